What follows belongs to an exercise in optimizing a design on an open flow for small area, a short achievable clock period and few clock cycles per item; a production flow would make more cautious choices.
Function was checked by simulation only, so behaviour that the tests miss may differ from the original.
Runs are listed by start time; runs that overlapped did not see each other's results, and the first one shown may already differ from the original design.
Not every run is shown, and edits may drop behaviour that the tests do not exercise.
Power is estimated from default activity; no workload was simulated.

## flow/design.v

```verilog
package rmft_pkg;
  localparam logic [9:0] MAX_IP = 10'd1000;
  localparam logic [1:0] RK_DROP    = 2'd0;
  localparam logic [1:0] RK_FORWARD = 2'd1;
  localparam logic [1:0] RK_SEND    = 2'd2;
  localparam logic [2:0] K_FWD     = 3'd0;
  localparam logic [2:0] K_DROP    = 3'd1;
  localparam logic [2:0] K_LEFT    = 3'd2;
  localparam logic [2:0] K_RIGHT   = 3'd3;
  localparam logic [2:0] K_QUERY   = 3'd4;
  localparam logic [2:0] K_SUPPR   = 3'd5;
  localparam logic [2:0] K_DONE    = 3'd6;
  localparam logic [2:0] K_OVF     = 3'd7;
  localparam logic [1:0] OP_LOOKUP = 2'd0;
  localparam logic [1:0] OP_ADD    = 2'd1;
  localparam logic [1:0] OP_RECALC = 2'd2;
  function automatic logic [2:0] rule_res(input logic [1:0] kind, input logic port);
    rule_res = (kind == RK_FORWARD) ? K_FWD :
               (kind == RK_SEND) ? (port ? K_RIGHT : K_LEFT) : K_DROP;
  endfunction
endpackage
module range_match_flow_table (
  input  logic        clk,
  input  logic        rst_n,
  input  logic        in_valid,
  output logic        in_ready,
  input  logic [63:0] in_data,
  output logic        out_valid,
  input  logic        out_ready,
  output logic [43:0] out_data,
  input  logic        cfg_valid,
  output logic        cfg_ready,
  input  logic [10:0] cfg_data
);
  logic [9:0]  own_lo, own_hi;
  logic [42:0] rules [1:15];        
  logic [15:0] hits  [16];
  logic [19:0] qry   [16];          
  logic [15:1] rv;                  
  logic [15:0] qv;                  
  logic [15:0] pv;                  
  logic [15:0] e0m;                 
  logic        iv;
  logic [1:0]  iop;
  logic [9:0]  a1, a2, b1, b2;
  logic [1:0]  ik;
  logic        ip;
  logic        rep;
  logic [15:0] rrem;                
  logic [15:0] rnew;                
  logic [3:0]  rnidx;
  logic [2:0]  rnkind;
  logic        rovf;
  logic        hv;
  logic [2:0]  hk;
  logic [9:0]  hs, hd;
  logic [3:0]  hidx;
  logic        hinc, hlast;
  logic        ov, sv;
  logic [43:0] od, sd;
  logic adv;
  assign adv       = !sv;
  assign in_ready  = !iv || (!rep && !sv);
  assign cfg_ready = 1'b1;
  assign out_valid = ov;
  assign out_data  = od;
  logic [9:0] sl [16], sh [16], dl [16], dh [16];
  logic [1:0] rk [16];
  logic       rp [16];
  always_comb begin
    sl[0] = 10'd0; sh[0] = rmft_pkg::MAX_IP; dl[0] = own_lo; dh[0] = own_hi;
    rk[0] = rmft_pkg::RK_FORWARD; rp[0] = 1'b0;
    for (int i = 1; i < 16; i++)
      {sl[i], sh[i], dl[i], dh[i], rk[i], rp[i]} = rules[i];
  end
  logic [15:0] mm, dup, pin, qhit, ru;
  assign ru = {rv, 1'b1};
  always_comb begin
    for (int i = 0; i < 16; i++) begin
      mm[i]  = ru[i] && a1 >= sl[i] && a2 <= sh[i] &&
               b1 >= dl[i] && b2 <= dh[i];
      dup[i] = ru[i] && a1 == sl[i] && a2 == sh[i] &&
               b1 == dl[i] && b2 == dh[i] && ik == rk[i];
    end
    for (int j = 0; j < 16; j++) begin
      pin[j]  = qry[j][19:10] >= a1 && qry[j][19:10] <= a2 &&
                qry[j][9:0] >= b1 && qry[j][9:0] <= b2;
      qhit[j] = qv[j] && qry[j] == {a1, b1};
    end
  end
  logic [15:0] msel;
  logic [3:0]  midx;
  logic [2:0]  mkind;
  always_comb begin
    logic [15:0] above;
    above = '0;
    for (int i = 14; i >= 0; i--) above[i] = above[i+1] | mm[i+1];
    msel = mm & ~above;
    midx = '0;
    mkind = '0;
    for (int i = 0; i < 16; i++) if (msel[i]) begin
      midx  = midx | 4'(i);
      mkind = mkind | rmft_pkg::rule_res(rk[i], rp[i]);
    end
  end
  logic [15:0] rnext;      
  logic        rfull, isdup, store;
  logic [15:0] rmask, rlow, rrem_low;
  logic [3:0]  nidx;
  always_comb begin
    rnext = {rv[14:1], 1'b1, 1'b0} & ~{rv, 1'b1};
    rfull = rv[15];
    isdup = |dup;
    store = !isdup && !rfull;
    rmask = pv & ((store ? pin : 16'd0) | e0m);
    rlow  = rmask & ~(rmask - 16'd1);
    rrem_low = rrem & ~(rrem - 16'd1);
    nidx = '0;
    for (int i = 1; i < 16; i++) if (rnext[i]) nidx = nidx | 4'(i);
  end
  logic [15:0] qnext;
  assign qnext = {qv[14:0], 1'b1} & ~qv;
  logic [15:0] psel;
  logic        psel_new;
  logic [19:0] ppair;
  always_comb begin
    psel = rep ? rrem_low : rlow;
    psel_new = rep ? |(rrem_low & rnew) : |(rlow & pin) && store;
    ppair = '0;
    for (int j = 0; j < 16; j++) if (psel[j]) ppair = ppair | qry[j];
  end
  logic        p_emit, p_inc, p_last, p_record, p_append;
  logic [2:0]  p_kind;
  logic [9:0]  p_src, p_dst;
  logic [3:0]  p_idx;
  always_comb begin
    p_emit = 1'b0; p_inc = 1'b0; p_last = 1'b1; p_record = 1'b0; p_append = 1'b0;
    p_kind = rmft_pkg::K_DONE; p_src = a1; p_dst = b1; p_idx = '0;
    if (rep) begin
      p_emit = 1'b1;
      if (|rrem) begin
        p_inc  = 1'b1;
        p_last = 1'b0;
        p_kind = psel_new ? rnkind : rmft_pkg::K_FWD;
        p_idx  = psel_new ? rnidx : 4'd0;
        {p_src, p_dst} = ppair;
      end else begin
        p_kind = rovf ? rmft_pkg::K_OVF : rmft_pkg::K_DONE;
        p_src = '0; p_dst = '0;
      end
    end else if (iv) begin
      case (iop)
        rmft_pkg::OP_LOOKUP: begin
          p_emit = 1'b1;
          if (|mm) begin
            p_inc  = 1'b1;
            p_kind = mkind;
            p_idx  = midx;
          end else if (|qhit) p_kind = rmft_pkg::K_SUPPR;
          else if (qv[15]) p_kind = rmft_pkg::K_OVF;
          else begin
            p_kind = rmft_pkg::K_QUERY;
            p_record = 1'b1;
          end
        end
        rmft_pkg::OP_ADD: begin
          p_emit = 1'b1;
          p_append = store;
          if (|rmask) begin
            p_inc  = 1'b1;
            p_last = 1'b0;
            p_kind = psel_new ? rmft_pkg::rule_res(ik, ip) : rmft_pkg::K_FWD;
            p_idx  = psel_new ? nidx : 4'd0;
            {p_src, p_dst} = ppair;
          end else begin
            p_kind = (!isdup && rfull) ? rmft_pkg::K_OVF : rmft_pkg::K_DONE;
            p_src = '0; p_dst = '0;
          end
        end
        default: ;
      endcase
    end
  end
  always_ff @(posedge clk) begin
    if (!rst_n) begin
      iv     <= 1'b0;
      own_lo <= 10'd0;
      own_hi <= rmft_pkg::MAX_IP;
    end else if (cfg_valid) begin
      iv  <= 1'b1;
      iop <= rmft_pkg::OP_RECALC;
      a1  <= 10'd0;
      a2  <= rmft_pkg::MAX_IP;
      b1  <= cfg_data[10] ? own_lo : cfg_data[9:0];
      b2  <= cfg_data[10] ? cfg_data[9:0] : own_hi;
      if (cfg_data[10]) own_hi <= cfg_data[9:0];
      else own_lo <= cfg_data[9:0];
    end else if (in_valid && in_ready) begin
      iv  <= 1'b1;
      iop <= in_data[63] ? rmft_pkg::OP_ADD : rmft_pkg::OP_LOOKUP;
      a1  <= in_data[63] ? in_data[42:33] : in_data[62:53];
      a2  <= in_data[63] ? in_data[32:23] : in_data[62:53];
      b1  <= in_data[63] ? in_data[22:13] : in_data[52:43];
      b2  <= in_data[63] ? in_data[12:3]  : in_data[52:43];
      ik  <= in_data[2:1];
      ip  <= in_data[0];
    end else if (adv && !rep) iv <= 1'b0;
  end
  always_ff @(posedge clk) begin
    if (!rst_n) begin
      rv  <= '0;
      qv  <= '0;
      pv  <= '0;
      e0m <= '0;
      rep <= 1'b0;
      hv  <= 1'b0;
    end else if (adv) begin
      hv <= p_emit;
      if (p_emit) begin
        hk    <= p_kind;
        hs    <= p_src;
        hd    <= p_dst;
        hidx  <= p_idx;
        hinc  <= p_inc;
        hlast <= p_last;
      end
      if (rep) begin
        rrem <= rrem & ~rrem_low;
        if (!(|rrem)) rep <= 1'b0;
      end else if (iv) begin
        if (iop == rmft_pkg::OP_RECALC) e0m <= pin & pv;
        if (p_record) begin
          qv <= qv | qnext;
          pv <= pv | qnext;
        end
        if (iop == rmft_pkg::OP_ADD) begin
          pv <= pv & ~rmask;
          if (p_append) rv <= rv | rnext[15:1];
          if (|rmask) begin
            rep    <= 1'b1;
            rrem   <= rmask & ~rlow;
            rnew   <= store ? pin : 16'd0;
            rnidx  <= nidx;
            rnkind <= rmft_pkg::rule_res(ik, ip);
            rovf   <= !isdup && rfull;
          end
        end
      end
    end
  end
  always_ff @(posedge clk) begin
    for (int j = 0; j < 16; j++)
      if (adv && !rep && iv && p_record && qnext[j]) qry[j] <= {a1, b1};
    for (int i = 1; i < 16; i++)
      if (adv && !rep && iv && iop == rmft_pkg::OP_ADD && p_append && rnext[i])
        rules[i] <= {a1, a2, b1, b2, ik, ip};
  end
  logic [15:0] hcur, hnew;
  always_comb begin
    hcur = hits[hidx];
    hnew = (hcur == 16'hFFFF) ? hcur : hcur + 16'd1;
  end
  always_ff @(posedge clk) begin
    for (int i = 0; i < 16; i++)
      if (!rst_n) hits[i] <= 16'd0;
      else if (adv && hv && hinc && hidx == 4'(i)) hits[i] <= hnew;
  end
  logic [43:0] hres;
  assign hres = {hk, hs, hd, hidx, hinc ? hnew : 16'd0, hlast};
  logic push, pop;
  assign push = adv && hv;
  assign pop  = ov && out_ready;
  always_ff @(posedge clk) begin
    if (!rst_n) begin
      ov <= 1'b0;
      sv <= 1'b0;
    end else if (!ov || pop) begin
      if (sv) begin
        od <= sd;
        ov <= 1'b1;
        sv <= 1'b0;
      end else if (push) begin
        od <= hres;
        ov <= 1'b1;
      end else ov <= 1'b0;
    end else if (push) begin
      sd <= hres;
      sv <= 1'b1;
    end
  end
endmodule
```

## flow/config.mk

```make
export PLATFORM = sky130hd
export DESIGN_NAME = range_match_flow_table
export DESIGN_NICKNAME = range_match_flow_table
export VERILOG_FILES = /design/flow/design.v
export SDC_FILE = /design/flow/constraint.sdc
export NUM_CORES = 4
export LEC_CHECK = 0
export CAP_MARGIN = 20
export CORE_MARGIN = 2
export CORE_UTILIZATION = 40
export PLACE_DENSITY = 0.6
export SLEW_MARGIN = 20
```

## flow/constraint.sdc

```tcl
create_clock -name core_clock -period 9.0 [get_ports {clk}]
set_input_delay 1.8000 -clock core_clock [delete_from_list [all_inputs] [get_ports {clk}]]
set_output_delay 1.8000 -clock core_clock [all_outputs]
set_load 0.01 [all_outputs]
```

## flow/run.sh

```bash
#!/bin/bash
# synth_recipe.tcl (not shown) runs the flow's synth.tcl, then flattens the netlist and writes it again
# the make line also repeats each setting of config.mk as NAME=value (left out here)
make -C /OpenROAD-flow-scripts/flow DESIGN_CONFIG=/design/flow/config.mk WORK_HOME=/design/flow/orfs CLKGATE_MAP_FILE= SYNTH_SCRIPT=/design/flow/synth_recipe.tcl finish
```

==> run summary, run 1 <==
post-synthesis instance total -> 8053
vias in the first global route -> 66.3k
Fillers -> 19.8k
CTS tree -> done
Max Root-Sink Buffers -> 3
EDFF count, synth -> 1164
top cells by area, synth -> edfxtp_1 (40%), ha_1 (18%), dfxtp_1 (7.8%), inv_1 (3.4%), a21oi_1 (3.0%)
final WL -> 331000 um
Initial Util -> 40.3%
Leakage -> 40.6 nW
# Max-Cap Violations -> 0
Synth warnings -> 10
Final Slew Violations -> 0
Post-DP HPWL -> 238000 um
DR vias/cell -> 6.14
kind of critical path -> reg -> reg
Crit Path Max Fanout -> 20
critical path required time -> 9.47 ns
pre-CTS WS -> 2.08 ns
setup violators final -> 0
num rows -> 171
initial antenna violation count -> 19
post-synthesis xor/xnor area fraction -> 0.434%
RePlAce Congestion -> 1.02
critical path endpoint category -> flop
setup TNS -> 0 ns
Seq/Total Area, Yosys -> 47.7%
leading area contributor after synthesis -> edfxtp_1
PortBufs -> 125
mean area per synthesized cell -> 10.9 um2
grt total ovfl -> 0
core area -> 218000 um2
Min-Delay Path Class -> reg -> reg
multiplexer share of the synthesized area -> 1.23%
largest net degree at the start of global routing -> 170
cells along the critical path -> inv_1 > buf_4 > ha_1 > nand2b_1 > a21oi_1 > nor2b_1 > a2111oi_0 > nor4_1 > nor2b_1 > nand4_1 > or3_1 > buf_4 > nor2_2 > buf_4 > nand3_1 > inv_1
Tmin final -> 7.02 ns
nets@finish -> 9682
final design utilization -> 45.8%
Hold Vio Cnt, Final -> 0
Die Y -> 472 um
routed len/inst -> 29.1 um
first-pass GRT wire length -> 471000 um
Synth cell types -> 120
CTS buffer count -> 171
clk_skew -> 0.0712 ns
Adder-Cell Fraction of Synth Area -> 18.0%
Least-Margin Pin Slew -> 1.28 ns
DIE AREA -> 223000 um2
cell seen most often among critical-path stages -> buf_4
ys flop type -> edfxtp_1
Setup Buffers After CTS -> 0
Pwr per Cell Area -> 166 nW/um2
P&R area growth vs syn -> 13.5%
worst path bufs/invs -> 5
Yosys top cell area share -> 39.8%
part of the cycle the worst path needs -> 78.0%
commonest non-fill, non-tap cells in the layout -> ha_1 (1261), edfxtp_1 (1164), inv_1 (791)
total of cells resized after clock tree synthesis -> 0
CTS Root Buffer Type -> clkbuf_16
Final Power -> 16.5 mW
GRT Util Overall -> 28.9%
maximum VDD drop -> 0.221 mV
slowest stage delay, CP -> 0.93 ns
fmax -> 0.142 GHz
Clk Latency, worst-skew pair -> 0.88 ns
H-tree levels -> 4
R2R setup slack -> 1.98 ns
Syn Std Cell Area -> 87700 um2
IO Pins -> 127
main combinational cell family by area after synthesis -> adder cells
Compound-Gate Fraction of Synth Area -> 16.5%
relative slew slack -> 14.8%
CP delay by family, top -> simple AND/OR/NAND/NOR gates
share of cells above drive strength 1 -> 7.86%
RSZ-0062 raised after global routing -> false
Reg clk slew, reported paths -> 0.06 ns
hold buffer count at CTS -> 0
post-synthesis simple-gate area fraction -> 11.4%
DR pass1 iterations -> 7
via count -> 69.6k
arrival time at the worst endpoint -> 7.49 ns
Async S/R FF share, synth -> 0%
residual DRC count -> 0
DRT antenna net count -> 0
clock sinks -> 1508
Die X -> 472 um
Iter 0 DRT Violations -> 8047
Synth Register Bits -> 1508
critical path's slowest cell -> edfxtp_1
CP Launch Type -> flop
commonest non-fill, non-tap cell in the layout -> ha_1
fin worst setup slack -> 1.98 ns
Synthesized Nets -> 9394
status -> finished clean
-- power breakdown --
group          internal (mW)  switching [mW]
combinational          0.559            1.14
clock                   4.14            3.10
sequential              7.55          0.0472
-- worst register-to-register path: cells and delay by family (launching register included) --
| kind | cells | cell delay, ns |
|---|---|---|
| and+or+nand+nor | 8 | 2.49 |
| buffers and inverters | 5 | 1.81 |
| AOI/OAI and AO/OA | 2 | 1.04 |
| DFF | 1 | 0.93 |
| adders and majority gates | 1 | 0.34 |
-- cell usage after synthesis (35+ instances only) --
library cell / count
a22o_1: 46
a21o_1: 169
a22oi_1: 110
nor2b_1: 107
o21ai_0: 396
nor3_1: 118
clkbuf_1: 168
and2_1: 66
ha_1: 1261
a31oi_1: 36
nor2_1: 256
a21boi_0: 78
nand4_1: 240
and3_1: 35
inv_1: 798
dfxtp_1: 344
a211oi_1: 97
a221oi_1: 75
nor4_1: 56
a21oi_1: 525
edfxtp_1: 1164
o31ai_1: 51
a221o_1: 69
nand2b_1: 121
buf_2: 48
mux2i_1: 57
o211a_1: 62
nand2_1: 602
o211ai_1: 62
nand3_1: 211
mux2_2: 41
o21a_1: 54
-- per-layer routing --
| layer | up-vias | GRT usage, % | share of wire (%) |
|---|---|---|---|
| li1 | 31100 | - | - |
| met1 | 34300 | 38.3 | 41 |
| met2 | 3442 | 44.8 | 44 |
| met3 | 774 | 5.15 | 8.4 |
| met4 | 6 | 15.5 | 6.1 |
| met5 | - | 0 | 0.010 |
-- cells by family (layout without fill, tap and decap cells) --
family	Yosys count	after routing
mux	101	101
compound gates	2127	2127
xor+xnor	40	40
other cells	1	5
flops	1508	1508
fa+ha+maj	1261	1261
buf+inv	1054	1488
simple gates	1961	1961
-- stage by stage --
| step | instances | area [um2] | hold slack [ns] |
|---|---|---|---|
| after floorplan | 8053 | 87700 | 0.422 |
| after global placement | 11000 | 93700 | 0.440 |
| after detailed placement | 11000 | 93700 | 0.447 |
| after CTS | 11300 | 99600 | 0.455 |
| after global routing | 11300 | 99600 | 0.469 |
| final | 11300 | 99600 | 0.454 |
-- path summary, 6_finish.rpt --
| path | start | endpoint | cells past startpoint |
|---|---|---|---|
| worst min-delay path | hits[13][10]$_SDFFE_PN0P_ | hits[13][10]$_SDFFE_PN0P_ | 2 |
| worst max register to register | a1[0]$_SDFFCE_PP0P_ | qry[10][7]$_DFFE_PP_ | 16 |
| worst min register to register | hits[13][10]$_SDFFE_PN0P_ | hits[13][10]$_SDFFE_PN0P_ | 2 |
| worst max-delay path | a1[0]$_SDFFCE_PP0P_ | qry[10][7]$_DFFE_PP_ | 16 |
-- registers in the layout, indices dropped and copies added (netlist names), 3 cells and up --
signal	cells
od	44
qry	320
own_lo	10
b1	10
hs	10
b2	10
own_hi	10
pv	16
sd	44
a1	10
qv	16
hk	3
hits	256
e0m	16
rnidx	4
rules	645
hidx	4
hd	10
rv	15
rrem	15
rnew	15
a2	10
-- final cells by class --
cell class | instances | area (um2) | share of cell area, %
diodes | 4 | 10.0 | 0.0101
clock buffers | 231 | 4740 | 4.76
clock inverters | 88 | 1070 | 1.07
inverters | 801 | 3010 | 3.02
multi-input cells | 5491 | 42100 | 42.3
flip-flops and latches | 1508 | 41800 | 42.0
well taps | 2854 | 3570 | 3.59
repair buffers | 368 | 3220 | 3.24
Testbench counts, summed over its fixed seeds: cycles 4,478, items 4,096.
==> inputs of run 2 (changes only) <==
--- a/flow/design.v
+++ b/flow/design.v
@@ -19,4 +19,24 @@
                (kind == RK_SEND) ? (port ? K_RIGHT : K_LEFT) : K_DROP;
   endfunction
+  function automatic logic ge10(input logic [9:0] a, input logic [9:0] b);
+    logic r;
+    r = 1'b1;
+    for (int i = 0; i < 10; i++) r = (a[i] ^ b[i]) ? a[i] : r;
+    ge10 = r;
+  endfunction
+  function automatic logic [1:0] gee10(input logic [9:0] a, input logic [9:0] b);
+    logic r;
+    logic [9:0] e;
+    e = ~(a ^ b);
+    r = 1'b1;
+    for (int i = 0; i < 10; i++) r = e[i] ? r : a[i];
+    gee10 = {r, &e};
+  endfunction
+  function automatic logic [15:0] low1(input logic [15:0] m);
+    logic [15:0] below;
+    below[0] = 1'b0;
+    for (int i = 1; i < 16; i++) below[i] = below[i-1] | m[i-1];
+    low1 = m & ~below;
+  endfunction
 endpackage
 module range_match_flow_table (
@@ -46,5 +66,11 @@
   logic [1:0]  ik;
   logic        ip;
-  logic        rep;
+  logic        v2;
+  logic [1:0]  op2;
+  logic [9:0]  s2, d2;
+  logic [1:0]  k2;
+  logic        p2;
+  logic [15:0] mraw, draw, praw;
+  logic        rbusy;               
   logic [15:0] rrem;                
   logic [15:0] rnew;                
@@ -59,7 +85,9 @@
   logic        ov, sv;
   logic [43:0] od, sd;
-  logic adv;
+  logic adv, p2_go, p1_go;
   assign adv       = !sv;
-  assign in_ready  = !iv || (!rep && !sv);
+  assign p2_go     = adv && v2 && !rbusy;           
+  assign p1_go     = iv && (!v2 || (adv && !rbusy));  
+  assign in_ready  = !iv || !v2 || (!sv && !rbusy);
   assign cfg_ready = 1'b1;
   assign out_valid = ov;
@@ -74,25 +102,33 @@
       {sl[i], sh[i], dl[i], dh[i], rk[i], rp[i]} = rules[i];
   end
-  logic [15:0] mm, dup, pin, qhit, ru;
-  assign ru = {rv, 1'b1};
+  logic [15:0] mraw_n, draw_n, praw_n;
   always_comb begin
-    for (int i = 0; i < 16; i++) begin
-      mm[i]  = ru[i] && a1 >= sl[i] && a2 <= sh[i] &&
-               b1 >= dl[i] && b2 <= dh[i];
-      dup[i] = ru[i] && a1 == sl[i] && a2 == sh[i] &&
-               b1 == dl[i] && b2 == dh[i] && ik == rk[i];
-    end
-    for (int j = 0; j < 16; j++) begin
-      pin[j]  = qry[j][19:10] >= a1 && qry[j][19:10] <= a2 &&
-                qry[j][9:0] >= b1 && qry[j][9:0] <= b2;
-      qhit[j] = qv[j] && qry[j] == {a1, b1};
+    logic [1:0] c1, c2, c3, c4;
+    c3 = rmft_pkg::gee10(b1, own_lo);
+    c4 = rmft_pkg::gee10(own_hi, b2);
+    mraw_n[0] = rmft_pkg::ge10(rmft_pkg::MAX_IP, a2) && c3[1] && c4[1];
+    draw_n[0] = a1 == 10'd0 && a2 == rmft_pkg::MAX_IP && c3[0] && c4[0] &&
+                ik == rmft_pkg::RK_FORWARD;
+    for (int i = 1; i < 16; i++) begin
+      c1 = rmft_pkg::gee10(a1, sl[i]);
+      c2 = rmft_pkg::gee10(sh[i], a2);
+      c3 = rmft_pkg::gee10(b1, dl[i]);
+      c4 = rmft_pkg::gee10(dh[i], b2);
+      mraw_n[i] = c1[1] && c2[1] && c3[1] && c4[1];
+      draw_n[i] = c1[0] && c2[0] && c3[0] && c4[0] && ik == rk[i];
     end
+    for (int j = 0; j < 16; j++)
+      praw_n[j] = rmft_pkg::ge10(qry[j][19:10], a1) && rmft_pkg::ge10(a2, qry[j][19:10]) &&
+                  rmft_pkg::ge10(qry[j][9:0], b1) && rmft_pkg::ge10(b2, qry[j][9:0]);
   end
-  logic [15:0] msel;
+  logic [15:0] ru;
+  assign ru = {rv, 1'b1};
+  logic [15:0] mm, msel;
   logic [3:0]  midx;
   logic [2:0]  mkind;
   always_comb begin
     logic [15:0] above;
-    above = '0;
+    mm = mraw & ru;
+    above[15] = 1'b0;
     for (int i = 14; i >= 0; i--) above[i] = above[i+1] | mm[i+1];
     msel = mm & ~above;
@@ -105,4 +141,5 @@
   end
   logic [15:0] rnext;      
+  logic [15:0] qnext;      
   logic        rfull, isdup, store;
   logic [15:0] rmask, rlow, rrem_low;
@@ -110,21 +147,18 @@
   always_comb begin
     rnext = {rv[14:1], 1'b1, 1'b0} & ~{rv, 1'b1};
+    qnext = {qv[14:0], 1'b1} & ~qv;
     rfull = rv[15];
-    isdup = |dup;
+    isdup = |(draw & ru);
     store = !isdup && !rfull;
-    rmask = pv & ((store ? pin : 16'd0) | e0m);
-    rlow  = rmask & ~(rmask - 16'd1);
-    rrem_low = rrem & ~(rrem - 16'd1);
+    rmask = pv & ((store ? praw : 16'd0) | e0m);
+    rlow  = rmft_pkg::low1(rmask);
+    rrem_low = rmft_pkg::low1(rrem);
     nidx = '0;
     for (int i = 1; i < 16; i++) if (rnext[i]) nidx = nidx | 4'(i);
   end
-  logic [15:0] qnext;
-  assign qnext = {qv[14:0], 1'b1} & ~qv;
   logic [15:0] psel;
-  logic        psel_new;
   logic [19:0] ppair;
   always_comb begin
-    psel = rep ? rrem_low : rlow;
-    psel_new = rep ? |(rrem_low & rnew) : |(rlow & pin) && store;
+    psel = rbusy ? rrem_low : rlow;
     ppair = '0;
     for (int j = 0; j < 16; j++) if (psel[j]) ppair = ppair | qry[j];
@@ -136,12 +170,12 @@
   always_comb begin
     p_emit = 1'b0; p_inc = 1'b0; p_last = 1'b1; p_record = 1'b0; p_append = 1'b0;
-    p_kind = rmft_pkg::K_DONE; p_src = a1; p_dst = b1; p_idx = '0;
-    if (rep) begin
+    p_kind = rmft_pkg::K_DONE; p_src = s2; p_dst = d2; p_idx = '0;
+    if (rbusy) begin
       p_emit = 1'b1;
       if (|rrem) begin
         p_inc  = 1'b1;
         p_last = 1'b0;
-        p_kind = psel_new ? rnkind : rmft_pkg::K_FWD;
-        p_idx  = psel_new ? rnidx : 4'd0;
+        p_kind = |(rrem_low & rnew) ? rnkind : rmft_pkg::K_FWD;
+        p_idx  = |(rrem_low & rnew) ? rnidx : 4'd0;
         {p_src, p_dst} = ppair;
       end else begin
@@ -149,6 +183,6 @@
         p_src = '0; p_dst = '0;
       end
-    end else if (iv) begin
-      case (iop)
+    end else if (v2) begin
+      case (op2)
         rmft_pkg::OP_LOOKUP: begin
           p_emit = 1'b1;
@@ -157,5 +191,5 @@
             p_kind = mkind;
             p_idx  = midx;
-          end else if (|qhit) p_kind = rmft_pkg::K_SUPPR;
+          end else if (|(praw & qv)) p_kind = rmft_pkg::K_SUPPR;
           else if (qv[15]) p_kind = rmft_pkg::K_OVF;
           else begin
@@ -170,6 +204,6 @@
             p_inc  = 1'b1;
             p_last = 1'b0;
-            p_kind = psel_new ? rmft_pkg::rule_res(ik, ip) : rmft_pkg::K_FWD;
-            p_idx  = psel_new ? nidx : 4'd0;
+            p_kind = (store && |(rlow & praw)) ? rmft_pkg::rule_res(k2, p2) : rmft_pkg::K_FWD;
+            p_idx  = (store && |(rlow & praw)) ? nidx : 4'd0;
             {p_src, p_dst} = ppair;
           end else begin
@@ -182,4 +216,9 @@
     end
   end
+  logic [15:0] rslot, qslot;
+  assign rslot = (adv && !rbusy && v2 && op2 == rmft_pkg::OP_ADD && p_append) ?
+                 {rnext[14:0], 1'b0} : rnext;
+  assign qslot = (adv && !rbusy && v2 && op2 == rmft_pkg::OP_LOOKUP && p_record) ?
+                 {qnext[14:0], 1'b0} : qnext;
   always_ff @(posedge clk) begin
     if (!rst_n) begin
@@ -205,14 +244,34 @@
       ik  <= in_data[2:1];
       ip  <= in_data[0];
-    end else if (adv && !rep) iv <= 1'b0;
+    end else if (p1_go) iv <= 1'b0;
+  end
+  always_ff @(posedge clk) begin
+    if (!rst_n) v2 <= 1'b0;
+    else if (p1_go) v2 <= 1'b1;
+    else if (p2_go) v2 <= 1'b0;
+    if (p1_go) begin
+      op2  <= iop;
+      s2   <= a1;
+      d2   <= b1;
+      k2   <= ik;
+      p2   <= ip;
+      mraw <= mraw_n;
+      draw <= draw_n;
+      praw <= praw_n;
+    end
+    for (int i = 1; i < 16; i++)
+      if (p1_go && iop == rmft_pkg::OP_ADD && rslot[i])
+        rules[i] <= {a1, a2, b1, b2, ik, ip};
+    for (int j = 0; j < 16; j++)
+      if (p1_go && iop == rmft_pkg::OP_LOOKUP && qslot[j]) qry[j] <= {a1, b1};
   end
   always_ff @(posedge clk) begin
     if (!rst_n) begin
-      rv  <= '0;
-      qv  <= '0;
-      pv  <= '0;
-      e0m <= '0;
-      rep <= 1'b0;
-      hv  <= 1'b0;
+      rv    <= '0;
+      qv    <= '0;
+      pv    <= '0;
+      e0m   <= '0;
+      rbusy <= 1'b0;
+      hv    <= 1'b0;
     end else if (adv) begin
       hv <= p_emit;
@@ -225,22 +284,22 @@
         hlast <= p_last;
       end
-      if (rep) begin
+      if (rbusy) begin
         rrem <= rrem & ~rrem_low;
-        if (!(|rrem)) rep <= 1'b0;
-      end else if (iv) begin
-        if (iop == rmft_pkg::OP_RECALC) e0m <= pin & pv;
+        if (!(|rrem)) rbusy <= 1'b0;
+      end else if (v2) begin
+        if (op2 == rmft_pkg::OP_RECALC) e0m <= praw & pv;
         if (p_record) begin
           qv <= qv | qnext;
           pv <= pv | qnext;
         end
-        if (iop == rmft_pkg::OP_ADD) begin
+        if (op2 == rmft_pkg::OP_ADD) begin
           pv <= pv & ~rmask;
           if (p_append) rv <= rv | rnext[15:1];
           if (|rmask) begin
-            rep    <= 1'b1;
+            rbusy  <= 1'b1;
             rrem   <= rmask & ~rlow;
-            rnew   <= store ? pin : 16'd0;
+            rnew   <= store ? praw : 16'd0;
             rnidx  <= nidx;
-            rnkind <= rmft_pkg::rule_res(ik, ip);
+            rnkind <= rmft_pkg::rule_res(k2, p2);
             rovf   <= !isdup && rfull;
           end
@@ -249,11 +308,4 @@
     end
   end
-  always_ff @(posedge clk) begin
-    for (int j = 0; j < 16; j++)
-      if (adv && !rep && iv && p_record && qnext[j]) qry[j] <= {a1, b1};
-    for (int i = 1; i < 16; i++)
-      if (adv && !rep && iv && iop == rmft_pkg::OP_ADD && p_append && rnext[i])
-        rules[i] <= {a1, a2, b1, b2, ik, ip};
-  end
   logic [15:0] hcur, hnew;
   always_comb begin
@@ -261,8 +313,9 @@
     hnew = (hcur == 16'hFFFF) ? hcur : hcur + 16'd1;
   end
+  logic [15:0] hwd;
+  assign hwd = rst_n ? hnew : 16'd0;
   always_ff @(posedge clk) begin
     for (int i = 0; i < 16; i++)
-      if (!rst_n) hits[i] <= 16'd0;
-      else if (adv && hv && hinc && hidx == 4'(i)) hits[i] <= hnew;
+      if (!rst_n || (adv && hv && hinc && hidx == 4'(i))) hits[i] <= hwd;
   end
   logic [43:0] hres;
--- a/flow/config.mk
+++ b/flow/config.mk
@@ -8,5 +8,6 @@
 export CAP_MARGIN = 20
 export CORE_MARGIN = 2
-export CORE_UTILIZATION = 40
-export PLACE_DENSITY = 0.6
+export CORE_UTILIZATION = 50
+export PLACE_DENSITY = 0.65
+export SETUP_SLACK_MARGIN = 5
 export SLEW_MARGIN = 20
==> run 2 against run 1 <==
  * Still clean
  * Non-clock buffer count increased by 166
  * Critical path depth down 4
  * Clock skew fell by 0.031 ns
  * Via count is 1.3% lower
  * Routed wire length increased by 12%
  * Setup slack gained 2.9 ns
  * Count of clock-buffer cells in the layout decreased by 21
  * Register-to-register slack improved by 2.9 ns
==> run summary, run 2 <==
status -> finished clean
post-route cell area -> 95800 um2
CTS buffer count -> 172
leading area contributor after synthesis -> edfxtp_1
multi-input combinational cell area -> 33600 um2
largest net degree at the start of global routing -> 75
Die Y -> 409 um
Regs by FF count -> rules x645, qry x320, hits x256
Synth warnings -> 10
worst hold path depth -> 0
num rows -> 148
Final Slew Violations -> 0
PortBufs -> 125
GRT Util Overall -> 42.8%
register bank with the most flops -> rules
Pwr per Cell Area -> 183 nW/um2
Yosys top cell area share -> 54.8%
nets@finish -> 7504
mean area per synthesized cell -> 11.6 um2
Least-Margin Pin Slew -> 1.17 ns
routed len/inst -> 38.4 um
commonest non-fill, non-tap cells in the layout -> edfxtp_1 (1493), nand2_1 (570), maj3_1 (425)
DR pass1 iterations -> 13
final cell count without fillers -> 9695
kind of critical path -> reg -> reg
CP Launch Type -> flop
Async S/R FF share, synth -> 0%
placed inst area -> 86700 um2
maximum VDD drop -> 0.229 mV
RSZ-0062 raised after global routing -> true
commonest cells in the netlist -> edfxtp_1 (1493), nand2_1 (576), maj3_1 (426), a21oi_1 (383), o21ai_0 (333)
top cells by area, synth -> edfxtp_1 (55%), maj3_1 (5.2%), nand2_1 (2.6%), a21oi_1 (2.3%), dfxtp_1 (2.2%)
top-count cell post-synth -> edfxtp_1
P&R area growth vs syn -> 17.0%
arrival time at the worst endpoint -> 4.69 ns
CTS tree -> done
final WL -> 372000 um
H-tree levels -> 4
EDFF count, synth -> 1493
relative slew slack -> 21.5%
r2r worst-path depth -> 12
Syn Std Cell Area -> 81800 um2
# Max-Cap Violations -> 0
Clk Latency, worst-skew pair -> 0.86 ns
ys flop type -> edfxtp_1
Reg clk slew, reported paths -> 0.06 ns
clock power share -> 43.3%
DIE AREA -> 167000 um2
Post-DP HPWL -> 245000 um
CTS Root Buffer Type -> clkbuf_16
residual DRC count -> 0
post-synthesis instance total -> 7066
critical path endpoint category -> flop
setup TNS -> 0 ns
via count -> 68.7k
Seq/Total Area, Yosys -> 57.0%
Max Root-Sink Buffers -> 3
Leakage -> 32.2 nW
commonest non-fill, non-tap cell in the layout -> edfxtp_1
Iter 0 DRT Violations -> 11.7k
core area -> 163000 um2
Fillers -> 13.4k
share of cells above drive strength 1 -> 14.2%
fmax -> 0.244 GHz
Sequential Power Share -> 47.1%
DR vias/cell -> 7.09
final design utilization -> 58.9%
clock sinks -> 1582
IO Pins -> 127
setup violators final -> 0
net switching power figure -> 4.48 mW
hold buffer count at CTS -> 0
Crit Path Max Fanout -> 39
Die X -> 409 um
FF+latch area -> 46600 um2
fin worst setup slack -> 4.90 ns
RePlAce Congestion -> 1.04
Tmin final -> 4.10 ns
first-pass GRT wire length -> 503000 um
part of the cycle the worst path needs -> 45.6%
grt total ovfl -> 0
Synth cell types -> 103
Synthesized Nets -> 7209
Hold Vio Cnt, Final -> 0
Initial Util -> 50.3%
Largest register FFs -> 645
Comb pwr share -> 9.6%
Pint -> 13.1 mW
initial antenna violation count -> 33
Synth Register Bits -> 1582
pre-CTS WS -> 3.47 ns
vias in the first global route -> 64.2k
placed cells -> 9203
DRT antenna net count -> 0
Min-Delay Path Class -> reg -> reg
critical path required time -> 9.59 ns
switch share -> 25.5%
clk_skew -> 0.0397 ns
[run 2: cell count changes in the layout (fill, tap and decap cells not counted), sizes merged, moves of 109 or more]
cell    change
a21o      -154
a21oi     -141
buf       +145
dfxtp     -255
edfxtp    +329
ha       -1198
inv       -476
maj3      +458
nand4     -109
o22ai     +112
xnor2     +168
[run 2: stage by stage]
stage                     power [mW]  hold WS (ns)
after detailed placement        9.93         0.434
after CTS                       17.5         0.447
final                           17.6         0.446
after global routing            17.9         0.466
after global placement          9.93         0.431
after floorplan                 9.18         0.421
[run 2: kinds of logic (layout without fill, tap and decap cells)]
family          Yosys count  in the layout  synth area share [%]
other cells               1             14               0.00458
compound gates         1857           1859                  15.9
mux                      99             99                  1.35
buf+inv                 749           1187                  3.62
xor+xnor                298            298                  3.19
flops                  1582           1582                  57.0
fa+ha+maj               521            521                  6.61
simple gates           1959           1960                  12.4
[run 2: path summary, 6_finish.rpt]
kind / from / to / slack, ns
min: hk[2]$_DFFE_PP_ / sd[43]$_DFFE_PP_ / 0.45
min reg2reg: hk[2]$_DFFE_PP_ / sd[43]$_DFFE_PP_ / 0.45
max reg2reg: rrem[1]$_SDFFCE_PP0P_ / hd[8]$_DFFE_PP_ / 4.90
max: rrem[1]$_SDFFCE_PP0P_ / hd[8]$_DFFE_PP_ / 4.90
[run 2: worst max-delay path, cell delays in order (launching register included)]
cell      delay (ns)
edfxtp_1        0.35
clkbuf_8        0.33
nor4b_1         0.13
buf_4           0.19
and2_1          0.16
buf_4           0.24
a222oi_1        0.76
nand3_1         0.19
a221oi_1        0.32
nand4_1         0.25
a221oi_2        0.34
nand3_1         0.26
o31a_1          0.32
[run 2: what timing repair did]
action | CTS | global route
gates cloned | 12 | 15
endpoints found under the setup margin | 827 | 791
pin swaps | 27 | 34
gates resized for setup | 206 | 121
setup buffers | 74 | 58
[run 2: final cells by class]
| type | count | share of cell area [%] |
|---|---|---|
| diodes | 13 | 0.0340 |
| well taps | 2175 | 2.84 |
| repair buffers | 534 | 5.66 |
| inverters | 331 | 1.40 |
| flip-flops and latches | 1582 | 48.7 |
| clock buffers | 210 | 4.78 |
| multi-input cells | 4738 | 35.1 |
| clock inverters | 110 | 1.47 |
| repair inverters | 2 | 0.0170 |
[run 2: power by group through the flow]
stage,Clock (mW),Sequential (mW),Combinational (mW)
global route,7.88,8.27,1.70
global placement,0,8.43,1.50
floorplan,0,8.42,0.755
detailed placement,0,8.42,1.51
CTS,7.61,8.27,1.57
finish,7.60,8.27,1.68
[run 2: layer usage]
layer / global-route usage, % / part of all wire (%)
met3: 14.4 / 14
met1: 57.2 / 38
met4: 24.1 / 6.5
met2: 61.0 / 42
met5: 0 / 0.031
Testbench counts for the RTL of run 2, summed over its fixed seeds: cycles 4,542, items 4,096.
==> inputs of run 3 (changes only) <==
--- a/flow/design.v
+++ b/flow/design.v
@@ -72,4 +72,5 @@
   logic        p2;
   logic [15:0] mraw, draw, praw;
+  logic        hit2, qhit2, qfull2, rec2, store2, ovf2;
   logic        rbusy;               
   logic [15:0] rrem;                
@@ -122,6 +123,19 @@
                   rmft_pkg::ge10(qry[j][9:0], b1) && rmft_pkg::ge10(b2, qry[j][9:0]);
   end
-  logic [15:0] ru;
-  assign ru = {rv, 1'b1};
+  logic [15:0] ru, rnext, qnext, ru_eff, qv_eff;
+  logic        p2_append, p2_record;
+  assign ru    = {rv, 1'b1};
+  assign rnext = {rv[14:1], 1'b1, 1'b0} & ~{rv, 1'b1};
+  assign qnext = {qv[14:0], 1'b1} & ~qv;
+  assign p2_append = p2_go && op2 == rmft_pkg::OP_ADD && store2;
+  assign p2_record = p2_go && op2 == rmft_pkg::OP_LOOKUP && rec2;
+  assign ru_eff = ru | (p2_append ? rnext : 16'd0);
+  assign qv_eff = qv | (p2_record ? qnext : 16'd0);
+  logic hit_n, qhit_n, dup_n;
+  always_comb begin
+    hit_n  = |(mraw_n & ru_eff);
+    qhit_n = |(praw_n & qv_eff);
+    dup_n  = |(draw_n & ru_eff);
+  end
   logic [15:0] mm, msel;
   logic [3:0]  midx;
@@ -140,16 +154,8 @@
     end
   end
-  logic [15:0] rnext;      
-  logic [15:0] qnext;      
-  logic        rfull, isdup, store;
   logic [15:0] rmask, rlow, rrem_low;
   logic [3:0]  nidx;
   always_comb begin
-    rnext = {rv[14:1], 1'b1, 1'b0} & ~{rv, 1'b1};
-    qnext = {qv[14:0], 1'b1} & ~qv;
-    rfull = rv[15];
-    isdup = |(draw & ru);
-    store = !isdup && !rfull;
-    rmask = pv & ((store ? praw : 16'd0) | e0m);
+    rmask = pv & ((store2 ? praw : 16'd0) | e0m);
     rlow  = rmft_pkg::low1(rmask);
     rrem_low = rmft_pkg::low1(rrem);
@@ -187,26 +193,24 @@
         rmft_pkg::OP_LOOKUP: begin
           p_emit = 1'b1;
-          if (|mm) begin
+          p_record = rec2;
+          if (hit2) begin
             p_inc  = 1'b1;
             p_kind = mkind;
             p_idx  = midx;
-          end else if (|(praw & qv)) p_kind = rmft_pkg::K_SUPPR;
-          else if (qv[15]) p_kind = rmft_pkg::K_OVF;
-          else begin
-            p_kind = rmft_pkg::K_QUERY;
-            p_record = 1'b1;
-          end
+          end else if (qhit2) p_kind = rmft_pkg::K_SUPPR;
+          else if (qfull2) p_kind = rmft_pkg::K_OVF;
+          else p_kind = rmft_pkg::K_QUERY;
         end
         rmft_pkg::OP_ADD: begin
           p_emit = 1'b1;
-          p_append = store;
+          p_append = store2;
           if (|rmask) begin
             p_inc  = 1'b1;
             p_last = 1'b0;
-            p_kind = (store && |(rlow & praw)) ? rmft_pkg::rule_res(k2, p2) : rmft_pkg::K_FWD;
-            p_idx  = (store && |(rlow & praw)) ? nidx : 4'd0;
+            p_kind = (store2 && |(rlow & praw)) ? rmft_pkg::rule_res(k2, p2) : rmft_pkg::K_FWD;
+            p_idx  = (store2 && |(rlow & praw)) ? nidx : 4'd0;
             {p_src, p_dst} = ppair;
           end else begin
-            p_kind = (!isdup && rfull) ? rmft_pkg::K_OVF : rmft_pkg::K_DONE;
+            p_kind = ovf2 ? rmft_pkg::K_OVF : rmft_pkg::K_DONE;
             p_src = '0; p_dst = '0;
           end
@@ -217,8 +221,6 @@
   end
   logic [15:0] rslot, qslot;
-  assign rslot = (adv && !rbusy && v2 && op2 == rmft_pkg::OP_ADD && p_append) ?
-                 {rnext[14:0], 1'b0} : rnext;
-  assign qslot = (adv && !rbusy && v2 && op2 == rmft_pkg::OP_LOOKUP && p_record) ?
-                 {qnext[14:0], 1'b0} : qnext;
+  assign rslot = (v2 && op2 == rmft_pkg::OP_ADD && store2) ? {rnext[14:0], 1'b0} : rnext;
+  assign qslot = (v2 && op2 == rmft_pkg::OP_LOOKUP && rec2) ? {qnext[14:0], 1'b0} : qnext;
   always_ff @(posedge clk) begin
     if (!rst_n) begin
@@ -259,10 +261,16 @@
       draw <= draw_n;
       praw <= praw_n;
+      hit2   <= hit_n;
+      qhit2  <= qhit_n;
+      qfull2 <= qv_eff[15];
+      rec2   <= !hit_n && !qhit_n && !qv_eff[15];
+      store2 <= !dup_n && !ru_eff[15];
+      ovf2   <= !dup_n && ru_eff[15];
     end
     for (int i = 1; i < 16; i++)
-      if (p1_go && iop == rmft_pkg::OP_ADD && rslot[i])
+      if (iv && iop == rmft_pkg::OP_ADD && rslot[i])
         rules[i] <= {a1, a2, b1, b2, ik, ip};
     for (int j = 0; j < 16; j++)
-      if (p1_go && iop == rmft_pkg::OP_LOOKUP && qslot[j]) qry[j] <= {a1, b1};
+      if (iv && iop == rmft_pkg::OP_LOOKUP && qslot[j]) qry[j] <= {a1, b1};
   end
   always_ff @(posedge clk) begin
@@ -299,8 +307,8 @@
             rbusy  <= 1'b1;
             rrem   <= rmask & ~rlow;
-            rnew   <= store ? praw : 16'd0;
+            rnew   <= store2 ? praw : 16'd0;
             rnidx  <= nidx;
             rnkind <= rmft_pkg::rule_res(k2, p2);
-            rovf   <= !isdup && rfull;
+            rovf   <= ovf2;
           end
         end
==> run 3 against run 2 <==
  * Synthesized cell count decreased by 0.16%
  * Setup slack improved by 0.017 ns
  * Sequential cell count decreased by 11
  * Register-to-register slack better by 0.02 ns
  * Worst hold slack better by 0.00069 ns
  * Via count is 1.8% lower
==> run summary, run 3 <==
residual DRC count -> 0
PortBufs -> 125
register bank with the most flops -> rules
critical path endpoint category -> flop
status -> finished clean
Async S/R FF share, synth -> 0%
kind of critical path -> reg -> reg
critical path's slowest cell -> nor4_1
Reg clk slew, reported paths -> 0.06 ns
Clk Latency, worst-skew pair -> 0.82 ns
Yosys top cell area share -> 55.7%
Final Slew Violations -> 0
worst path bufs/invs -> 3
CTS Root Buffer Type -> clkbuf_16
Synth warnings -> 10
Syn Std Cell Area -> 79900 um2
GRT Util Overall -> 39.5%
Die X -> 404 um
RSZ-0062 raised after global routing -> true
Final Power -> 17.5 mW
EDFF count, synth -> 1482
Iter 0 DRT Violations -> 12.5k
top-count cell post-synth -> edfxtp_1
fin worst setup slack -> 4.92 ns
DIE AREA -> 163000 um2
Tmin final -> 4.08 ns
critical path required time -> 9.58 ns
CP Launch Type -> flop
setup violators final -> 0
DR pass1 iterations -> 9
slowest stage delay, CP -> 0.85 ns
Min-Delay Path Class -> reg -> reg
DRT antenna net count -> 0
initial antenna violation count -> 26
grt total ovfl -> 0
top cells by area, synth -> edfxtp_1 (56%), nand2_1 (2.7%), maj3_1 (2.6%), a21oi_1 (2.6%), dfxtp_1 (2.2%)
via count -> 67.5k
DR vias/cell -> 7.11
ys flop type -> edfxtp_1
vias in the first global route -> 62.4k
cell seen most often among critical-path stages -> buf_6
Regs by FF count -> rules x645, qry x320, hits x256
CTS tree -> done
num rows -> 146
placed inst area -> 84300 um2
hold buffer count at CTS -> 0
first-pass GRT wire length -> 460000 um
cells along the critical path -> buf_6 > inv_4 > buf_6 > o21ai_0 > a211oi_1 > nand4_1 > nand3b_1 > nor4_1 > a31oi_1 > and4_1 > and2_1
clk_skew -> 0.0297 ns
post-route cell area -> 93300 um2
Crit Path Max Fanout -> 24
Leakage -> 31.6 nW
mean area per synthesized cell -> 11.3 um2
Seq/Total Area, Yosys -> 57.9%
final WL -> 338000 um
Initial Util -> 50.4%
arrival time at the worst endpoint -> 4.66 ns
IO Pins -> 127
Hold Vio Cnt, Final -> 0
Die Y -> 404 um
clock sinks -> 1571
Largest register FFs -> 645
post-synthesis instance total -> 7055
final design utilization -> 58.9%
Least-Margin Pin Slew -> 1.23 ns
setup TNS -> 0 ns
core area -> 159000 um2
part of the cycle the worst path needs -> 45.4%
fmax -> 0.245 GHz
Pwr per Cell Area -> 188 nW/um2
Synthesized Nets -> 7198
Synth Register Bits -> 1571
RePlAce Congestion -> 0.994
Synth cell types -> 99
largest net degree at the start of global routing -> 69
routed len/inst -> 35.6 um
H-tree levels -> 4
commonest non-fill, non-tap cells in the layout -> edfxtp_1 (1482), nand2_1 (562), a21oi_1 (385)
CTS buffer count -> 170
leading area contributor after synthesis -> edfxtp_1
commonest cells in the netlist -> edfxtp_1 (1482), nand2_1 (570), a21oi_1 (418), nor2_1 (402), inv_1 (353)
Post-DP HPWL -> 212000 um
share of cells above drive strength 1 -> 12.8%
pre-CTS WS -> 3.76 ns
Max Root-Sink Buffers -> 3
P&R area growth vs syn -> 16.8%
CP delay by family, top -> simple AND/OR/NAND/NOR gates
nets@finish -> 7407
maximum VDD drop -> 0.208 mV
# Max-Cap Violations -> 0
commonest non-fill, non-tap cell in the layout -> edfxtp_1
relative slew slack -> 18.1%
run 3: what timing repair did:
item	4_1_cts	5_1_grt
pin swaps	11	28
setup endpoints to repair	323	374
cloned	11	13
gates resized for setup	279	193
setup buffers	29	51
run 3: power by group:
group	leakage, nW	internal [mW]	switching, mW
combinational	14.3	0.556	1.34
clock	2.84	4.31	3.08
sequential	14.5	8.15	0.0748
total	31.6	13.0	4.49
run 3: worst paths after layout:
path              slack (ns)                to            start  depth (start not counted)
setup / recovery        4.92  store2$_DFFE_PP_  b2[3]$_DFFE_PP_                         11
hold / removal          0.45  sd[21]$_DFFE_PP_  hd[0]$_DFFE_PP_                          0
setup reg to reg        4.92  store2$_DFFE_PP_  b2[3]$_DFFE_PP_                         11
hold reg to reg         0.45  sd[21]$_DFFE_PP_  hd[0]$_DFFE_PP_                          0
run 3: area by class of cell:
class	count	area, um2
inverters	370	1540
fillers	12900	65200
well taps	2072	2590
multi-input cells	4701	32100
clock inverters	86	1080
diodes	12	30.0
repair buffers	450	4980
clock buffers	228	4740
flip-flops and latches	1571	46300
run 3: logic make-up (layout without fill, tap and decap cells):
family / after synthesis / in the layout / synth area share (%)
mux: 104 / 104 / 1.41
simple gates: 2143 / 2144 / 13.7
buf+inv: 786 / 1134 / 3.81
xor+xnor: 157 / 157 / 1.72
flops: 1571 / 1571 / 57.9
compound gates: 2013 / 2015 / 17.7
other cells: 1 / 13 / 0.00469
fa+ha+maj: 280 / 280 / 3.72
run 3: routing by layer:
metal | vias to the layer above | track usage, % | share of wire (%)
met5 | - | 0 | 0.026
met4 | 14 | 20.4 | 6.4
met3 | 1121 | 12.4 | 15
met2 | 5806 | 56.9 | 41
met1 | 32800 | 53.5 | 37
li1 | 27700 | - | -
run 3: stage by stage:
stage | instances | hold slack (ns)
5_1_grt | 9479 | 0.473
3_5_place_dp | 9059 | 0.431
2_1_floorplan | 7055 | 0.421
6_report | 9490 | 0.447
4_1_cts | 9413 | 0.445
3_3_place_gp | 9058 | 0.433
Testbench counts for the RTL of run 3, summed over its fixed seeds: cycles 4,542, items 4,096.
==> inputs of run 4 (changes only) <==
--- a/flow/design.v
+++ b/flow/design.v
@@ -71,6 +71,7 @@
   logic [1:0]  k2;
   logic        p2;
-  logic [15:0] mraw, draw, praw;
-  logic        hit2, qhit2, qfull2, rec2, store2, ovf2;
+  logic [15:0] msel2, praw;
+  logic        hita2, hitb2, qhita2, qhitb2, dupa2, dupb2;
+  logic        pa2, pr2;            
   logic        rbusy;               
   logic [15:0] rrem;                
@@ -123,28 +124,32 @@
                   rmft_pkg::ge10(qry[j][9:0], b1) && rmft_pkg::ge10(b2, qry[j][9:0]);
   end
-  logic [15:0] ru, rnext, qnext, ru_eff, qv_eff;
-  logic        p2_append, p2_record;
+  logic [15:0] ru, rnext, qnext;
   assign ru    = {rv, 1'b1};
   assign rnext = {rv[14:1], 1'b1, 1'b0} & ~{rv, 1'b1};
   assign qnext = {qv[14:0], 1'b1} & ~qv;
-  assign p2_append = p2_go && op2 == rmft_pkg::OP_ADD && store2;
-  assign p2_record = p2_go && op2 == rmft_pkg::OP_LOOKUP && rec2;
-  assign ru_eff = ru | (p2_append ? rnext : 16'd0);
-  assign qv_eff = qv | (p2_record ? qnext : 16'd0);
-  logic hit_n, qhit_n, dup_n;
-  always_comb begin
-    hit_n  = |(mraw_n & ru_eff);
-    qhit_n = |(praw_n & qv_eff);
-    dup_n  = |(draw_n & ru_eff);
-  end
-  logic [15:0] mm, msel;
+  logic [15:0] msel_n;
+  logic        hita_n, hitb_n, qhita_n, qhitb_n, dupa_n, dupb_n;
+  always_comb begin
+    logic [15:0] m, above;
+    m = mraw_n & ru;
+    above[15] = 1'b0;
+    for (int i = 14; i >= 0; i--) above[i] = above[i+1] | m[i+1];
+    msel_n  = m & ~above;
+    hita_n  = |m;
+    hitb_n  = |(mraw_n & rnext);
+    qhita_n = |(praw_n & qv);
+    qhitb_n = |(praw_n & qnext);
+    dupa_n  = |(draw_n & ru);
+    dupb_n  = |(draw_n & rnext);
+  end
+  logic hit, qhit, record;
+  assign hit    = hita2 || (hitb2 && pa2);
+  assign qhit   = qhita2 || (qhitb2 && pr2);
+  assign record = !hit && !qhit && !qv[15];
+  logic [15:0] msel;
   logic [3:0]  midx;
   logic [2:0]  mkind;
   always_comb begin
-    logic [15:0] above;
-    mm = mraw & ru;
-    above[15] = 1'b0;
-    for (int i = 14; i >= 0; i--) above[i] = above[i+1] | mm[i+1];
-    msel = mm & ~above;
+    msel = (hitb2 && pa2) ? (ru & ~{1'b0, ru[15:1]}) : msel2;
     midx = '0;
     mkind = '0;
@@ -154,8 +159,12 @@
     end
   end
+  logic        rfull, isdup, store;
   logic [15:0] rmask, rlow, rrem_low;
   logic [3:0]  nidx;
   always_comb begin
-    rmask = pv & ((store2 ? praw : 16'd0) | e0m);
+    rfull = rv[15];
+    isdup = dupa2 || (dupb2 && pa2);
+    store = !isdup && !rfull;
+    rmask = pv & ((store ? praw : 16'd0) | e0m);
     rlow  = rmft_pkg::low1(rmask);
     rrem_low = rmft_pkg::low1(rrem);
@@ -193,24 +202,24 @@
         rmft_pkg::OP_LOOKUP: begin
           p_emit = 1'b1;
-          p_record = rec2;
-          if (hit2) begin
+          p_record = record;
+          if (hit) begin
             p_inc  = 1'b1;
             p_kind = mkind;
             p_idx  = midx;
-          end else if (qhit2) p_kind = rmft_pkg::K_SUPPR;
-          else if (qfull2) p_kind = rmft_pkg::K_OVF;
+          end else if (qhit) p_kind = rmft_pkg::K_SUPPR;
+          else if (qv[15]) p_kind = rmft_pkg::K_OVF;
           else p_kind = rmft_pkg::K_QUERY;
         end
         rmft_pkg::OP_ADD: begin
           p_emit = 1'b1;
-          p_append = store2;
+          p_append = store;
           if (|rmask) begin
             p_inc  = 1'b1;
             p_last = 1'b0;
-            p_kind = (store2 && |(rlow & praw)) ? rmft_pkg::rule_res(k2, p2) : rmft_pkg::K_FWD;
-            p_idx  = (store2 && |(rlow & praw)) ? nidx : 4'd0;
+            p_kind = (store && |(rlow & praw)) ? rmft_pkg::rule_res(k2, p2) : rmft_pkg::K_FWD;
+            p_idx  = (store && |(rlow & praw)) ? nidx : 4'd0;
             {p_src, p_dst} = ppair;
           end else begin
-            p_kind = ovf2 ? rmft_pkg::K_OVF : rmft_pkg::K_DONE;
+            p_kind = (!isdup && rfull) ? rmft_pkg::K_OVF : rmft_pkg::K_DONE;
             p_src = '0; p_dst = '0;
           end
@@ -221,6 +230,6 @@
   end
   logic [15:0] rslot, qslot;
-  assign rslot = (v2 && op2 == rmft_pkg::OP_ADD && store2) ? {rnext[14:0], 1'b0} : rnext;
-  assign qslot = (v2 && op2 == rmft_pkg::OP_LOOKUP && rec2) ? {qnext[14:0], 1'b0} : qnext;
+  assign rslot = (v2 && op2 == rmft_pkg::OP_ADD && store) ? {rnext[14:0], 1'b0} : rnext;
+  assign qslot = (v2 && op2 == rmft_pkg::OP_LOOKUP && record) ? {qnext[14:0], 1'b0} : qnext;
   always_ff @(posedge clk) begin
     if (!rst_n) begin
@@ -258,13 +267,14 @@
       k2   <= ik;
       p2   <= ip;
-      mraw <= mraw_n;
-      draw <= draw_n;
-      praw <= praw_n;
-      hit2   <= hit_n;
-      qhit2  <= qhit_n;
-      qfull2 <= qv_eff[15];
-      rec2   <= !hit_n && !qhit_n && !qv_eff[15];
-      store2 <= !dup_n && !ru_eff[15];
-      ovf2   <= !dup_n && ru_eff[15];
+      msel2  <= msel_n;
+      praw   <= praw_n;
+      hita2  <= hita_n;
+      hitb2  <= hitb_n;
+      qhita2 <= qhita_n;
+      qhitb2 <= qhitb_n;
+      dupa2  <= dupa_n;
+      dupb2  <= dupb_n;
+      pa2    <= p2_go && op2 == rmft_pkg::OP_ADD && store;
+      pr2    <= p2_go && op2 == rmft_pkg::OP_LOOKUP && record;
     end
     for (int i = 1; i < 16; i++)
@@ -307,8 +317,8 @@
             rbusy  <= 1'b1;
             rrem   <= rmask & ~rlow;
-            rnew   <= store2 ? praw : 16'd0;
+            rnew   <= store ? praw : 16'd0;
             rnidx  <= nidx;
             rnkind <= rmft_pkg::rule_res(k2, p2);
-            rovf   <= ovf2;
+            rovf   <= !isdup && rfull;
           end
         end
--- a/flow/config.mk
+++ b/flow/config.mk
@@ -6,8 +6,11 @@
 export NUM_CORES = 4
 export LEC_CHECK = 0
+export ABC_AREA = 1
 export CAP_MARGIN = 20
 export CORE_MARGIN = 2
-export CORE_UTILIZATION = 50
-export PLACE_DENSITY = 0.65
+export CORE_UTILIZATION = 60
+export CTS_CLUSTER_DIAMETER = 80
+export CTS_CLUSTER_SIZE = 20
+export PLACE_DENSITY = 0.75
 export SETUP_SLACK_MARGIN = 5
 export SLEW_MARGIN = 20
==> run 4 against run 3 <==
  * Worst hold slack improved by 0.0094 ns
  * Combinational power fell by 15%
  * Sequential share of layout area rose by 3.5 points
  * Core utilization rose by 7.5 points
  * First-iteration DRC count fell by 12%
  * Die area fell by 17%
==> run summary, run 4 <==
status -> finished clean
placed cells -> 10.4k
Post-DP HPWL -> 180000 um
routed len/inst -> 25.7 um
hold buffer count at CTS -> 0
R2R Path Start -> a1[0]$_SDFFCE_PP0P_
commonest cells in the netlist -> nand2_1 (2297), edfxtp_1 (1484), inv_1 (1256), nor2_1 (758), o22ai_1 (652)
via count -> 67.6k
Final Slew Violations -> 0
Crit Path Max Fanout -> 50
Iter 0 DRT Violations -> 11.1k
EDFF count, synth -> 1484
R2R setup slack -> 5.01 ns
core area -> 132000 um2
Pwr per Cell Area -> 166 nW/um2
setup violators final -> 0
register bank with the most flops -> rules
Async S/R FF share, synth -> 0%
Regs by FF count -> rules x645, qry x320, hits x256
commonest non-fill, non-tap cell in the layout -> nand2_1
arrival time at the worst endpoint -> 4.42 ns
FF+latch area -> 46300 um2
num rows -> 133
Least-Margin Pin Slew -> 1.12 ns
kind of critical path -> in -> reg
r2r worst-path depth -> 12
Synth cell types -> 71
relative slew slack -> 25.4%
Worst Hold Path EP -> sd[34]$_DFFE_PP_
clock sinks -> 1573
critical path required time -> 9.40 ns
CTS buffer count -> 94
Synth warnings -> 10
top cells by area, synth -> edfxtp_1 (56%), nand2_1 (11%), inv_1 (5.9%), o22ai_1 (5.1%), nor2_1 (3.6%)
RSZ-0062 raised after global routing -> true
IO Pins -> 127
fmax -> 0.249 GHz
setup TNS -> 0 ns
largest net degree at the start of global routing -> 58
Hold Vio Cnt, Final -> 0
Min-Delay Path Class -> reg -> reg
multi-input combinational cell area -> 27500 um2
RR Endpoint -> dupb2$_DFFE_PP_
DR vias/cell -> 6.32
PortBufs -> 125
Syn Std Cell Area -> 79600 um2
post-synthesis instance total -> 8737
Seq/Total Area, Yosys -> 58.2%
Initial Util -> 60.5%
Max Root-Sink Buffers -> 3
GRT Util Overall -> 39.6%
Die X -> 368 um
H-tree levels -> 3
nets@finish -> 8991
CTS tree -> done
Largest register FFs -> 645
grt total ovfl -> 0
worst hold path depth -> 0
RePlAce Congestion -> 1.03
Die Y -> 368 um
ys flop type -> edfxtp_1
HP Start -> hs[3]$_DFFE_PP_
Leakage -> 35.3 nW
part of the cycle the worst path needs -> 44.7%
final WL -> 275000 um
commonest non-fill, non-tap cells in the layout -> nand2_1 (2293), edfxtp_1 (1484), inv_1 (1233)
initial antenna violation count -> 9
critical path endpoint category -> flop
share of cells above drive strength 1 -> 7.21%
clk_skew -> 0.0292 ns
Tmin final -> 4.02 ns
Synth Register Bits -> 1573
DRT antenna net count -> 0
final cell count without fillers -> 10.7k
P&R area growth vs syn -> 9.75%
# Max-Cap Violations -> 0
Synthesized Nets -> 8880
CP Launch Type -> input port
residual DRC count -> 0
CTS Root Buffer Type -> clkbuf_16
first-pass GRT wire length -> 397000 um
Fillers -> 10.2k
top-count cell post-synth -> nand2_1
Clk Latency, worst-skew pair -> 0.76 ns
Yosys top cell area share -> 56.0%
leading area contributor after synthesis -> edfxtp_1
mean area per synthesized cell -> 9.11 um2
maximum VDD drop -> 0.227 mV
DR pass1 iterations -> 10
DIE AREA -> 136000 um2
vias in the first global route -> 63.5k
Reg clk slew, reported paths -> 0.09 ns
[run 4: cell count changes after synthesis, moves of 108 or more]
cell and delta:
nor2_1 +356, nand3_1 +230, o22ai_1 +475, inv_1 +903, nand2b_1 -256, a221oi_1 -108
a21oi_1 -170, nor2b_1 -247, nand2_1 +1727, maj3_1 -210
[run 4: cell type report]
class	count	share of cell area, %
Timing Repair Buffer	384	4.02
Clock buffer	148	3.03
Clock inverter	23	0.305
Inverter	1288	5.58
Tap cell	1755	2.51
Antenna cell	12	0.0344
Multi-Input combinational cell	5507	31.5
Sequential cell	1573	53.1
[run 4: stage by stage]
stage | util, % | hold WS (ns) | power, mW | instance area [um2] | setup WS, ns
floorplan | - | 0.427 | 9.23 | 79700 | 5.08
global placement | 63.3 | 0.430 | 9.87 | 83400 | 4.20
detailed placement | 63.4 | 0.442 | 9.91 | 83400 | 4.08
CTS | 65.7 | 0.460 | 14.4 | 86500 | 4.87
global route | 66.3 | 0.473 | 14.8 | 87300 | 4.96
finish | 66.4 | 0.456 | 14.5 | 87400 | 4.98
[run 4: routing by layer]
layer	vias up	share of wire [%]	GRT usage [%]
li1	30000	-	-
met1	31700	36	51.3
met2	4786	44	60.4
met3	1041	13	8.00
met4	4	8.0	27.1
met5	-	0.0084	0
[run 4: critical path: stages]
cell,delay (ns)
buf_2,0.08
buf_4,0.63
clkinv_4,0.67
buf_4,0.51
nor3_1,0.52
[run 4: kinds of logic after synthesis]
| family | after synthesis | share of synthesized area, % |
|---|---|---|
| xor gates and xnor gates | 26 | 0.286 |
| other | 1 | 0.00471 |
| adders and majority gates | 63 | 0.990 |
| buffers and inverters | 1657 | 8.09 |
| DFF | 1573 | 58.2 |
| and+or+nand+nor | 3915 | 20.8 |
| muxes | 2 | 0.0252 |
| AOI/OAI and AO/OA | 1500 | 11.6 |
[run 4: power by group]
group / internal [mW] / switching [mW] / total, mW
Sequential: 8.17 / 0.0615 / 8.23
Clock: 2.10 / 2.54 / 4.64
Combinational: 0.403 / 1.21 / 1.61
[run 4: what timing repair did]
action | in CTS | in global routing
pin swaps | 0 | 15
gates resized for setup | 31 | 37
setup buffers | 4 | 63
cloned | 1 | 0
setup endpoints to repair | 295 | 486
[run 4: how the worst max path moves through the flow]
stage                       start                    end  slack (ns)  depth (start not counted)
6_report                    rst_n        ik[1]$_DFFE_PP_        4.98                          5
5_1_grt           dupb2$_DFFE_PP_        hs[7]$_DFFE_PP_        4.96                         15
4_1_cts        rbusy$_SDFFE_PN0N_               in_ready        4.87                          7
3_5_place_dp                rst_n        ik[1]$_DFFE_PP_        4.08                          5
3_3_place_gp                rst_n  hits[8][13]$_DFFE_PP_        4.20                          4
2_1_floorplan               rst_n     rnew[10]$_DFFE_PP_        5.08                          2
Testbench counts for the RTL of run 4, summed over its fixed seeds: cycles 4,542, items 4,096.
==> inputs of run 5 (changes only) <==
--- a/flow/config.mk
+++ b/flow/config.mk
@@ -10,6 +10,4 @@
 export CORE_MARGIN = 2
 export CORE_UTILIZATION = 60
-export CTS_CLUSTER_DIAMETER = 80
-export CTS_CLUSTER_SIZE = 20
 export PLACE_DENSITY = 0.75
 export SETUP_SLACK_MARGIN = 5
==> run 5 against run 4 <==
  * Still clean on timing, DRC and antenna
  * Largest power group unchanged
  * Non-clock buffer count is 4 lower
  * Critical path depth is 7 higher
  * Clock skew is 0.0066 ns lower
  * Synthesized cell count stayed put
  * Sequential cell count stayed put
  * Register-to-register slack worse by 0.02 ns
  * Setup slack better by 0.013 ns
  * Combinational power hardly changed
  * Design area is 2.8% higher
  * Core utilization is 1.8 points higher
  * Via count is 1.1% higher
==> run summary, run 5 <==
via count -> 68.3k
core area -> 132000 um2
relative slew slack -> 26.4%
commonest non-fill, non-tap cell in the layout -> nand2_1
DRT antenna net count -> 0
switch share -> 25.5%
Tmin final -> 4.01 ns
setup violators final -> 0
critical path endpoint category -> flop
DR vias/cell -> 6.31
Reg clk slew, reported paths -> 0.07 ns
routed len/inst -> 25.7 um
DIE AREA -> 136000 um2
status -> finished clean
EDFF count, synth -> 1484
arrival time at the worst endpoint -> 4.70 ns
Crit Path Max Fanout -> 45
Die Y -> 368 um
top cells by area, synth -> edfxtp_1 (56%), nand2_1 (11%), inv_1 (5.9%), o22ai_1 (5.1%), nor2_1 (3.6%)
Seq/Total Area, Yosys -> 58.2%
CTS Root Buffer Type -> clkbuf_16
grt total ovfl -> 0
mean area per synthesized cell -> 9.11 um2
share of cells above drive strength 1 -> 8.41%
Async S/R FF share, synth -> 0%
Fillers -> 9875
initial antenna violation count -> 5
Yosys top cell area share -> 56.0%
CTS buffer count -> 164
largest net degree at the start of global routing -> 58
H-tree levels -> 4
Pint -> 12.5 mW
Pwr per Cell Area -> 187 nW/um2
Final Slew Violations -> 0
maximum VDD drop -> 0.185 mV
residual DRC count -> 0
Synthesized Nets -> 8880
FF+latch area -> 46300 um2
top-count cell post-synth -> nand2_1
Largest register FFs -> 645
PortBufs -> 125
part of the cycle the worst path needs -> 44.6%
GRT Util Overall -> 40.1%
kind of critical path -> reg -> reg
Synth Register Bits -> 1573
nets@finish -> 9057
Die X -> 368 um
Hold Vio Cnt, Final -> 0
register bank with the most flops -> rules
CP Launch Type -> flop
vias in the first global route -> 64.7k
CTS tree -> done
post-synthesis instance total -> 8737
pre-CTS WS -> 4.08 ns
Min-Delay Path Class -> reg -> reg
P&R area growth vs syn -> 12.8%
num rows -> 133
net switching power figure -> 4.27 mW
Clk Latency, worst-skew pair -> 0.83 ns
Syn Std Cell Area -> 79600 um2
RePlAce Congestion -> 1.03
final WL -> 278000 um
Initial Util -> 60.5%
clock sinks -> 1573
multi-input combinational cell area -> 27500 um2
ys flop type -> edfxtp_1
fin worst setup slack -> 4.99 ns
fmax -> 0.249 GHz
# Max-Cap Violations -> 0
commonest cells in the netlist -> nand2_1 (2297), edfxtp_1 (1484), inv_1 (1256), nor2_1 (758), o22ai_1 (652)
Post-DP HPWL -> 180000 um
Synth warnings -> 10
Comb pwr share -> 9.6%
setup TNS -> 0 ns
Sequential Power Share -> 49.2%
IO Pins -> 127
clk_skew -> 0.0226 ns
Least-Margin Pin Slew -> 1.10 ns
DR pass1 iterations -> 9
Iter 0 DRT Violations -> 10.9k
Max Root-Sink Buffers -> 3
Synth cell types -> 71
clock power share -> 41.1%
Leakage -> 36.6 nW
leading area contributor after synthesis -> edfxtp_1
commonest non-fill, non-tap cells in the layout -> nand2_1 (2293), edfxtp_1 (1484), inv_1 (1233)
first-pass GRT wire length -> 401000 um
critical path required time -> 9.69 ns
RSZ-0062 raised after global routing -> true
Regs by FF count -> rules x645, qry x320, hits x256
## run 5: cell counts after synthesis
No cell type changed its count.
## run 5: critical path: stages, from the launching register on
cell      delay [ns]
edfxtp_1        0.36
buf_4           0.31
inv_2           0.50
buf_4           0.64
nor2_1          0.12
nor4_1          0.67
nand4_1         0.26
nor4_1          0.21
and3_1          0.29
nand3_1         0.18
nand4_1         0.15
nor2_1          0.09
nand2_1         0.06
## run 5: routing by layer
layer	vias to the layer above	share of wire [%]	track usage [%]
met1	31900	35	51.0
met3	1089	13	8.86
li1	30300	-	-
met4	2	7.9	28.1
met2	5059	44	61.4
met5	-	0.0047	0
## run 5: cells by family (layout without fill, tap and decap cells)
group,Yosys count,after routing,share of synthesized area (%)
compound gates,1500,1500,11.6
mux,2,2,0.0252
simple gates,3915,3915,20.8
buf+inv,1657,1971,8.09
xor+xnor,26,26,0.286
other cells,1,10,0.00471
fa+ha+maj,63,63,0.990
flops,1573,1573,58.2
## run 5: worst paths after layout
| kind | cells after the start | end | slack, ns | start |
|---|---|---|---|---|
| max | 12 | dupb2$_DFFE_PP_ | 4.99 | b1[9]$_DFFE_PP_ |
| min | 0 | sd[34]$_DFFE_PP_ | 0.45 | hs[3]$_DFFE_PP_ |
| max reg2reg | 12 | dupb2$_DFFE_PP_ | 4.99 | b1[9]$_DFFE_PP_ |
| min reg2reg | 0 | sd[34]$_DFFE_PP_ | 0.45 | hs[3]$_DFFE_PP_ |
## run 5: repair_timing
action | in CTS | in global routing
hold buffers | 0 | 0
setup endpoints to repair | 295 | 471
gates cloned | 1 | 0
setup buffers | 2 | 61
pin swaps | 0 | 14
gates resized for setup | 34 | 33
## run 5: through the flow
stage	total power [mW]	area, um2	std cells	util [%]	hold WS [ns]
after CTS	16.6	89000	10700	67.6	0.456
after floorplan	9.23	79700	8737	-	0.427
after global routing	17.1	89800	10800	68.2	0.461
final	16.7	89800	10800	68.2	0.452
after global placement	9.87	83400	10400	63.3	0.430
after detailed placement	9.91	83400	10400	63.4	0.442
## run 5: power groups by stage
stage / clock network [mW] / logic (mW) / registers, mW
after floorplan: 0 / 0.804 / 8.42
after global placement: 0 / 1.47 / 8.40
after detailed placement: 0 / 1.50 / 8.40
after CTS: 6.87 / 1.52 / 8.25
after global routing: 7.16 / 1.68 / 8.25
final: 6.89 / 1.61 / 8.24
## run 5: final cells by class
type / instances / share of cell area [%]
Multi-Input combinational cell: 5507 / 30.6
Tap cell: 1755 / 2.45
Clock inverter: 101 / 1.12
Sequential cell: 1573 / 51.6
Inverter: 1288 / 5.42
Antenna cell: 9 / 0.0251
Clock buffer: 202 / 4.88
Timing Repair Buffer: 380 / 3.86
==> inputs of run 6 (changes only) <==
--- a/flow/design.v
+++ b/flow/design.v
@@ -233,10 +233,5 @@
   assign qslot = (v2 && op2 == rmft_pkg::OP_LOOKUP && record) ? {qnext[14:0], 1'b0} : qnext;
   always_ff @(posedge clk) begin
-    if (!rst_n) begin
-      iv     <= 1'b0;
-      own_lo <= 10'd0;
-      own_hi <= rmft_pkg::MAX_IP;
-    end else if (cfg_valid) begin
-      iv  <= 1'b1;
+    if (cfg_valid) begin
       iop <= rmft_pkg::OP_RECALC;
       a1  <= 10'd0;
@@ -244,8 +239,5 @@
       b1  <= cfg_data[10] ? own_lo : cfg_data[9:0];
       b2  <= cfg_data[10] ? cfg_data[9:0] : own_hi;
-      if (cfg_data[10]) own_hi <= cfg_data[9:0];
-      else own_lo <= cfg_data[9:0];
     end else if (in_valid && in_ready) begin
-      iv  <= 1'b1;
       iop <= in_data[63] ? rmft_pkg::OP_ADD : rmft_pkg::OP_LOOKUP;
       a1  <= in_data[63] ? in_data[42:33] : in_data[62:53];
@@ -255,5 +247,19 @@
       ik  <= in_data[2:1];
       ip  <= in_data[0];
-    end else if (p1_go) iv <= 1'b0;
+    end
+  end
+  always_ff @(posedge clk) begin
+    if (!rst_n) begin
+      iv     <= 1'b0;
+      own_lo <= 10'd0;
+      own_hi <= rmft_pkg::MAX_IP;
+    end else begin
+      if (cfg_valid) begin
+        if (cfg_data[10]) own_hi <= cfg_data[9:0];
+        else own_lo <= cfg_data[9:0];
+      end
+      if (cfg_valid || (in_valid && in_ready)) iv <= 1'b1;
+      else if (p1_go) iv <= 1'b0;
+    end
   end
   always_ff @(posedge clk) begin
@@ -294,14 +300,5 @@
     end else if (adv) begin
       hv <= p_emit;
-      if (p_emit) begin
-        hk    <= p_kind;
-        hs    <= p_src;
-        hd    <= p_dst;
-        hidx  <= p_idx;
-        hinc  <= p_inc;
-        hlast <= p_last;
-      end
       if (rbusy) begin
-        rrem <= rrem & ~rrem_low;
         if (!(|rrem)) rbusy <= 1'b0;
       end else if (v2) begin
@@ -314,16 +311,27 @@
           pv <= pv & ~rmask;
           if (p_append) rv <= rv | rnext[15:1];
-          if (|rmask) begin
-            rbusy  <= 1'b1;
-            rrem   <= rmask & ~rlow;
-            rnew   <= store ? praw : 16'd0;
-            rnidx  <= nidx;
-            rnkind <= rmft_pkg::rule_res(k2, p2);
-            rovf   <= !isdup && rfull;
-          end
+          if (|rmask) rbusy <= 1'b1;
         end
       end
     end
   end
+  always_ff @(posedge clk) begin
+    if (adv && p_emit) begin
+      hk    <= p_kind;
+      hs    <= p_src;
+      hd    <= p_dst;
+      hidx  <= p_idx;
+      hinc  <= p_inc;
+      hlast <= p_last;
+    end
+    if (adv && rbusy) rrem <= rrem & ~rrem_low;
+    else if (adv && v2 && op2 == rmft_pkg::OP_ADD) begin
+      rrem   <= rmask & ~rlow;
+      rnew   <= store ? praw : 16'd0;
+      rnidx  <= nidx;
+      rnkind <= rmft_pkg::rule_res(k2, p2);
+      rovf   <= !isdup && rfull;
+    end
+  end
   logic [15:0] hcur, hnew;
   always_comb begin
@@ -347,16 +355,11 @@
       sv <= 1'b0;
     end else if (!ov || pop) begin
-      if (sv) begin
-        od <= sd;
-        ov <= 1'b1;
-        sv <= 1'b0;
-      end else if (push) begin
-        od <= hres;
-        ov <= 1'b1;
-      end else ov <= 1'b0;
-    end else if (push) begin
-      sd <= hres;
-      sv <= 1'b1;
-    end
+      ov <= sv || push;
+      sv <= 1'b0;
+    end else if (push) sv <= 1'b1;
+  end
+  always_ff @(posedge clk) begin
+    if (!ov || pop) od <= sv ? sd : hres;
+    else if (push) sd <= hres;
   end
 endmodule
--- a/flow/config.mk
+++ b/flow/config.mk
@@ -10,4 +10,6 @@
 export CORE_MARGIN = 2
 export CORE_UTILIZATION = 60
+export CTS_CLUSTER_DIAMETER = 80
+export CTS_CLUSTER_SIZE = 20
 export PLACE_DENSITY = 0.75
 export SETUP_SLACK_MARGIN = 5
==> run 6 against run 5 <==
  * Synthesized area fell by 1.2%
  * Power down 10%
  * Maximum frequency shrank 3.0%
  * Clock skew up 0.040 ns
==> run summary, run 6 <==
Regs by FF count -> rules x645, qry x320, hits x256
Synth Register Bits -> 1573
RR Endpoint -> dupb2$_DFFE_PP_
worst hold path depth -> 0
commonest non-fill, non-tap cells in the layout -> nand2_1 (1878), edfxtp_1 (1462), inv_1 (1036)
Clk Latency, worst-skew pair -> 0.80 ns
HP Start -> hs[5]$_DFFE_PP_
Final Slew Violations -> 0
Synth warnings -> 10
ys flop type -> edfxtp_1
share of cells above drive strength 1 -> 7.69%
initial antenna violation count -> 12
Tmin final -> 4.13 ns
Die Y -> 366 um
CTS tree -> done
Post-DP HPWL -> 188000 um
arrival time at the worst endpoint -> 2.33 ns
Async S/R FF share, synth -> 0%
H-tree levels -> 3
final WL -> 285000 um
DIE AREA -> 134000 um2
RSZ-0062 raised after global routing -> true
final cell count without fillers -> 10.3k
P&R area growth vs syn -> 9.49%
placed inst area -> 82300 um2
Die X -> 366 um
status -> finished clean
commonest cells in the netlist -> nand2_1 (1886), edfxtp_1 (1462), inv_1 (1060), nor2_1 (819), o22ai_1 (661)
Reg clk slew, reported paths -> 0.08 ns
RePlAce Congestion -> 1.07
DR pass1 iterations -> 7
Max Root-Sink Buffers -> 3
Least-Margin Pin Slew -> 1.22 ns
pre-CTS WS -> 4.29 ns
kind of critical path -> reg -> out
# Max-Cap Violations -> 0
Syn Std Cell Area -> 78700 um2
final design utilization -> 66.3%
PortBufs -> 125
R2R setup slack -> 4.89 ns
first-pass GRT wire length -> 407000 um
Crit Path Max Fanout -> 24
Leakage -> 34.4 nW
r2r worst-path depth -> 12
EDFF count, synth -> 1462
Yosys top cell area share -> 55.8%
CTS buffer count -> 97
num rows -> 132
residual DRC count -> 0
part of the cycle the worst path needs -> 45.9%
nets@finish -> 8618
top-count cell post-synth -> nand2_1
register bank with the most flops -> rules
Synthesized Nets -> 8531
post-synthesis instance total -> 8388
WHS -> 0.448 ns
post-route cell area -> 86100 um2
commonest non-fill, non-tap cell in the layout -> nand2_1
fmax -> 0.242 GHz
DR vias/cell -> 6.56
top cells by area, synth -> edfxtp_1 (56%), nand2_1 (9.0%), o22ai_1 (5.3%), inv_1 (5.1%), nor2_1 (3.9%)
mean area per synthesized cell -> 9.38 um2
relative slew slack -> 18.7%
GRT Util Overall -> 41.4%
via count -> 67.6k
IO Pins -> 127
Worst Hold Path EP -> sd[36]$_DFFE_PP_
Seq/Total Area, Yosys -> 58.6%
maximum VDD drop -> 0.181 mV
fin worst setup slack -> 4.87 ns
critical path endpoint category -> output port
setup violators final -> 0
vias in the first global route -> 62.4k
Iter 0 DRT Violations -> 11.6k
grt total ovfl -> 0
Initial Util -> 60.6%
clock sinks -> 1573
R2R Path Start -> b1[8]$_DFFE_PP_
Largest register FFs -> 645
largest net degree at the start of global routing -> 68
routed len/inst -> 27.7 um
leading area contributor after synthesis -> edfxtp_1
Fillers -> 10.3k
Min-Delay Path Class -> reg -> reg
core area -> 130000 um2
CP Launch Type -> flop
critical path required time -> 7.20 ns
DRT antenna net count -> 0
clk_skew -> 0.0629 ns
Hold Vio Cnt, Final -> 0
CTS Root Buffer Type -> clkbuf_16
Synth cell types -> 65
placed cells -> 10.1k
setup TNS -> 0 ns
Final Power -> 15.0 mW
Pwr per Cell Area -> 175 nW/um2
==> run 6: cell types whose count changed after synthesis, sizes merged, moves of 31 or more <==
cell / delta
a211oi: -31
a21oi: +55
o21bai: +33
nand3: -57
nor2: +61
nor3: +49
nand2: -410
inv: -185
a22o: +52
==> run 6: how the worst max path moves through the flow <==
stage | start | endpoint | slack, ns | depth (start not counted)
after floorplan | out_ready | sd[0]$_DFFE_PP_ | 4.85 | 3
after global placement | rst_n | hits[10][4]$_DFFE_PP_ | 4.37 | 4
after detailed placement | rst_n | hits[6][12]$_DFFE_PP_ | 4.29 | 4
after CTS | rbusy$_SDFFE_PN0N_ | in_ready | 4.67 | 5
after global routing | rbusy$_SDFFE_PN0N_ | in_ready | 4.81 | 5
final | rbusy$_SDFFE_PN0N_ | in_ready | 4.87 | 5
==> run 6: report_power, final <==
part	leakage (nW)	switching [mW]	internal, mW	total, mW
Combinational	18.2	1.48	0.494	1.97
Clock	1.48	2.63	2.16	4.79
Sequential	14.6	0.0803	8.19	8.27
Total	34.4	4.19	10.8	15.0
==> run 6: logic make-up (layout without fill, tap and decap cells) <==
kind of cell	Yosys count	in the layout	synth area share [%]
simple gates	3540	3541	19.1
flops	1573	1573	58.6
buf+inv	1477	1646	7.36
compound gates	1702	1702	13.5
fa+ha+maj	63	63	1.00
xor+xnor	32	32	0.356
other cells	1	7	0.00477
==> run 6: worst max-delay path, stage by stage, from the launching register on <==
cell	delay, ns
dfxtp_1	0.36
buf_12	0.19
nor2_2	0.08
nor2_4	0.24
nand2_4	0.16
clkdlybuf4s50_1	0.52
==> run 6: layer usage <==
metal	global-route usage, %	part of all wire (%)	up-vias
met5	0	0.016	-
met4	26.6	8.0	8
met3	9.41	14	1250
met2	62.6	43	5336
met1	54.1	35	31600
li1	-	-	29400
==> run 6: what timing repair did <==
action | in CTS | in global routing
setup buffers | 13 | 37
setup endpoints to repair | 401 | 883
resized for setup | 36 | 40
pin swaps | 7 | 15
hold buffers | 0 | 0
gates cloned | 0 | 1
==> run 6: final cells by class <==
cell class              count  area, um2  area share, %
multi-input cells        5339      27400           31.8
clock inverters            32        447          0.519
flip-flops and latches   1573      46200           53.6
repair buffers            371       3180           3.69
well taps                1742       2180           2.53
inverters                1093       4120           4.79
clock buffers             150       2640           3.06
diodes                      6       15.0         0.0174
Testbench counts for the RTL of run 6, summed over its fixed seeds: cycles 4,542, items 4,096.
==> inputs of run 7 (changes only) <==
--- a/flow/config.mk
+++ b/flow/config.mk
@@ -9,8 +9,8 @@
 export CAP_MARGIN = 20
 export CORE_MARGIN = 2
-export CORE_UTILIZATION = 60
+export CORE_UTILIZATION = 65
 export CTS_CLUSTER_DIAMETER = 80
 export CTS_CLUSTER_SIZE = 20
-export PLACE_DENSITY = 0.75
+export PLACE_DENSITY = 0.8
 export SETUP_SLACK_MARGIN = 5
 export SLEW_MARGIN = 20
==> run 7 against run 6 <==
  * Still clean
  * Power shrank 2.2%
  * Die area shrank 7.6%
  * Sequential power is essentially flat
  * Critical path type unchanged
==> run summary, run 7 <==
status -> finished clean
Min-Delay Path Class -> reg -> reg
Die X -> 352 um
R2R setup slack -> 4.91 ns
setup violators final -> 0
Synth Register Bits -> 1573
first-pass GRT wire length -> 402000 um
Hold Vio Cnt, Final -> 0
post-synthesis instance total -> 8388
RR Endpoint -> dupa2$_DFFE_PP_
DR pass1 iterations -> 13
r2r worst-path depth -> 11
ys flop type -> edfxtp_1
Max Root-Sink Buffers -> 3
PortBufs -> 125
hold buffer count at CTS -> 0
IO Pins -> 127
CTS Root Buffer Type -> clkbuf_16
critical path endpoint category -> output port
crit path capture -> in_ready
Crit Path Max Fanout -> 30
placed inst area -> 82100 um2
Regs by FF count -> rules x645, qry x320, hits x256
H-tree levels -> 3
routed len/inst -> 27.9 um
arrival time at the worst endpoint -> 2.30 ns
Tmin final -> 4.10 ns
commonest cells in the netlist -> nand2_1 (1886), edfxtp_1 (1462), inv_1 (1060), nor2_1 (819), o22ai_1 (661)
CTS buffer count -> 90
Crit. Startpoint -> sv$_SDFFE_PP0P_
cells along the critical path -> buf_12 > nor2_1 > nor2_2 > nand2_2 > clkdlybuf4s50_1
Reg clk slew, reported paths -> 0.08 ns
via count -> 68.4k
CTS tree -> done
DRT antenna net count -> 0
setup TNS -> 0 ns
Synth warnings -> 10
num rows -> 127
Seq/Total Area, Yosys -> 58.6%
post-route cell area -> 85400 um2
CP delay by family, top -> buffers and inverters
vias in the first global route -> 62.9k
Least-Margin Pin Slew -> 1.31 ns
Yosys top cell area share -> 55.8%
top cells by area, synth -> edfxtp_1 (56%), nand2_1 (9.0%), o22ai_1 (5.3%), inv_1 (5.1%), nor2_1 (3.9%)
CP Launch Type -> flop
relative slew slack -> 11.6%
R2R Path Start -> a2[9]$_SDFFE_PP1P_
nets@finish -> 8590
share of cells above drive strength 1 -> 7.13%
DIE AREA -> 124000 um2
leading area contributor after synthesis -> edfxtp_1
RSZ-0062 raised after global routing -> true
Synthesized Nets -> 8531
Levels on crit path -> 5
WHS -> 0.450 ns
Post-DP HPWL -> 185000 um
top-count cell post-synth -> nand2_1
Syn Std Cell Area -> 78700 um2
slowest stage delay, CP -> 0.51 ns
P&R area growth vs syn -> 8.56%
commonest non-fill, non-tap cell in the layout -> nand2_1
Iter 0 DRT Violations -> 12.9k
Initial Util -> 65.6%
kind of critical path -> reg -> out
Largest register FFs -> 645
maximum VDD drop -> 0.198 mV
fmax -> 0.244 GHz
core area -> 120000 um2
critical path required time -> 7.20 ns
clock sinks -> 1573
RePlAce Congestion -> 1.08
EDFF count, synth -> 1462
grt total ovfl -> 0
worst hold path depth -> 0
Synth cell types -> 65
Pwr per Cell Area -> 172 nW/um2
GRT Util Overall -> 45.0%
# Max-Cap Violations -> 0
commonest non-fill, non-tap cells in the layout -> nand2_1 (1878), edfxtp_1 (1462), inv_1 (1036)
worst path bufs/invs -> 2
critical path's slowest cell -> clkdlybuf4s50_1
initial antenna violation count -> 17
register bank with the most flops -> rules
Leakage -> 34.0 nW
final WL -> 283000 um
residual DRC count -> 0
Async S/R FF share, synth -> 0%
Final Slew Violations -> 0
DR vias/cell -> 6.74
Clk Latency, worst-skew pair -> 0.74 ns
largest net degree at the start of global routing -> 68
mean area per synthesized cell -> 9.38 um2
part of the cycle the worst path needs -> 45.5%
Die Y -> 352 um
clk_skew -> 0.0245 ns
## run 7: worst min path at each step
stage / startpoint / to / slack, ns
2_1_floorplan: iop[0]$_SDFFE_PP0P_ / op2[0]$_DFFE_PP_ / 0.41
3_3_place_gp: hd[9]$_DFFE_PP_ / sd[30]$_DFFE_PP_ / 0.43
3_5_place_dp: hs[7]$_DFFE_PP_ / sd[38]$_DFFE_PP_ / 0.44
4_1_cts: hs[7]$_DFFE_PP_ / sd[38]$_DFFE_PP_ / 0.45
5_1_grt: hs[7]$_DFFE_PP_ / sd[38]$_DFFE_PP_ / 0.46
6_report: hs[7]$_DFFE_PP_ / sd[38]$_DFFE_PP_ / 0.45
## run 7: worst register-to-register path, cell delays in order (launching register included)
cell and delay, ns:
dfxtp_2 0.32, buf_4 0.25, inv_1 0.94, buf_4 0.53, o22ai_1 0.16, nor4_1 0.58, nand2_1 0.18, nor2_1 0.14
nand4_1 0.33, o2111ai_1 0.40, nor2_1 0.07, nand2_1 0.07
## run 7: power by group
group	switching, mW	leakage [nW]	internal [mW]
Sequential	0.0792	14.6	8.19
Combinational	1.50	18.1	0.491
Clock	2.46	1.28	1.99
## run 7: kinds of logic (layout without fill, tap and decap cells)
kind of cell | count (synthesis) | count (layout) | synth area share [%]
other | 1 | 14 | 0.00477
flip-flops | 1573 | 1573 | 58.6
buffers and inverters | 1477 | 1603 | 7.36
AO/OA/AOI/OAI | 1702 | 1702 | 13.5
AND/OR/NAND/NOR | 3540 | 3541 | 19.1
XOR/XNOR | 32 | 32 | 0.356
adder cells (fa/ha/maj) | 63 | 63 | 1.00
## run 7: layer usage
layer | global-route usage (%) | share of wire (%) | up-vias
met5 | 0 | 0.064 | -
met4 | 30.9 | 8.6 | 22
met3 | 12.0 | 16 | 1377
met2 | 65.9 | 42 | 6066
met1 | 58.7 | 34 | 31600
li1 | - | - | 29300
## run 7: final cells by class
type,count,area [um2]
Antenna cell,13,32.5
Clock buffer,149,2550
Clock inverter,11,144
Fill cell,8701,34600
Inverter,1093,4140
Multi-Input combinational cell,5339,27400
Sequential cell,1573,46200
Tap cell,1612,2020
Timing Repair Buffer,349,2990
Timing Repair inverter,1,7.51
## run 7: per-stage QoR
step / power, mW / setup WS (ns) / utilization (%) / cells
global route: 15.0 / 4.82 / 71.1 / 10100
finish: 14.7 / 4.90 / 71.2 / 10100
global placement: 10.2 / 4.74 / 68.4 / 9933
detailed placement: 10.3 / 4.65 / 68.4 / 9934
CTS: 14.5 / 4.61 / 70.7 / 10100
floorplan: 9.44 / 4.85 / - / 8388
## run 7: repair_timing
item | 4_1_cts | 5_1_grt
gates cloned | 1 | 2
pin swaps | 2 | 12
endpoints found under the setup margin | 307 | 506
gates resized for setup | 27 | 57
setup buffers | 2 | 28
==> inputs of run 8 (changes only) <==
--- a/flow/design.v
+++ b/flow/design.v
@@ -66,4 +66,5 @@
   logic [1:0]  ik;
   logic        ip;
+  logic [9:0]  ra1, ra2, rb1, rb2;
   logic        v2;
   logic [1:0]  op2;
@@ -107,14 +108,14 @@
   always_comb begin
     logic [1:0] c1, c2, c3, c4;
-    c3 = rmft_pkg::gee10(b1, own_lo);
-    c4 = rmft_pkg::gee10(own_hi, b2);
-    mraw_n[0] = rmft_pkg::ge10(rmft_pkg::MAX_IP, a2) && c3[1] && c4[1];
-    draw_n[0] = a1 == 10'd0 && a2 == rmft_pkg::MAX_IP && c3[0] && c4[0] &&
+    c3 = rmft_pkg::gee10(rb1, own_lo);
+    c4 = rmft_pkg::gee10(own_hi, rb2);
+    mraw_n[0] = rmft_pkg::ge10(rmft_pkg::MAX_IP, ra2) && c3[1] && c4[1];
+    draw_n[0] = ra1 == 10'd0 && ra2 == rmft_pkg::MAX_IP && c3[0] && c4[0] &&
                 ik == rmft_pkg::RK_FORWARD;
     for (int i = 1; i < 16; i++) begin
-      c1 = rmft_pkg::gee10(a1, sl[i]);
-      c2 = rmft_pkg::gee10(sh[i], a2);
-      c3 = rmft_pkg::gee10(b1, dl[i]);
-      c4 = rmft_pkg::gee10(dh[i], b2);
+      c1 = rmft_pkg::gee10(ra1, sl[i]);
+      c2 = rmft_pkg::gee10(sh[i], ra2);
+      c3 = rmft_pkg::gee10(rb1, dl[i]);
+      c4 = rmft_pkg::gee10(dh[i], rb2);
       mraw_n[i] = c1[1] && c2[1] && c3[1] && c4[1];
       draw_n[i] = c1[0] && c2[0] && c3[0] && c4[0] && ik == rk[i];
@@ -247,4 +248,8 @@
       ik  <= in_data[2:1];
       ip  <= in_data[0];
+      ra1 <= in_data[63] ? in_data[42:33] : in_data[62:53];
+      ra2 <= in_data[63] ? in_data[32:23] : in_data[62:53];
+      rb1 <= in_data[63] ? in_data[22:13] : in_data[52:43];
+      rb2 <= in_data[63] ? in_data[12:3]  : in_data[52:43];
     end
   end
@@ -286,5 +291,5 @@
     for (int i = 1; i < 16; i++)
       if (iv && iop == rmft_pkg::OP_ADD && rslot[i])
-        rules[i] <= {a1, a2, b1, b2, ik, ip};
+        rules[i] <= {ra1, ra2, rb1, rb2, ik, ip};
     for (int j = 0; j < 16; j++)
       if (iv && iop == rmft_pkg::OP_LOOKUP && qslot[j]) qry[j] <= {a1, b1};
--- a/flow/config.mk
+++ b/flow/config.mk
@@ -9,8 +9,8 @@
 export CAP_MARGIN = 20
 export CORE_MARGIN = 2
-export CORE_UTILIZATION = 65
+export CORE_UTILIZATION = 60
 export CTS_CLUSTER_DIAMETER = 80
 export CTS_CLUSTER_SIZE = 20
-export PLACE_DENSITY = 0.8
+export PLACE_DENSITY = 0.75
 export SETUP_SLACK_MARGIN = 5
 export SLEW_MARGIN = 20
==> run 8 against run 7 <==
  * Global-route usage decreased by 5.4 points
  * Combinational power decreased by 27%
  * Register-to-register slack improved by 0.05 ns
  * Sequential cell count increased by 40
  * Worst hold slack improved by 0.0096 ns
  * Core utilization decreased by 5.4 points
  * Maximum frequency increased by 1.3%
  * Clock power increased by 5.8%
  * Highest routed layer unchanged
==> run summary, run 8 <==
status -> finished clean
share of cells above drive strength 1 -> 6.90%
final WL -> 276000 um
ys flop type -> edfxtp_1
Initial Util -> 60.2%
DIE AREA -> 136000 um2
GRT Util Overall -> 39.6%
hold buffer count at CTS -> 0
Worst Hold Path EP -> e0m[10]$_SDFFE_PN0P_
commonest non-fill, non-tap cell in the layout -> nand2_1
Final Power -> 14.6 mW
CP Launch Type -> flop
kind of critical path -> reg -> reg
Comb pwr share -> 10.0%
r2r worst-path depth -> 10
worst hold path depth -> 2
Final Slew Violations -> 0
RePlAce Congestion -> 1.06
CTS buffer count -> 96
routed len/inst -> 26.2 um
commonest non-fill, non-tap cells in the layout -> nand2_1 (2014), edfxtp_1 (1502), inv_1 (1078)
R2R setup slack -> 4.96 ns
EDFF count, synth -> 1502
Iter 0 DRT Violations -> 11.2k
post-synthesis instance total -> 8566
arrival time at the worst endpoint -> 4.64 ns
largest net degree at the start of global routing -> 70
commonest cells in the netlist -> nand2_1 (2018), edfxtp_1 (1502), inv_1 (1091), nor2_1 (823), o22ai_1 (621)
Die Y -> 369 um
post-route cell area -> 87500 um2
Largest register FFs -> 645
R2R Path Start -> ra1[0]$_DFFE_PP_
DRT antenna net count -> 0
multi-input combinational cell area -> 27500 um2
net switching power figure -> 3.72 mW
pre-CTS WS -> 4.38 ns
# Max-Cap Violations -> 0
top cells by area, synth -> edfxtp_1 (56%), nand2_1 (9.5%), inv_1 (5.1%), o22ai_1 (4.9%), nor2_1 (3.9%)
Clk Latency, worst-skew pair -> 0.77 ns
fmax -> 0.247 GHz
Leakage -> 35.1 nW
Crit Path Max Fanout -> 16
setup TNS -> 0 ns
CTS Root Buffer Type -> clkbuf_16
clk_skew -> 0.0472 ns
vias in the first global route -> 61.7k
Yosys top cell area share -> 56.3%
top-count cell post-synth -> nand2_1
Max Root-Sink Buffers -> 3
PortBufs -> 125
Synthesized Nets -> 8709
clock power share -> 32.2%
Synth cell types -> 72
critical path endpoint category -> flop
H-tree levels -> 3
setup violators final -> 0
DR vias/cell -> 6.42
Synth warnings -> 10
FF+latch area -> 47300 um2
Pwr per Cell Area -> 167 nW/um2
Syn Std Cell Area -> 80000 um2
first-pass GRT wire length -> 398000 um
IO Pins -> 127
leading area contributor after synthesis -> edfxtp_1
placed inst area -> 83900 um2
Fillers -> 10.4k
Hold Vio Cnt, Final -> 0
Least-Margin Pin Slew -> 1.15 ns
maximum VDD drop -> 0.164 mV
switch share -> 25.5%
initial antenna violation count -> 11
nets@finish -> 8820
RR Endpoint -> dupa2$_DFFE_PP_
Reg clk slew, reported paths -> 0.09 ns
Regs by FF count -> rules x645, qry x320, hits x256
P&R area growth vs syn -> 9.32%
num rows -> 134
fin worst setup slack -> 4.96 ns
RSZ-0062 raised after global routing -> false
part of the cycle the worst path needs -> 44.9%
Seq/Total Area, Yosys -> 59.1%
mean area per synthesized cell -> 9.34 um2
Pint -> 10.9 mW
Sequential Power Share -> 57.8%
register bank with the most flops -> rules
Async S/R FF share, synth -> 0%
critical path required time -> 9.59 ns
Post-DP HPWL -> 185000 um
HP Start -> e0m[10]$_SDFFE_PN0P_
DR pass1 iterations -> 7
Synth Register Bits -> 1613
via count -> 67.6k
residual DRC count -> 0
grt total ovfl -> 0
Die X -> 369 um
Min-Delay Path Class -> reg -> reg
Tmin final -> 4.04 ns
relative slew slack -> 22.3%
core area -> 133000 um2
clock sinks -> 1613
CTS tree -> done
run 8: cell count changes after synthesis, moves of 13 or more:
cell and delta:
edfxtp_1 +40, buf_1 -24, clkbuf_1 +38, o22ai_1 -40, nand4_1 +24, inv_1 +31, o21ai_0 +54, a22o_1 -26
nand3_1 +30, buf_2 -41, nand2_1 +132, clkinv_1 +13, o221ai_1 -13
run 8: timing repair:
| item | 4_1_cts | 5_1_grt |
|---|---|---|
| pin swaps | 0 | 10 |
| cloned | 1 | 0 |
| endpoints found under the setup margin | 259 | 304 |
| setup buffers | 2 | 38 |
| gates resized for setup | 8 | 48 |
run 8: layer usage:
metal | vias to the layer above | global-route usage, % | share of wire (%)
li1 | 29900 | - | -
met1 | 31500 | 53.0 | 36
met2 | 5093 | 58.2 | 43
met3 | 1034 | 8.23 | 14
met4 | 4 | 27.0 | 8.0
met5 | - | 0 | 0.011
run 8: worst max-delay path, stage by stage (launching register included):
cell and delay [ns]:
edfxtp_1 0.34, buf_4 0.43, inv_1 0.27, buf_4 0.33
ha_1 0.40, nand4_1 0.15, nor4_1 0.93, nand4_1 0.40
o2111ai_1 0.34, nor2_1 0.11, nand2_1 0.14
run 8: cells by family (layout without fill, tap and decap cells):
kind of cell             count (synthesis)  in the layout  share of synthesized area, %
AO/OA/AOI/OAI                         1659           1659                          12.7
XOR/XNOR                                29             29                         0.317
adder cells (fa/ha/maj)                 63             63                         0.985
buffers and inverters                 1503           1686                          7.26
flip-flops                            1613           1613                          59.1
other                                    1             10                       0.00468
AND/OR/NAND/NOR                       3698           3698                          19.6
run 8: metrics by stage:
stage	std cells	hold slack, ns	util [%]
after global placement	10300	0.433	63.1
final	10500	0.459	65.8
after global routing	10500	0.479	65.8
after CTS	10500	0.461	65.3
after floorplan	8566	0.408	-
after detailed placement	10300	0.440	63.1
run 8: worst max-delay path by stage:
stage,start,endpoint,slack (ns),depth (start not counted)
finish,ra1[0]$_DFFE_PP_,dupa2$_DFFE_PP_,4.96,10
global route,hidx[2]$_DFFE_PP_,hits[3][11]$_DFFE_PP_,4.97,15
CTS,hidx[1]$_DFFE_PP_,hits[4][3]$_DFFE_PP_,4.66,14
detailed placement,rbusy$_SDFFE_PN0N_,in_ready,4.38,4
global placement,rbusy$_SDFFE_PN0N_,in_ready,4.39,4
floorplan,out_ready,sd[0]$_DFFE_PP_,4.85,3
run 8: cell type report:
class	count	area share (%)
Clock inverter	20	0.269
Antenna cell	9	0.0257
Sequential cell	1613	54.1
Tap cell	1768	2.53
Clock buffer	150	3.07
Inverter	1149	4.96
Timing Repair inverter	1	0.00572
Timing Repair Buffer	366	3.61
Multi-Input combinational cell	5450	31.4
run 8: power groups by stage:
stage / registers (mW) / clock network [mW] / logic [mW]
2_1_floorplan: 8.63 / 0 / 0.768
5_1_grt: 8.47 / 4.96 / 1.54
3_5_place_dp: 8.63 / 0 / 1.38
4_1_cts: 8.45 / 4.69 / 1.38
6_report: 8.46 / 4.71 / 1.46
3_3_place_gp: 8.62 / 0 / 1.35
Testbench counts for the RTL of run 8, summed over its fixed seeds: cycles 4,542, items 4,096.

## afterwards: timing with drivers on the ports
In the flow no input, the clock included, has a driving cell. The finished layouts below were timed again as built, in two steps.
Step 1, drivers: a clkbuf_16 drives clk and a buf_2 each remaining input, both assumed.
Step 2 times the ports against the registers' clock, not the clock port: input delays grow and output delays shrink by t, the midpoint of the rising clock arrivals with the driver on.
Three values: no drivers, after step 1, after step 2; two values: the first two.
run | t (ns) | slack for setup (ns) | worst hold slack (ns) | worst setup path after step 2
run 1 | 0.948 | 1.982 / 1.982 / 1.982 | 0.454 / 0.454 / 0.454 | register to register
run 2 | 0.936 | 4.898 / 4.898 / 4.189 | 0.446 / 0.446 / 0.446 | input to register
run 3 | 0.905 | 4.915 / 4.915 / 4.348 | 0.447 / 0.447 / 0.447 | input to register
run 4 | 0.827 | 4.976 / 4.931 / 4.209 | 0.456 / 0.456 / 0.456 | input to register
run 5 | 0.899 | 4.989 / 4.989 / 4.205 | 0.452 / 0.452 / 0.452 | input to register
run 6 | 0.853 | 4.865 / 4.783 / 4.512 | 0.448 / 0.448 / 0.448 | input to register
run 7 | 0.811 | 4.904 / 4.823 / 4.689 | 0.450 / 0.450 / 0.450 | input to register
run 8 | 0.836 | 4.956 / 4.956 / 4.643 | 0.459 / 0.459 / 0.459 | input to register
After both steps setup and hold are still met in every run listed. For run 5, which loses most, drivers alone change the setup slack by 0.000 ns; drivers and shift together by -0.784 ns.
